Context: an optimization exercise on an open-source flow, tuned for small area. The choices shown serve that exercise and are no tape-out recipe. At most, simulation tests tie the RTL to the original design; equivalence was not proved. The runs stand in the order in which they began. Some may have run side by side, so a run need not build on the results above it, and the first need not be the original design. The series may have gaps, and a smaller design here may also do less where the tests do not look. Only the layout flow was run in run 3; the RTL was not checked for function there. The flow treats the clock pin as an ideal source, which a real chip does not have. Power and IR drop assume default switching activity.

`design/flow/design.v`:
```
module bconv_layer_streamer #(
   parameter int DIM    = 26,
   parameter int BYTE_W = 8
) (
   input  logic                      clk,
   input  logic                      rst_n,
   input  logic                      start_i,
   input  logic [DIM*DIM-1:0]        layer_i,
   output logic [BYTE_W-1:0]         m_data_o,
   output logic                      m_valid_o,
   output logic                      m_last_o,
   input  logic                      m_ready_i,
   output logic                      busy_o,
   output logic                      done_o,
   output logic [1:0]                dbg_state_o
);
   localparam int NBITS  = DIM * DIM;
   localparam int NBYTES = (NBITS + BYTE_W - 1) / BYTE_W;
   localparam int CNT_W  = $clog2(NBYTES);
   localparam int PAD_W  = NBYTES * BYTE_W;
   localparam int IDX_W  = $clog2(PAD_W);
   typedef enum logic [1:0] {
      ST_IDLE = 2'd0,
      ST_SEND = 2'd1,
      ST_DONE = 2'd2
   } state_t;
   state_t            r_state;
   state_t            w_next;
   logic [NBITS-1:0]  r_snap;
   logic [CNT_W-1:0]  r_cnt;
   logic [PAD_W-1:0]  w_pad;
   logic [IDX_W-1:0]  w_base;
   logic              w_valid;
   logic              w_last_cnt;
   logic              w_xfer;
   logic              w_capture;
   assign w_last_cnt = (r_cnt == CNT_W'(NBYTES - 1));
   assign w_xfer     = w_valid & m_ready_i;
   assign w_capture  = (r_state == ST_IDLE) & start_i;
   assign w_base     = IDX_W'(r_cnt) * IDX_W'(BYTE_W);
   always_comb begin
      w_pad              = '0;
      w_pad[NBITS-1:0]   = r_snap;
   end
   always_ff @(posedge clk or negedge rst_n) begin
      if (!rst_n) r_state <= ST_IDLE;
      else        r_state <= w_next;
   end
   always_comb begin
      w_next  = r_state;
      w_valid = 1'b0;
      case (r_state)
         ST_IDLE: if (start_i) w_next = ST_SEND;
         ST_SEND: begin
            w_valid = 1'b1;
            if (m_ready_i && w_last_cnt) w_next = ST_DONE;
         end
         ST_DONE: w_next = ST_IDLE;
         default: w_next = ST_IDLE;
      endcase
   end
   always_ff @(posedge clk or negedge rst_n) begin
      if (!rst_n) begin
         r_snap <= '0;
         r_cnt  <= '0;
      end else if (w_capture) begin
         r_snap <= layer_i;
         r_cnt  <= '0;
      end else if (w_xfer && !w_last_cnt) begin
         r_cnt  <= r_cnt + 1'b1;
      end
   end
   assign m_valid_o   = w_valid;
   assign m_data_o    = w_valid ? w_pad[w_base +: BYTE_W] : '0;
   assign m_last_o    = w_valid & w_last_cnt;
   assign busy_o      = (r_state != ST_IDLE);
   assign done_o      = (r_state == ST_DONE);
   assign dbg_state_o = r_state;
endmodule
```
`design/flow/run.sh`:
```
#!/bin/bash
# synth_recipe.tcl (not shown) runs the flow's synth.tcl, then flattens the netlist and writes it again
# the make line also repeats each setting of config.mk as NAME=value (left out here)
make -C /OpenROAD-flow-scripts/flow DESIGN_CONFIG=/design/flow/config.mk WORK_HOME=/design/flow/orfs CLKGATE_MAP_FILE= SYNTH_SCRIPT=/design/flow/synth_recipe.tcl finish
```
`design/flow/config.mk`:
```
export PLATFORM = sky130hd
export DESIGN_NAME = bconv_layer_streamer
export DESIGN_NICKNAME = bconv_layer_streamer
export VERILOG_FILES = /design/flow/design.v
export SDC_FILE = /design/flow/constraint.sdc
export NUM_CORES = 4
export LEC_CHECK = 0
export CAP_MARGIN = 20
export CORE_MARGIN = 2
export CORE_UTILIZATION = 40
export SLEW_MARGIN = 20
```
`design/flow/constraint.sdc`:
```
create_clock -name core_clock -period 6.0 [get_ports {clk}]
set_input_delay 1.2000 -clock core_clock [delete_from_list [all_inputs] [get_ports {clk}]]
set_output_delay 1.2000 -clock core_clock [all_outputs]
set_load 0.01 [all_outputs]
```
==> results.sh, run 1 <==
export IMPL_outcome="no timing/DRC/antenna violations"
export IMPL_whs_path_depth=1
export IMPL_power_w=0.0215
export IMPL_vias_per_cell=5.41
export IMPL_cts_tree="done"
export IMPL_synth_top_area_share_pct=55.2
export IMPL_grt_pass1_vias=22300
export IMPL_yosysWarnings=1
export IMPL_num_io_pins=694
export IMPL_crit_path_end_kind="output pin"
export IMPL_min_period_ns=5.66
export IMPL_tns_ns=0
export IMPL_r2r_start="r_cnt[1]"
export IMPL_clock_path_buffers=3
export IMPL_hold_path_endpoint="r_snap[226]"
export IMPL_p_per_area_mw_per_mm2=514
export IMPL_synthTopCellsByCount="mux2_2, dfrtp_1, mux4_2"
export IMPL_port_buffers=693
export IMPL_arrival_ns=4.46
export IMPL_rsz0062_at_grt="false"
export IMPL_path_max_fanout=33
export IMPL_cpMostUsedCell="o22ai_1"
export IMPL_synth_area_sq_mm=0.0311
export IMPL_ys_seq_area_share_pct=55.2
export IMPL_min_delay_start="r_snap[226]"
export IMPL_num_nets_final=3307
export IMPL_wl_met2_mm=54.2
export IMPL_worst_setup_path_start_kind="flop"
export IMPL_cts_buffers=78
export IMPL_coreArea_sq_mm=0.0772
export IMPL_synth_most_common_cell="mux2_2"
export IMPL_reg2reg_to="r_cnt[5]"
export IMPL_num_rows=102
export IMPL_ff2ff_path_depth=6
export IMPL_met1_length_mm=42.6
export IMPL_fin_worst_skew_ns=0.0173
export IMPL_r2r_slack_ns=3.20
export IMPL_gp_congestion=0.898
export IMPL_ys_seq_elements=685
export IMPL_critical_path_required_ns=4.80
export IMPL_vias=20300
export IMPL_setup_viol=0
export IMPL_yosysTopAreaCell="dfrtp_1"
export IMPL_path_clk_slew_ns=0.06
export IMPL_hold_viol=0
export IMPL_met3_length_mm=5.94
export IMPL_dp_hpwl_mm=80.1
export IMPL_drv_slew=0
export IMPL_synth_ff_type="dfrtp_1"
export IMPL_ys_types=52
export IMPL_p_leak_nw=16.6
export IMPL_antenna_found_initial=32
export IMPL_overflow=0
export IMPL_crit_chain="mux4_2, mux2i_1, o22ai_1, o41ai_1, o22ai_1, clkdlybuf4s50_1"
export IMPL_ant_nets=0
export IMPL_syn2layout_area_growth_pct=34.5
export IMPL_fin_crit_sh_pct=94.3
export IMPL_slew_headroom_pct=29.1
export IMPL_maxCapViolCount=0
export IMPL_postSynth_asyncResetShare_pct=100
export IMPL_drtIter0Drc=1280
export IMPL_synth_edf_count=0
export IMPL_initial_utilization_pct=40.2
export IMPL_grt_pass1_wl_mm=151
export IMPL_hold_buffers=0
export IMPL_fmax_mhz=177
export IMPL_cts_root_buf="clkbuf_16"
export IMPL_layout_drive_gt1_share_pct=38.0
export IMPL_dp_cells=3585
export IMPL_whs_ns=0.501
export IMPL_track_usage_pct=26.4
export IMPL_first_pass_iters=5
export IMPL_peakVddDrop_uv=232
export IMPL_cts_resized=0
export IMPL_highest_layer="met5"
export IMPL_cpMaxStageDelayCell="dfrtp_4"
export IMPL_avgSynthCellArea_sq_um=16.0
export IMPL_final_cells=3753
export IMPL_hold_path_class="flop to flop"
export IMPL_cts_sinks=685
export IMPL_wl_per_cell_um=28.2
export IMPL_grt_max_degree=165
export IMPL_postSynthCellCount=1942
export IMPL_criticalPathCategory="flop to output pin"
export IMPL_die_h_um=283
export IMPL_clk_latency_ns=0.63
export IMPL_post_cts_setup_buffers=0
export IMPL_drt_wl_total_mm=106
export IMPL_synthTopCellsByArea="dfrtp_1, mux2_2, mux4_2"
export IMPL_worstMarginPinSlew_ns=1.06
export IMPL_cts_htree_levels=3
export IMPL_die_w_um=283
export IMPL_dieArea_sq_mm=0.0799
export IMPL_drc_errors=0
export IMPL_critPathMaxStageDelay_ns=0.98
-- worst max path at each step --
stage	to	slack [ns]	cells after the start	from
6_report	m_data_o[4]	0.34	6	r_cnt[0]
5_1_grt	m_data_o[3]	0.16	7	r_cnt[0]
4_1_cts	m_data_o[2]	0.28	8	r_cnt[0]
3_5_place_dp	m_data_o[2]	0.97	8	r_cnt[0]
3_3_place_gp	m_data_o[3]	0.99	7	r_cnt[0]
2_1_floorplan	m_data_o[5]	2.73	7	r_cnt[1]
-- cell type report --
cell class	instances	area (sq um)
Timing Repair Buffer	737	7470
Inverter	11	43.8
Antenna cell	27	67.6
Multi-Input combinational cell	1112	13100
Sequential cell	685	17200
Clock inverter	18	169
Clock buffer	123	2420
Fill cell	6367	35500
Tap cell	1040	1300
-- logic make-up after synthesis --
group           synth area share [%]
compound gates                  2.13
flops                           55.2
xor+xnor                       0.113
fa+ha+maj                     0.0806
simple gates                    1.72
buf+inv                         2.55
mux                             38.2
-- flip-flops by register name, indices dropped and copies added, names as in the netlist --
signal	cells
r_snap	676
r_cnt	7
r_state	2
-- cells in the final DEF, fill, tap and decap left out, types with 16 or more instances in the layout --
cell             count
clkdlybuf4s50_1    692
mux2_2             686
dfrtp_1            681
mux4_2             160
clkbuf_16           82
mux2i_1             54
nand2_1             42
buf_4               28
diode_2             27
a22oi_1             21
clkbuf_8            21
clkbuf_1            20
a21oi_1             16
buf_12              16
-- metrics by stage --
step | instance area [sq um] | util [%] | setup WS (ns)
floorplan | 31100 | - | 2.73
global placement | 39100 | 50.6 | 0.986
detailed placement | 39100 | 50.6 | 0.968
CTS | 41700 | 54.0 | 0.277
global route | 41800 | 54.1 | 0.159
finish | 41800 | 54.1 | 0.341
-- metal layers --
metal	vias up	track usage [%]
li1	8699	-
met1	10800	33.4
met2	680	44.9
met3	142	5.26
met4	8	9.50
met5	-	0
-- worst max-delay path, delay by kind of cell, from the launching register on --
family                 cells  cell delay, ns
AOI/OAI and AO/OA          3            1.20
muxes                      2            1.02
DFF                        1            0.98
buffers and inverters      1            0.60
-- where the power goes --
group / leakage, nW / internal (W) / total (W) / switching, W
Clock: 1.27 / 0.00285 / 0.00480 / 0.00195
Sequential: 8.03 / 0.00697 / 0.00859 / 0.00161
Combinational: 7.28 / 0.00471 / 0.00808 / 0.00338
Total: 16.6 / 0.0145 / 0.0215 / 0.00694
==> run 2: changes to the inputs <==
==> design/flow/design.v (replaced) <==
module bconv_layer_streamer #(
   parameter int DIM    = 26,
   parameter int BYTE_W = 8
) (
   input  logic                      clk,
   input  logic                      rst_n,
   input  logic                      start_i,
   input  logic [DIM*DIM-1:0]        layer_i,
   output logic [BYTE_W-1:0]         m_data_o,
   output logic                      m_valid_o,
   output logic                      m_last_o,
   input  logic                      m_ready_i,
   output logic                      busy_o,
   output logic                      done_o,
   output logic [1:0]                dbg_state_o
);
   localparam int NBITS  = DIM * DIM;
   localparam int NBYTES = (NBITS + BYTE_W - 1) / BYTE_W;
   localparam int CNT_W  = $clog2(NBYTES);
   localparam int NHI    = (NBYTES + 7) / 8;
   logic r_idle, r_send, r_done;
   logic r_phase;
   logic [CNT_W-1:0] r_cnt;
   logic [NBITS-1:0] r_snap;
   logic [NBYTES-1:0] w_sel;
   logic              w_last;
   logic              w_fin;
   assign w_last = w_sel[NBYTES-1];
   assign w_fin  = r_send & m_ready_i & w_last;
   always_ff @(posedge clk or negedge rst_n) begin
      if (!rst_n) begin
         r_idle <= 1'b1;
         r_send <= 1'b0;
         r_done <= 1'b0;
      end else begin
         r_idle <= (r_idle & ~start_i) | r_done;
         r_send <= (r_idle & start_i) | (r_send & ~(m_ready_i & w_last));
         r_done <= w_fin;
      end
   end
   always_ff @(posedge clk) begin
      r_phase <= r_idle | ~r_phase;
   end
   always_ff @(posedge clk) begin
      if (r_idle)                   r_cnt <= '0;
      else if (r_send & m_ready_i)  r_cnt <= r_cnt + 1'b1;
   end
   always_ff @(posedge clk) begin
      r_snap <= ~((r_snap | {NBITS{r_idle}}) & (layer_i | {NBITS{r_send}}));
   end
   logic [7:0]     w_lo;
   logic [NHI-1:0] w_hi;
   always_comb begin
      for (int i = 0; i < 8; i++)   w_lo[i] = (r_cnt[2:0] == 3'(i));
      for (int i = 0; i < NHI; i++) w_hi[i] = (r_cnt[CNT_W-1:3] == (CNT_W-3)'(i));
      for (int n = 0; n < NBYTES; n++) w_sel[n] = w_hi[n / 8] & w_lo[n % 8];
   end
   always_comb begin
      for (int j = 0; j < BYTE_W; j++) begin
         logic acc;
         acc = 1'b0;
         for (int n = 0; n < NBYTES; n++) begin
            if (n * BYTE_W + j < NBITS) acc = acc | (w_sel[n] & r_snap[n * BYTE_W + j]);
            else                        acc = acc | (w_sel[n] & r_phase);
         end
         m_data_o[j] = acc ^ r_phase;
      end
   end
   assign m_valid_o   = r_send;
   assign m_last_o    = w_last;
   assign busy_o      = ~r_idle;
   assign done_o      = r_done;
   assign dbg_state_o = {r_done, r_send};
endmodule
==> run 2 against run 1 <==
Effect of this change:
- the layout now fails its checks (setup timing)
- worst hold slack lost 0.058 ns
- critical path depth is 5 higher
- wire length rose by 41%
- global-route usage is 19 points higher
- worst setup slack lost 0.47 ns
- first-iteration DRC count rose to 2.7 times the previous value
==> results.sh, run 2 <==
export IMPL_min_period_ns=6.12
export IMPL_fmax_mhz=163
export IMPL_slew_headroom_pct=14.9
export IMPL_avgSynthCellArea_sq_um=10.4
export IMPL_r2r_slack_ns=2.70
export IMPL_maxCapViolCount=0
export IMPL_ys_types=79
export IMPL_initial_utilization_pct=40.4
export IMPL_worst_slack_ns=-0.125
export IMPL_num_io_pins=694
export IMPL_arrival_ns=4.92
export IMPL_num_rows=90
export IMPL_yosysTopAreaCell="dfxtp_1"
export IMPL_num_nets_final=3668
export IMPL_cts_tree="done"
export IMPL_port_buffers=693
export IMPL_fin_worst_skew_ns=0.0265
export IMPL_clk_latency_ns=0.64
export IMPL_syn2layout_area_growth_pct=42.3
export IMPL_final_area_sq_mm=0.0347
export IMPL_synthTopCellsByArea="dfxtp_1, o22ai_1, a32oi_1"
export IMPL_coreArea_sq_mm=0.0604
export IMPL_worstMarginPinSlew_ns=1.27
export IMPL_rsz0062_at_grt="false"
export IMPL_crit_path_end_kind="output pin"
export IMPL_vias_per_cell=6.82
export IMPL_drc_errors=0
export IMPL_setup_viol=4
export IMPL_ys_seq_elements=687
export IMPL_postSynth_asyncResetShare_pct=0.437
export IMPL_vias=26100
export IMPL_fin_crit_sh_pct=102
export IMPL_hold_path_class="flop to flop"
export IMPL_whs_path_depth=1
export IMPL_grt_max_degree=255
export IMPL_place_area_sq_mm=0.0322
export IMPL_yosysWarnings=1
export IMPL_clock_path_buffers=3
export IMPL_overflow=0
export IMPL_cts_htree_levels=3
export IMPL_whs_ns=0.443
export IMPL_track_usage_pct=45.5
export IMPL_drtIter0Drc=3470
export IMPL_reg2reg_to="r_snap[499]"
export IMPL_final_common_cell="clkdlybuf4s50_1"
export IMPL_drv_slew=0
export IMPL_violations="setup timing"
export IMPL_worst_setup_path_start_kind="flop"
export IMPL_peakVddDrop_uv=258
export IMPL_layout_common_cells="clkdlybuf4s50_1, dfxtp_1, o22ai_1"
export IMPL_synthTopCellsByCount="dfxtp_1, o22ai_1, clkbuf_1"
export IMPL_die_w_um=251
export IMPL_synth_edf_count=0
export IMPL_criticalPathCategory="flop to output pin"
export IMPL_synth_area_sq_mm=0.0244
export IMPL_drt_wl_total_mm=149
export IMPL_min_delay_start="r_snap[297]"
export IMPL_ff2ff_path_depth=3
export IMPL_dp_cells=3693
export IMPL_die_h_um=251
export IMPL_first_pass_iters=8
export IMPL_utilization_pct=57.5
export IMPL_p_per_area_mw_per_mm2=419
export IMPL_path_clk_slew_ns=0.07
export IMPL_p_leak_nw=12.8
export IMPL_grt_pass1_vias=24700
export IMPL_reg_top3="r_snap: 676 flops, r_cnt: 7 flops"
export IMPL_grt_pass1_wl_mm=199
export IMPL_antenna_found_initial=7
export IMPL_critical_path_required_ns=4.80
export IMPL_largest_reg_flops=676
export IMPL_final_cells=3822
export IMPL_outcome="finished with violations"
export IMPL_cts_root_buf="clkbuf_16"
export IMPL_synth_ff_type="dfxtp_1"
export IMPL_r2r_start="r_idle"
export IMPL_cts_sinks=687
export IMPL_cts_buffers=69
export IMPL_synth_most_common_cell="dfxtp_1"
export IMPL_ant_nets=0
export IMPL_layout_drive_gt1_share_pct=9.35
export IMPL_ys_seq_area_share_pct=56.4
export IMPL_post_cts_setup_buffers=0
export IMPL_hold_path_endpoint="r_snap[297]"
export IMPL_gp_congestion=1.08
export IMPL_dp_hpwl_mm=118
export IMPL_top_register="r_snap"
export IMPL_wl_per_cell_um=39.0
export IMPL_postSynthCellCount=2354
export IMPL_dieArea_sq_mm=0.0630
export IMPL_synth_top_area_share_pct=56.1
export IMPL_path_max_fanout=32
export IMPL_hold_viol=0
run 2: cell types whose count changed in the layout (fill, tap and decap cells not counted), moves of 51 or more:
cell and change:
mux2_2 -680, a32oi_1 +101, dfxtp_1 +681, buf_4 +76, a22oi_1 +76, dfrtp_1 -680
o22ai_1 +673, nand3_1 +51, mux4_2 -160
run 2: worst max-delay path by stage:
stage,to,from
finish,m_data_o[2],r_cnt[2]
global route,m_data_o[7],r_cnt[1]
CTS,m_data_o[5],r_cnt[4]
detailed placement,m_data_o[2],r_cnt[0]
global placement,m_data_o[5],r_cnt[6]
floorplan,m_data_o[0],r_cnt[2]
run 2: final cells by class:
cell class	count	area (sq um)
Antenna cell	4	10.0
Clock buffer	96	2010
Clock inverter	29	374
Fill cell	5033	25700
Inverter	5	18.8
Multi-Input combinational cell	1416	9690
Sequential cell	687	13800
Tap cell	782	978
Timing Repair Buffer	803	7840
run 2: kinds of logic (layout without fill, tap and decap cells):
family,after synthesis,count (layout),share of synthesized area (%)
xor gates and xnor gates,12,12,0.431
and+or+nand+nor,376,376,9.18
adders and majority gates,6,6,0.308
DFF,687,687,56.4
AOI/OAI and AO/OA,1002,1002,28.3
other,0,4,0
muxes,20,20,0.851
buffers and inverters,251,933,4.44
run 2: through the flow:
stage               setup WS (ns)  power (W)  setup TNS, ns
floorplan                    2.09    0.00737              0
global placement            0.115    0.00976              0
detailed placement          0.343    0.00977              0
CTS                       0.00776     0.0142              0
global route               0.0126     0.0147              0
finish                     -0.125     0.0145         -0.234
run 2: worst max-delay path: stages (launching register included):
cell and delay (ns):
dfxtp_1 0.36, buf_4 0.46, nor2b_1 0.13, buf_4 0.21, and2_1 0.31, buf_4 0.26
a32oi_1 0.58, nand2_1 0.14, nor4_2 0.53, nand4_1 0.19, xnor2_1 0.46, clkdlybuf4s50_1 0.65
run 2: what timing repair did:
item,CTS,global route
hold buffers,0,0
resized for setup,10,20
setup endpoints to repair,6,7
pin swaps,1,3
run 2: layer usage:
layer  vias up  routed length [um]  track usage (%)
li1      10700                   -                -
met1     12800               57000             58.5
met2      2051               65200             70.3
met3       475               16400             11.2
met4        12               10400             25.2
met5         -                  81                0
run 2: report_power, final:
part           leakage (nW)  switching (W)  total [W]  internal, W
clock                  1.17        0.00186    0.00452      0.00266
sequential             5.80        0.00101    0.00635      0.00535
combinational          5.84        0.00212    0.00365      0.00153
==> run 3: changes to the inputs <==
--- a/design/flow/design.v
+++ b/design/flow/design.v
@@ -55,16 +55,34 @@
       for (int i = 0; i < NHI; i++) w_hi[i] = (r_cnt[CNT_W-1:3] == (CNT_W-3)'(i));
       for (int n = 0; n < NBYTES; n++) w_sel[n] = w_hi[n / 8] & w_lo[n % 8];
    end
-   always_comb begin
-      for (int j = 0; j < BYTE_W; j++) begin
-         logic acc;
-         acc = 1'b0;
-         for (int n = 0; n < NBYTES; n++) begin
-            if (n * BYTE_W + j < NBITS) acc = acc | (w_sel[n] & r_snap[n * BYTE_W + j]);
-            else                        acc = acc | (w_sel[n] & r_phase);
+   localparam int NGRP = (NBYTES + 2) / 3;
+   logic [NGRP*3-1:0] w_selx;
+   assign w_selx = {{(NGRP*3-NBYTES){1'b0}}, w_sel};
+   for (genvar j = 0; j < BYTE_W; j++) begin : g_bit
+      logic [NGRP*3-1:0] w_d;
+      logic [NGRP-1:0]   w_t;
+      for (genvar n = 0; n < NGRP * 3; n++) begin : g_d
+         if (n * BYTE_W + j < NBITS) assign w_d[n] = r_snap[n * BYTE_W + j];
+         else if (n < NBYTES)        assign w_d[n] = r_phase;
+         else                        assign w_d[n] = 1'b0;
+      end
+      for (genvar g = 0; g < NGRP; g++) begin : g_grp
+         if (g * 3 + 2 < NBYTES) begin : g_3
+            bconv_aoi222 u_aoi (
+               .a0(w_selx[g*3]),   .b0(w_d[g*3]),
+               .a1(w_selx[g*3+1]), .b1(w_d[g*3+1]),
+               .a2(w_selx[g*3+2]), .b2(w_d[g*3+2]),
+               .y (w_t[g])
+            );
+         end else begin : g_2
+            bconv_aoi22 u_aoi (
+               .a0(w_selx[g*3]),   .b0(w_d[g*3]),
+               .a1(w_selx[g*3+1]), .b1(w_d[g*3+1]),
+               .y (w_t[g])
+            );
          end
-         m_data_o[j] = acc ^ r_phase;
       end
+      assign m_data_o[j] = ~(&w_t) ^ r_phase;
    end
    assign m_valid_o   = r_send;
    assign m_last_o    = w_last;
@@ -72,3 +90,15 @@
    assign done_o      = r_done;
    assign dbg_state_o = {r_done, r_send};
 endmodule
+module bconv_aoi222 (
+   input  logic a0, b0, a1, b1, a2, b2,
+   output logic y
+);
+   assign y = ~((a0 & b0) | (a1 & b1) | (a2 & b2));
+endmodule
+module bconv_aoi22 (
+   input  logic a0, b0, a1, b1,
+   output logic y
+);
+   assign y = ~((a0 & b0) | (a1 & b1));
+endmodule
==> design/flow/flow/run.sh (new file) <==
#!/bin/bash
# Standard ORFS layout, with two changes:
#  * port buffers are the smallest buffer (buf_1) instead of the one
#    buffer_ports picks by default;
#  * clock tree built from small clock buffers, without dummy loads.
set -euo pipefail
cd "$(dirname "$0")/.."
export BUFFER_PORTS_ARGS="-buffer_cell sky130_fd_sc_hd__buf_1"
export CTS_ARGS="-sink_clustering_enable -repair_clock_nets -dont_use_dummy_load -buf_list {sky130_fd_sc_hd__clkbuf_4 sky130_fd_sc_hd__clkbuf_8}"
bash standard.sh > standard_flow.log 2>&1
==> design/flow/standard.sh (new file) <==
#!/bin/bash
# synth_recipe.tcl (not shown) runs the flow's synth.tcl, then flattens the netlist and writes it again
# the make line also repeats each setting of config.mk as NAME=value (left out here)
make -C /OpenROAD-flow-scripts/flow DESIGN_CONFIG=/design/flow/config.mk WORK_HOME=/design/flow/orfs CLKGATE_MAP_FILE= SYNTH_SCRIPT=/design/flow/synth_recipe.tcl "${@:-finish}"
--- a/design/flow/config.mk
+++ b/design/flow/config.mk
@@ -9,3 +9,4 @@
 export CORE_MARGIN = 2
 export CORE_UTILIZATION = 40
 export SLEW_MARGIN = 20
+export SYNTH_HIERARCHICAL = 1
removed: design/flow/run.sh
==> run 3 against run 2 <==
Effect of this change:
- now clean on timing, DRC and antenna
- count of clock-buffer cells in the layout is 14 higher
- wire length is 36% lower
- area after synthesis is 7.4% lower
- sequential share of layout area is 11 points higher
- synthesized cell count is 15% lower
- critical path depth is 1 lower
- fmax is 5.2% higher
- sequential cell count stayed put
- non-clock buffer count is 95 lower
- die area is 7.3% lower
- worst hold slack worse by 0.13 ns
==> results.sh, run 3 <==
export IMPL_peakVddDrop_uv=222
export IMPL_synth_ff_type="dfxtp_1"
export IMPL_track_usage_pct=30.9
export IMPL_p_leak_nw=9.37
export IMPL_rsz0062_at_grt="false"
export IMPL_postSynthCellCount=2005
export IMPL_ys_seq_elements=687
export IMPL_yosysWarnings=7
export IMPL_maxCapViolCount=0
export IMPL_cpMaxStageDelayCell="nor4_1"
export IMPL_final_common_cell="buf_1"
export IMPL_grt_pass1_vias=21000
export IMPL_num_nets_final=3363
export IMPL_overflow=0
export IMPL_path_clk_slew_ns=0.06
export IMPL_cts_sinks=687
export IMPL_cts_root_buf="clkbuf_8"
export IMPL_min_period_ns=5.82
export IMPL_port_buffers=693
export IMPL_path_max_fanout=10
export IMPL_layout_common_cells="buf_1, dfxtp_1, o22ai_1"
export IMPL_first_pass_iters=11
export IMPL_gp_congestion=1.02
export IMPL_hold_viol=0
export IMPL_antenna_found_initial=31
export IMPL_die_h_um=242
export IMPL_whs_ns=0.309
export IMPL_clk_latency_ns=0.69
export IMPL_synthTopCellsByArea="dfxtp_1, o22ai_1, a222oi_1"
export IMPL_setup_viol=0
export IMPL_yosysTopAreaCell="dfxtp_1"
export IMPL_synth_area_sq_mm=0.0226
export IMPL_drtIter0Drc=2906
export IMPL_crit_path_end="m_data_o[2]"
export IMPL_fmax_mhz=172
export IMPL_cts_tree="done"
export IMPL_drv_slew=0
export IMPL_hold_buffers=0
export IMPL_criticalPathCategory="flop to output pin"
export IMPL_top_register="r_snap"
export IMPL_clock_path_buffers=3
export IMPL_critPathMaxStageDelay_ns=0.85
export IMPL_crit_start="r_cnt[0]"
export IMPL_hold_path_class="primary input to async pin"
export IMPL_largest_reg_flops=676
export IMPL_grt_max_degree=227
export IMPL_vias_per_cell=6.26
export IMPL_dieArea_sq_mm=0.0584
export IMPL_critical_path_required_ns=4.80
export IMPL_ant_nets=0
export IMPL_p_per_area_mw_per_mm2=414
export IMPL_worst_setup_path_start_kind="flop"
export IMPL_reg2reg_to="r_snap[461]"
export IMPL_tns_ns=0
export IMPL_num_rows=87
export IMPL_wl_per_cell_um=27.8
export IMPL_ys_seq_area_share_pct=60.9
export IMPL_syn2layout_area_growth_pct=19.4
export IMPL_drt_wl_total_mm=95.7
export IMPL_ys_types=36
export IMPL_dp_hpwl_mm=72.2
export IMPL_avgSynthCellArea_sq_um=11.3
export IMPL_grt_pass1_wl_mm=136
export IMPL_reg_top3="r_snap: 676 flops, r_cnt: 7 flops"
export IMPL_crit_chain="inv_1, ha_1, nand2_1, nor2_1, a222oi_1, nand4_1, nor4_1, nand2_1, xor2_1, buf_1"
export IMPL_cts_htree_levels=3
export IMPL_initial_utilization_pct=40.2
export IMPL_cpMostUsedCell="nand2_1"
export IMPL_synth_top_area_share_pct=60.6
export IMPL_cts_buffers=110
export IMPL_outcome="no timing/DRC/antenna violations"
export IMPL_die_w_um=242
export IMPL_slew_headroom_pct=12.2
export IMPL_crit_path_end_kind="output pin"
export IMPL_fin_worst_skew_ns=0.0514
export IMPL_worstMarginPinSlew_ns=1.32
export IMPL_synth_edf_count=0
export IMPL_drc_errors=0
export IMPL_synthTopCellsByCount="dfxtp_1, o22ai_1, a222oi_1"
export IMPL_num_io_pins=694
export IMPL_postSynth_asyncResetShare_pct=0.437
export IMPL_r2r_slack_ns=2.86
export IMPL_layout_drive_gt1_share_pct=5.23
export IMPL_r2r_start="r_idle"
export IMPL_coreArea_sq_mm=0.0562
export IMPL_arrival_ns=4.62
export IMPL_synth_most_common_cell="dfxtp_1"
export IMPL_fin_crit_sh_pct=97.0
export IMPL_ff2ff_path_depth=3
export IMPL_vias=21600
run 3: changes by cell type after synthesis, moves of 14 or more:
| cell | before | now |
|---|---|---|
| nand3_1 | 66 | 11 |
| and3_1 | 43 | 0 |
| a32oi_1 | 105 | 0 |
| nor2_1 | 47 | 89 |
| buf_2 | 26 | 115 |
| a222oi_1 | 2 | 224 |
| mux2i_1 | 14 | 0 |
| a22oi_1 | 99 | 0 |
| buf_1 | 28 | 0 |
| clkbuf_1 | 175 | 17 |
| a22o_1 | 32 | 1 |
| a32o_1 | 15 | 0 |
run 3: through the flow:
step                power [W]  instance area (sq um)  setup WS, ns  utilization, %  std cells
global route           0.0116                  27000        0.0190            48.0       3441
global placement      0.00795                  25400         0.883            45.2       3321
CTS                    0.0112                  26900         0.245            48.0       3431
finish                 0.0112                  27000         0.177            48.0       3447
floorplan             0.00692                  22700          2.55               -       2020
detailed placement    0.00799                  25400         0.746            45.2       3321
run 3: power by group:
part	total (W)	internal [W]	switching, W
clock	0.00324	0.00160	0.00164
sequential	0.00595	0.00535	0.000598
combinational	0.00199	0.000748	0.00124
total	0.0112	0.00771	0.00347
run 3: per-layer routing:
metal / GRT usage, % / vias to the layer above / part of all wire, %
met1: 37.5 / 10300 / 39
li1: - / 9741 / -
met3: 9.48 / 264 / 9.5
met2: 49.8 / 1232 / 46
met4: 15.5 / 36 / 5.2
met5: 0 / - / 0.24
run 3: critical path: cells and delay by family, from the launching register on:
family                     cells  cell delay [ns]
buffers and inverters          2             0.34
AOI/OAI and AO/OA              1             0.48
DFF                            1             0.44
adders and majority gates      1             0.23
xor gates and xnor gates       1             0.16
and+or+nand+nor                5             2.28
run 3: timing repair:
| item | in CTS | in global routing |
|---|---|---|
| setup buffers | 0 | 0 |
| setup endpoints to repair | 1 | 0 |
| gates resized for setup | 1 | 0 |
run 3: kinds of logic after synthesis:
| logic type | after synthesis | synth area share (%) |
|---|---|---|
| AOI/OAI and AO/OA | 916 | 29.3 |
| xor gates and xnor gates | 11 | 0.426 |
| adders and majority gates | 6 | 0.332 |
| buffers and inverters | 169 | 4.32 |
| DFF | 687 | 60.9 |
| other | 1 | 0.0166 |
| and+or+nand+nor | 215 | 4.66 |
run 3: Yosys stat by module (local to each module, per instance):
module                cell area, sq um  copies in the design
bconv_aoi22                       12.5                     8
bconv_aoi222                      10.0                   224
bconv_layer_streamer             20300                     1
run 3: worst min path at each step:
stage             endpoint  depth (start not counted)        start
2_1_floorplan    r_snap[0]                          1    r_snap[0]
5_1_grt             r_done                          1        rst_n
6_report            r_done                          1        rst_n
3_5_place_dp     r_snap[0]                          1    r_snap[0]
3_3_place_gp   r_snap[245]                          1  r_snap[245]
4_1_cts             r_send                          1        rst_n
run 3: final cells by class:
cell class	instances	area, sq um
Fill cell	5364	29200
Sequential cell	687	13800
Multi-Input combinational cell	1164	7910
Timing Repair Buffer	708	2760
Clock buffer	110	1510
Tap cell	756	946
Antenna cell	16	40.0
Inverter	6	22.5
==> run 4: changes to the inputs <==
==> design/flow/design.v (replaced) <==
module bconv_layer_streamer #(
   parameter int DIM    = 26,
   parameter int BYTE_W = 8
) (
   input  logic                      clk,
   input  logic                      rst_n,
   input  logic                      start_i,
   input  logic [DIM*DIM-1:0]        layer_i,
   output logic [BYTE_W-1:0]         m_data_o,
   output logic                      m_valid_o,
   output logic                      m_last_o,
   input  logic                      m_ready_i,
   output logic                      busy_o,
   output logic                      done_o,
   output logic [1:0]                dbg_state_o
);
   localparam int NBITS  = DIM * DIM;
   localparam int NBYTES = (NBITS + BYTE_W - 1) / BYTE_W;
   localparam int CNT_W  = $clog2(NBYTES);
   localparam int NSHIFT = NBITS - BYTE_W;
   localparam int NTAIL  = NBYTES * BYTE_W - NBITS;
   logic r_idle, r_send, r_done;
   logic r_phase;
   logic [CNT_W-1:0] r_cnt;
   logic [NBITS-1:0] r_snap;
   logic w_last;
   logic w_shift;
   logic w_hold;
   assign w_last  = (r_cnt == CNT_W'(NBYTES - 1));
   assign w_shift = r_send & m_ready_i;
   assign w_hold  = r_send & ~m_ready_i;
   always_ff @(posedge clk or negedge rst_n) begin
      if (!rst_n) begin
         r_idle <= 1'b1;
         r_send <= 1'b0;
         r_done <= 1'b0;
      end else begin
         r_idle <= (r_idle & ~start_i) | r_done;
         r_send <= (r_idle & start_i) | (r_send & ~(m_ready_i & w_last));
         r_done <= w_shift & w_last;
      end
   end
   always_ff @(posedge clk) begin
      r_phase <= r_idle | ~r_phase;
   end
   always_ff @(posedge clk) begin
      if (r_idle)       r_cnt <= '0;
      else if (w_shift) r_cnt <= r_cnt + 1'b1;
   end
   logic [NBITS-1:0] w_snap_d;
   for (genvar k = 0; k < NBITS; k++) begin : g_snap
      if (k < NSHIFT) begin : g_sh
         bconv_aoi222 u_next (
            .a0(r_idle),  .b0(layer_i[k]),
            .a1(w_shift), .b1(r_snap[k + BYTE_W]),
            .a2(w_hold),  .b2(r_snap[k]),
            .y (w_snap_d[k])
         );
      end else begin : g_ld
         assign w_snap_d[k] = ~((r_snap[k] | r_idle) & (layer_i[k] | r_send));
      end
   end
   always_ff @(posedge clk) begin
      r_snap <= w_snap_d;
   end
   always_comb begin
      for (int j = 0; j < BYTE_W; j++) begin
         if (j < BYTE_W - NTAIL) m_data_o[j] = r_snap[j] ^ r_phase;
         else                    m_data_o[j] = (r_snap[j] ^ r_phase) & ~w_last;
      end
   end
   assign m_valid_o   = r_send;
   assign m_last_o    = w_last;
   assign busy_o      = ~r_idle;
   assign done_o      = r_done;
   assign dbg_state_o = {r_done, r_send};
endmodule
module bconv_aoi222 (
   input  logic a0, b0, a1, b1, a2, b2,
   output logic y
);
   assign y = ~((a0 & b0) | (a1 & b1) | (a2 & b2));
endmodule
==> run 4 against run 3 <==
Effect of this change:
- still clean on timing, DRC and antenna
- die area decreased by 7.5%
- global-route usage fell by 6.9 points
- critical path depth decreased by 4
- sequential share of layout area up 1.7 points
- sequential power decreased by 3.5%
- combinational power decreased by 53%
- wire length is 26% lower
- via count fell by 9.7%
- core utilization is 2.6 points higher
- synthesized cell count shrank 29%
- largest cell class unchanged
==> results.sh, run 4 <==
export IMPL_outcome="no timing/DRC/antenna violations"
export IMPL_layout_common_cells="buf_1, dfxtp_1, a222oi_1"
export IMPL_cts_resized=0
export IMPL_drc_errors=0
export IMPL_dieArea_sq_mm=0.0540
export IMPL_cts_root_buf="clkbuf_8"
export IMPL_hold_viol=0
export IMPL_critical_path_required_ns=4.80
export IMPL_drt_wl_total_mm=70.8
export IMPL_hold_path_class="primary input to async pin"
export IMPL_die_h_um=232
export IMPL_grt_pass1_vias=18100
export IMPL_yosysWarnings=7
export IMPL_ys_seq_elements=687
export IMPL_cts_sinks=687
export IMPL_min_period_ns=3.40
export IMPL_reg_top3="r_snap: 676 flops, r_cnt: 7 flops"
export IMPL_vias=19500
export IMPL_synth_top_area_share_pct=65.6
export IMPL_hold_buffers=0
export IMPL_worstMarginPinSlew_ns=1.16
export IMPL_postSynth_asyncResetShare_pct=0.437
export IMPL_synth_area_sq_mm=0.0209
export IMPL_cts_buffers=109
export IMPL_overflow=0
export IMPL_largest_reg_flops=676
export IMPL_coreArea_sq_mm=0.0515
export IMPL_ant_nets=0
export IMPL_fmax_mhz=294
export IMPL_num_nets_final=2921
export IMPL_top_register="r_snap"
export IMPL_setup_viol=0
export IMPL_tns_ns=0
export IMPL_worst_setup_path_start_kind="flop"
export IMPL_p_per_area_mw_per_mm2=377
export IMPL_yosysTopAreaCell="dfxtp_1"
export IMPL_clock_path_buffers=3
export IMPL_p_leak_nw=9.51
export IMPL_final_common_cell="buf_1"
export IMPL_num_rows=83
export IMPL_arrival_ns=2.20
export IMPL_synth_edf_count=0
export IMPL_first_pass_iters=17
export IMPL_layout_drive_gt1_share_pct=5.99
export IMPL_antenna_found_initial=32
export IMPL_grt_pass1_wl_mm=102
export IMPL_port_buffers=693
export IMPL_synthTopCellsByCount="dfxtp_1, a222oi_1, o22ai_1"
export IMPL_clk_latency_ns=0.70
export IMPL_multi_input_area_sq_mm=0.00706
export IMPL_ys_seq_area_share_pct=66.0
export IMPL_synth_most_common_cell="dfxtp_1"
export IMPL_criticalPathCategory="flop to output pin"
export IMPL_wl_per_cell_um=24.1
export IMPL_postSynthCellCount=1422
export IMPL_maxCapViolCount=0
export IMPL_synthTopCellsByArea="dfxtp_1, a222oi_1, xnor2_1"
export IMPL_fin_crit_sh_pct=56.6
export IMPL_post_cts_setup_buffers=0
export IMPL_final_cells=2937
export IMPL_syn2layout_area_growth_pct=24.9
export IMPL_slew_headroom_pct=22.6
export IMPL_drv_slew=0
export IMPL_num_io_pins=694
export IMPL_rsz0062_at_grt="false"
export IMPL_vias_per_cell=6.63
export IMPL_dp_hpwl_mm=48.0
export IMPL_ys_types=25
export IMPL_gp_congestion=0.856
export IMPL_crit_path_end_kind="output pin"
export IMPL_path_clk_slew_ns=0.05
export IMPL_cts_htree_levels=3
export IMPL_avgSynthCellArea_sq_um=14.7
export IMPL_grt_max_degree=257
export IMPL_track_usage_pct=24.0
export IMPL_synth_ff_type="dfxtp_1"
export IMPL_dp_cells=2808
export IMPL_seqCellArea_sq_mm=0.0138
export IMPL_die_w_um=232
export IMPL_peakVddDrop_uv=216
export IMPL_drtIter0Drc=4360
export IMPL_cts_tree="done"
export IMPL_fillers=4706
export IMPL_initial_utilization_pct=40.5
export IMPL_path_max_fanout=7
export IMPL_fin_worst_skew_ns=0.0528
[run 4: modules after synthesis (local to each module, per instance)]
| module | area (sq um) | times used | flip-flops and latches |
|---|---|---|---|
| bconv_layer_streamer | 14200 | 1 | 687 |
| bconv_aoi222 | 10.0 | 668 | 0 |
[run 4: area by class of cell]
class	count	area share, %
Inverter	5	0.0720
Clock buffer	109	5.75
Timing Repair Buffer	713	10.8
Multi-Input combinational cell	723	27.1
Antenna cell	20	0.192
Sequential cell	687	52.8
Tap cell	680	3.26
[run 4: report_power, final]
group,switching [W],leakage (nW),internal (W),total [W]
logic,0.000412,2.92,0.000524,0.000937
registers,0.000428,5.81,0.00531,0.00574
clock network,0.00158,0.784,0.00159,0.00317
[run 4: final timing paths]
| check | cells past startpoint | end | slack [ns] | startpoint |
|---|---|---|---|---|
| setup reg to reg | 4 | r_snap[446] | 2.90 | r_send |
| hold reg to reg | 1 | r_snap[14] | 0.40 | r_snap[22] |
| hold / removal | 1 | r_done | 0.32 | rst_n |
| min in group core_clock | 1 | r_snap[14] | 0.40 | r_snap[22] |
| setup / recovery | 6 | m_data_o[5] | 2.60 | r_cnt[0] |
| max in group asynchronous | 1 | r_idle | 5.45 | rst_n |
[run 4: critical path, cell delays in order (launching register included)]
cell	delay, ns
dfxtp_1	0.34
inv_1	0.08
ha_1	0.15
nand2_1	0.09
nor4_4	0.54
nor2_1	0.13
buf_1	0.21
[run 4: per-layer routing]
| metal | vias to the layer above | part of all wire (%) | GRT usage (%) |
|---|---|---|---|
| met2 | 1039 | 48 | 39.4 |
| met1 | 9557 | 37 | 27.6 |
| met4 | 32 | 3.1 | 10.2 |
| li1 | 8671 | - | - |
| met5 | - | 0.29 | 0 |
| met3 | 178 | 12 | 9.79 |
[run 4: kinds of logic after synthesis]
logic type,count (synthesis),synth area share [%]
AO/OA/AOI/OAI,687,32.5
multiplexers,1,0.0479
flip-flops,687,66.0
AND/OR/NAND/NOR,23,0.653
buffers and inverters,12,0.264
adder cells (fa/ha/maj),2,0.120
XOR/XNOR,10,0.419
[run 4: stage by stage]
stage	cell area (sq um)	hold WS (ns)	total power [W]	util [%]	worst slack, ns
after CTS	26000	0.259	0.00993	50.5	2.52
after global placement	24500	0.423	0.00668	47.6	2.76
after detailed placement	24500	0.428	0.00675	47.6	2.68
after floorplan	20900	0.417	0.00639	-	-2.65
after global routing	26100	0.272	0.0103	50.6	2.43
final	26100	0.323	0.00984	50.6	2.60
==> run 5: changes to the inputs <==
==> design/flow/flow/run.sh (replaced) <==
#!/bin/bash
# Standard ORFS layout, with three changes:
#  * port buffers are the smallest buffer (buf_1) instead of the one
#    buffer_ports picks by default;
#  * clock tree built from clkbuf_8 with larger sink clusters and no dummy
#    loads;
#  * a max-fanout limit before floorplan, so high-fanout nets get buffered.
set -euo pipefail
cd "$(dirname "$0")/.."
export BUFFER_PORTS_ARGS="-buffer_cell sky130_fd_sc_hd__buf_1"
export CTS_ARGS="-sink_clustering_enable -repair_clock_nets -dont_use_dummy_load -buf_list {sky130_fd_sc_hd__clkbuf_8} -sink_clustering_size 20 -sink_clustering_max_diameter 60"
export PRE_FLOORPLAN_TCL="$PWD/flow/pre_floorplan.tcl"
bash standard.sh > standard_flow.log 2>&1
==> design/flow/flow/pre_floorplan.tcl (new file) <==
# Limit fanout so that repair_design splits the snapshot's three
# 676-load control nets into smaller buffered nets that route cleanly.
set_max_fanout 32 [current_design]
==> run 5 against run 4 <==
Effect of this change:
- still clean
- register-to-register slack gained 0.07 ns
- sequential cell count stayed put
- clock power is 38% lower
- sequential share of layout area rose by 1.1 points
- cell count decreased by 0.20%
- fmax grew 1.5%
- area after synthesis unchanged
- worst hold slack better by 0.037 ns
- global-route usage grew 0.23 points
- via count fell by 0.80%
- synthesized cell count stayed put
- final area decreased by 2.0%
- critical path type unchanged
- critical endpoint unchanged
==> results.sh, run 5 <==
export IMPL_outcome="no timing/DRC/antenna violations"
export IMPL_initial_utilization_pct=40.5
export IMPL_post_cts_setup_buffers=0
export IMPL_ys_types=25
export IMPL_critPathMaxStageDelay_ns=0.53
export IMPL_fmax_mhz=299
export IMPL_peakVddDrop_uv=242
export IMPL_cts_root_buf="clkbuf_8"
export IMPL_critical_path_required_ns=4.80
export IMPL_hold_path_class="primary input to async pin"
export IMPL_clock_path_buffers=3
export IMPL_largest_reg_flops=676
export IMPL_fin_worst_skew_ns=0.0390
export IMPL_ys_seq_elements=687
export IMPL_final_common_cell="buf_1"
export IMPL_grt_pass1_wl_mm=103
export IMPL_yosysWarnings=7
export IMPL_overflow=0
export IMPL_dp_hpwl_mm=52.5
export IMPL_track_usage_pct=24.2
export IMPL_synth_area_sq_mm=0.0209
export IMPL_cpMaxStageDelayCell="nor4_4"
export IMPL_hold_buffers=0
export IMPL_path_max_fanout=7
export IMPL_worst_slack_ns=2.65
export IMPL_top_register="r_snap"
export IMPL_maxCapViolCount=0
export IMPL_p_per_area_mw_per_mm2=340
export IMPL_p_leak_nw=9.33
export IMPL_r2r_start="r_send"
export IMPL_slew_headroom_pct=40.7
export IMPL_drv_slew=0
export IMPL_criticalPathCategory="flop to output pin"
export IMPL_cts_tree="done"
export IMPL_layout_drive_gt1_share_pct=5.82
export IMPL_place_area_sq_mm=0.0249
export IMPL_synth_edf_count=0
export IMPL_synthTopCellsByCount="dfxtp_1, a222oi_1, o22ai_1"
export IMPL_vias_per_cell=6.59
export IMPL_r2r_slack_ns=2.97
export IMPL_num_nets_final=2918
export IMPL_crit_path_end_kind="output pin"
export IMPL_reg2reg_to="r_snap[430]"
export IMPL_fin_crit_sh_pct=55.8
export IMPL_layout_common_cells="buf_1, dfxtp_1, a222oi_1"
export IMPL_crit_path_end="m_data_o[5]"
export IMPL_coreArea_sq_mm=0.0515
export IMPL_dp_cells=2872
export IMPL_port_buffers=693
export IMPL_rsz0062_at_grt="false"
export IMPL_synthTopCellsByArea="dfxtp_1, a222oi_1, xnor2_1"
export IMPL_cts_resized=0
export IMPL_ff2ff_path_depth=5
export IMPL_grt_pass1_vias=18100
export IMPL_final_cells=2931
export IMPL_synth_most_common_cell="dfxtp_1"
export IMPL_crit_chain="inv_1, ha_1, nand2_1, nor4_4, nor2_1, buf_1"
export IMPL_synth_top_area_share_pct=65.6
export IMPL_num_rows=83
export IMPL_min_period_ns=3.35
export IMPL_synth_ff_type="dfxtp_1"
export IMPL_postSynth_asyncResetShare_pct=0.437
export IMPL_arrival_ns=2.15
export IMPL_cts_htree_levels=2
export IMPL_ant_nets=0
export IMPL_vias=19300
export IMPL_ys_seq_area_share_pct=66.0
export IMPL_hold_viol=0
export IMPL_dieArea_sq_mm=0.0540
export IMPL_syn2layout_area_growth_pct=22.4
export IMPL_drc_errors=0
export IMPL_wl_per_cell_um=24.3
export IMPL_first_pass_iters=15
export IMPL_num_io_pins=694
export IMPL_gp_congestion=0.871
export IMPL_postSynthCellCount=1422
export IMPL_die_h_um=232
export IMPL_yosysTopAreaCell="dfxtp_1"
export IMPL_worst_setup_path_start_kind="flop"
export IMPL_avgSynthCellArea_sq_um=14.7
export IMPL_crit_start="r_cnt[0]"
export IMPL_cts_sinks=687
export IMPL_final_area_sq_mm=0.0256
export IMPL_path_clk_slew_ns=0.11
export IMPL_reg_top3="r_snap: 676 flops, r_cnt: 7 flops"
export IMPL_worstMarginPinSlew_ns=0.889
export IMPL_setup_viol=0
export IMPL_post_place_ws_ns=2.64
export IMPL_cts_buffers=42
export IMPL_drtIter0Drc=3830
export IMPL_antenna_found_initial=28
export IMPL_die_w_um=232
export IMPL_clk_latency_ns=0.65
export IMPL_grt_max_degree=33
export IMPL_drt_wl_total_mm=71.1
run 5: how the worst min path moves through the flow:
stage	slack, ns	depth (start not counted)	to	startpoint
CTS	0.29	1	r_done	rst_n
detailed placement	0.43	1	r_snap[31]	r_snap[39]
global placement	0.42	1	r_snap[559]	r_snap[567]
global route	0.32	1	r_done	rst_n
finish	0.36	1	r_send	rst_n
floorplan	0.42	1	r_snap[660]	r_snap[668]
run 5: cells by family (layout without fill, tap and decap cells):
family | after synthesis | count (layout) | synth area share (%)
and+or+nand+nor | 23 | 23 | 0.653
xor gates and xnor gates | 10 | 10 | 0.419
other | 0 | 17 | 0
adders and majority gates | 2 | 2 | 0.120
buffers and inverters | 12 | 824 | 0.264
AOI/OAI and AO/OA | 687 | 687 | 32.5
DFF | 687 | 687 | 66.0
muxes | 1 | 1 | 0.0479
run 5: worst max-delay path, delay by kind of cell (launching register included):
kind | cells | cell delay [ns]
flip-flops | 1 | 0.36
AND/OR/NAND/NOR | 3 | 0.73
adder cells (fa/ha/maj) | 1 | 0.15
buffers and inverters | 2 | 0.27
run 5: per-layer routing:
| layer | track usage [%] | wire (um) | up-vias |
|---|---|---|---|
| li1 | - | - | 8675 |
| met1 | 28.8 | 26900 | 9536 |
| met2 | 40.8 | 34700 | 946 |
| met3 | 8.05 | 7580 | 134 |
| met4 | 8.60 | 1790 | 30 |
| met5 | 0 | 207 | - |
run 5: power by group:
part           internal (W)  switching (W)  total [W]  leakage, nW
Combinational      0.000540       0.000434   0.000974         3.21
Clock              0.000635        0.00134    0.00197        0.302
Sequential          0.00530       0.000432    0.00573         5.81
run 5: cell type report:
type	count	area, sq um
fillers	4802	26000
flip-flops and latches	687	13800
multi-input cells	723	7060
repair buffers	777	3230
well taps	680	851
clock buffers	42	578
diodes	17	42.5
inverters	5	18.8
run 5: stage by stage:
stage                     hold WS [ns]  utilization [%]  TNS [ns]  power [W]
after global placement           0.423             48.4         0    0.00673
after detailed placement         0.427             48.4         0    0.00679
final                            0.360             49.6         0    0.00868
after floorplan                  0.417                -  -1785.95    0.00639
after global routing             0.319             49.6         0    0.00909
after CTS                        0.294             49.5         0    0.00873
run 5: Yosys stat by module, one instance, submodules excluded:
module | flops+latches | cells | area (sq um)
bconv_aoi222 | 0 | 1 | 10.0
bconv_layer_streamer | 687 | 754 | 14200
==> run 6: changes to the inputs <==
--- a/design/flow/config.mk
+++ b/design/flow/config.mk
@@ -6,6 +6,8 @@
 export NUM_CORES = 4
 export LEC_CHECK = 0
 export CAP_MARGIN = 20
+export CELL_PAD_IN_SITES_DETAIL_PLACEMENT = 1
+export CELL_PAD_IN_SITES_GLOBAL_PLACEMENT = 1
 export CORE_MARGIN = 2
 export CORE_UTILIZATION = 40
 export SLEW_MARGIN = 20
==> run 6 against run 5 <==
Effect of this change:
- still clean
- critical endpoint is now m_data_o[7]
- sequential cell count did not move
- via count rose by 1.8%
- final area rose by 0.53%
- critical path depth did not move
- synthesized cell count did not move
- fmax rose by 1.1%
- first-iteration DRC count barely moved
- global-route usage rose by 3.7 points
- count of clock-buffer cells in the layout rose by 5
- power rose by 2.0%
- cell count rose by 1.2%
- non-clock buffer count fell by 1
==> results.sh, run 6 <==
export IMPL_synth_top_area_share_pct=65.6
export IMPL_outcome="no timing/DRC/antenna violations"
export IMPL_cts_sinks=687
export IMPL_grt_pass1_vias=19000
export IMPL_clock_path_buffers=3
export IMPL_vias=19700
export IMPL_fin_crit_sh_pct=55.2
export IMPL_clk_latency_ns=0.66
export IMPL_peakVddDrop_uv=192
export IMPL_die_h_um=232
export IMPL_die_w_um=232
export IMPL_drc_errors=0
export IMPL_drv_slew=0
export IMPL_initial_utilization_pct=40.5
export IMPL_num_nets_final=2922
export IMPL_cts_buffers=47
export IMPL_synth_edf_count=0
export IMPL_port_buffers=693
export IMPL_vias_per_cell=6.63
export IMPL_yosysWarnings=7
export IMPL_worst_setup_path_start_kind="flop"
export IMPL_crit_start="r_cnt[0]"
export IMPL_arrival_ns=2.11
export IMPL_top_register="r_snap"
export IMPL_hold_viol=0
export IMPL_antenna_found_initial=69
export IMPL_tns_ns=0
export IMPL_dieArea_sq_mm=0.0540
export IMPL_cts_root_buf="clkbuf_8"
export IMPL_synth_most_common_cell="dfxtp_1"
export IMPL_reg_top3="r_snap: 676 flops, r_cnt: 7 flops"
export IMPL_cts_htree_levels=2
export IMPL_synth_ff_type="dfxtp_1"
export IMPL_layout_common_cells="buf_1, dfxtp_1, a222oi_1"
export IMPL_cts_resized=0
export IMPL_ant_nets=0
export IMPL_num_rows=83
export IMPL_final_common_cell="buf_1"
export IMPL_critical_path_required_ns=4.80
export IMPL_coreArea_sq_mm=0.0515
export IMPL_gp_congestion=0.856
export IMPL_worstMarginPinSlew_ns=0.734
export IMPL_grt_max_degree=33
export IMPL_track_usage_pct=27.9
export IMPL_fillers=5615
export IMPL_layout_drive_gt1_share_pct=5.99
export IMPL_overflow=0
export IMPL_dp_hpwl_mm=60.9
export IMPL_p_per_area_mw_per_mm2=344
export IMPL_p_leak_nw=9.36
export IMPL_largest_reg_flops=676
export IMPL_maxCapViolCount=0
export IMPL_synthTopCellsByCount="dfxtp_1, a222oi_1, o22ai_1"
export IMPL_crit_path_end_kind="output pin"
export IMPL_r2r_slack_ns=3.19
export IMPL_wl_per_cell_um=27.4
export IMPL_postSynthCellCount=1422
export IMPL_ys_seq_area_share_pct=66.0
export IMPL_worst_slack_ns=2.69
export IMPL_hold_path_class="primary input to async pin"
export IMPL_cts_tree="done"
export IMPL_path_clk_slew_ns=0.12
export IMPL_drt_wl_total_mm=81.1
export IMPL_fin_worst_skew_ns=0.0649
export IMPL_rsz0062_at_grt="false"
export IMPL_min_period_ns=3.31
export IMPL_slew_headroom_pct=51.0
export IMPL_post_cts_setup_buffers=0
export IMPL_synthTopCellsByArea="dfxtp_1, a222oi_1, xnor2_1"
export IMPL_drtIter0Drc=3827
export IMPL_ff2ff_path_depth=5
export IMPL_yosysTopAreaCell="dfxtp_1"
export IMPL_criticalPathCategory="flop to output pin"
export IMPL_ys_seq_elements=687
export IMPL_postSynth_asyncResetShare_pct=0.437
export IMPL_reg2reg_to="r_snap[193]"
export IMPL_post_place_ws_ns=2.55
export IMPL_ys_types=25
export IMPL_r2r_start="r_send"
export IMPL_grt_pass1_wl_mm=116
export IMPL_avgSynthCellArea_sq_um=14.7
export IMPL_synth_area_sq_mm=0.0209
export IMPL_first_pass_iters=14
export IMPL_hold_buffers=0
export IMPL_fmax_mhz=302
export IMPL_syn2layout_area_growth_pct=23.0
export IMPL_num_io_pins=694
export IMPL_path_max_fanout=7
export IMPL_setup_viol=0
[run 6: cell counts after synthesis]
No cell type changed its count.
[run 6: kinds of logic after synthesis]
family | after synthesis | synth area share (%)
compound gates | 687 | 32.5
flops | 687 | 66.0
simple gates | 23 | 0.653
buf+inv | 12 | 0.264
xor+xnor | 10 | 0.419
fa+ha+maj | 2 | 0.120
mux | 1 | 0.0479
[run 6: final cells by class]
type	instances	area [sq um]	area share (%)
timing repair buffer	776	3220	12.6
inverter	5	18.8	0.0731
multi-input combinational	723	7060	27.5
sequential	687	13800	53.6
antenna	47	118	0.458
clock buffer	47	647	2.52
tap	680	851	3.31
[run 6: critical path, cell delays in order (launching register included)]
cell and delay (ns):
dfxtp_1 0.39, inv_1 0.08, ha_1 0.14, nand2_1 0.08, nor4_4 0.45, nor2_1 0.10
buf_1 0.19
[run 6: metal layers]
metal  GRT usage, %  routed length [um]  vias up  share of wire (%)
li1               -                   -     8713                  -
met1           32.7               30600     9860                 38
met2           45.9               38800      873                 48
met3           10.1                8510      172                 10
met4           12.2                2860       52                3.5
met5              0                 336        -               0.41
[run 6: modules after synthesis, one instance, submodules excluded]
module | cells inside | flops+latches
bconv_layer_streamer | 754 | 687
bconv_aoi222 | 1 | 0
[run 6: power breakdown]
part           internal, W  leakage, nW  total [W]  switching [W]
clock network     0.000705        0.338    0.00212        0.00142
logic             0.000537         3.21   0.000986       0.000448
registers          0.00530         5.81    0.00574       0.000439
total              0.00654         9.36    0.00885        0.00231
[run 6: worst max-delay path by stage]
stage | endpoint | slack, ns | depth (start not counted)
2_1_floorplan | r_snap[0] | -2.65 | 2
3_3_place_gp | r_snap[134] | 2.64 | 6
3_5_place_dp | r_snap[140] | 2.55 | 6
4_1_cts | m_data_o[6] | 2.62 | 6
5_1_grt | m_data_o[5] | 2.56 | 6
6_report | m_data_o[7] | 2.69 | 6
[run 6: stage by stage]
step	cells	instance area [sq um]	utilization, %	hold WS [ns]	total power [W]
floorplan	1422	20900	-	0.417	0.00639
global placement	2871	24900	48.4	0.423	0.00673
detailed placement	2871	24900	48.4	0.428	0.00681
CTS	2918	25600	49.6	0.268	0.00892
global route	2946	25600	49.8	0.286	0.00928
finish	2965	25700	49.9	0.323	0.00885
==> run 7: changes to the inputs <==
==> design/flow/flow/pre_floorplan.tcl (replaced) <==
# Limit fanout so that repair_design splits the snapshot's three
# 676-load control nets into smaller buffered nets that route cleanly.
set_max_fanout 64 [current_design]
--- a/design/flow/config.mk
+++ b/design/flow/config.mk
@@ -6,8 +6,6 @@
 export NUM_CORES = 4
 export LEC_CHECK = 0
 export CAP_MARGIN = 20
-export CELL_PAD_IN_SITES_DETAIL_PLACEMENT = 1
-export CELL_PAD_IN_SITES_GLOBAL_PLACEMENT = 1
 export CORE_MARGIN = 2
 export CORE_UTILIZATION = 40
 export SLEW_MARGIN = 20
==> run 7 against run 6 <==
Effect of this change:
- sequential power hardly changed
- power shrank 1.2%
- largest power group unchanged
- final area decreased by 0.96%
- non-clock buffer count shrank 34
- core utilization down 0.48 points
- wire length down 13%
- critical path type unchanged
- still clean
==> results.sh, run 7 <==
export IMPL_rsz0062_at_grt="false"
export IMPL_cts_htree_levels=2
export IMPL_cts_sinks=687
export IMPL_syn2layout_area_growth_pct=21.9
export IMPL_synth_edf_count=0
export IMPL_first_pass_iters=17
export IMPL_fmax_mhz=295
export IMPL_criticalPathCategory="flop to output pin"
export IMPL_track_usage_pct=23.8
export IMPL_synth_top_area_share_pct=65.6
export IMPL_num_rows=83
export IMPL_avgSynthCellArea_sq_um=14.7
export IMPL_ys_types=25
export IMPL_ff2ff_path_depth=4
export IMPL_slew_headroom_pct=47.7
export IMPL_vias=19200
export IMPL_postSynthCellCount=1422
export IMPL_drv_slew=0
export IMPL_synthTopCellsByArea="dfxtp_1, a222oi_1, xnor2_1"
export IMPL_ys_seq_elements=687
export IMPL_cts_buffers=46
export IMPL_p_leak_nw=9.21
export IMPL_p_per_area_mw_per_mm2=343
export IMPL_outcome="no timing/DRC/antenna violations"
export IMPL_hold_path_class="primary input to async pin"
export IMPL_clock_path_buffers=3
export IMPL_layout_drive_gt1_share_pct=4.49
export IMPL_min_period_ns=3.39
export IMPL_worst_setup_path_start_kind="flop"
export IMPL_synthTopCellsByCount="dfxtp_1, a222oi_1, o22ai_1"
export IMPL_hold_viol=0
export IMPL_peakVddDrop_uv=216
export IMPL_fillers=4849
export IMPL_ant_nets=0
export IMPL_ys_seq_area_share_pct=66.0
export IMPL_cts_tree="done"
export IMPL_top_register="r_snap"
export IMPL_seqCellArea_sq_mm=0.0138
export IMPL_grt_pass1_wl_mm=101
export IMPL_num_io_pins=694
export IMPL_clk_latency_ns=0.66
export IMPL_grt_max_degree=65
export IMPL_dieArea_sq_mm=0.0540
export IMPL_tns_ns=0
export IMPL_grt_pass1_vias=17900
export IMPL_maxCapViolCount=0
export IMPL_die_h_um=232
export IMPL_synth_most_common_cell="dfxtp_1"
export IMPL_fin_worst_skew_ns=0.0652
export IMPL_overflow=0
export IMPL_worstMarginPinSlew_ns=0.782
export IMPL_synth_area_sq_mm=0.0209
export IMPL_postSynth_asyncResetShare_pct=0.437
export IMPL_largest_reg_flops=676
export IMPL_multi_input_area_sq_mm=0.00706
export IMPL_setup_viol=0
export IMPL_wl_per_cell_um=24.2
export IMPL_gp_congestion=0.867
export IMPL_vias_per_cell=6.60
export IMPL_cts_root_buf="clkbuf_8"
export IMPL_fin_crit_sh_pct=56.5
export IMPL_die_w_um=232
export IMPL_layout_common_cells="buf_1, dfxtp_1, a222oi_1"
export IMPL_drtIter0Drc=3909
export IMPL_coreArea_sq_mm=0.0515
export IMPL_synth_ff_type="dfxtp_1"
export IMPL_drc_errors=0
export IMPL_reg_top3="r_snap: 676 flops, r_cnt: 7 flops"
export IMPL_critical_path_required_ns=4.80
export IMPL_drt_wl_total_mm=70.3
export IMPL_final_cells=2904
export IMPL_arrival_ns=2.19
export IMPL_final_common_cell="buf_1"
export IMPL_path_clk_slew_ns=0.12
export IMPL_dp_cells=2837
export IMPL_yosysTopAreaCell="dfxtp_1"
export IMPL_yosysWarnings=7
export IMPL_path_max_fanout=43
export IMPL_post_cts_setup_buffers=0
export IMPL_cts_resized=0
export IMPL_num_nets_final=2887
export IMPL_hold_buffers=0
export IMPL_antenna_found_initial=37
export IMPL_port_buffers=693
export IMPL_initial_utilization_pct=40.5
export IMPL_dp_hpwl_mm=50.7
export IMPL_crit_path_end_kind="output pin"
[run 7: cell counts after synthesis]
No cell type changed its count.
[run 7: kinds of logic after synthesis]
group | count (synthesis) | share of synthesized area (%)
fa+ha+maj | 2 | 0.120
flops | 687 | 66.0
compound gates | 687 | 32.5
xor+xnor | 10 | 0.419
buf+inv | 12 | 0.264
mux | 1 | 0.0479
simple gates | 23 | 0.653
[run 7: worst paths after layout]
path,from,end,slack [ns]
worst max-delay path,r_idle,busy_o,2.61
min in group core_clock,r_snap[660],r_snap[652],0.36
worst min register to register,r_snap[660],r_snap[652],0.36
worst max register to register,r_idle,r_snap[544],2.68
worst min-delay path,rst_n,r_send,0.32
max in group asynchronous,rst_n,r_idle,5.46
[run 7: layout make-up]
type | count | area share, %
antenna | 21 | 0.207
timing repair buffer | 742 | 12.0
inverter | 5 | 0.0738
multi-input combinational | 723 | 27.8
sequential | 687 | 54.1
clock buffer | 46 | 2.49
tap | 680 | 3.34
[run 7: stage by stage]
stage / hold WS [ns] / util [%] / power, W / setup slack, ns / instance area (sq um)
after floorplan: 0.417 / - / 0.00639 / -2.65 / 20900
after global placement: 0.424 / 48.1 / 0.00670 / 2.80 / 24800
after detailed placement: 0.428 / 48.1 / 0.00677 / 2.74 / 24800
after CTS: 0.257 / 49.3 / 0.00881 / 2.55 / 25400
after global routing: 0.280 / 49.4 / 0.00914 / 2.44 / 25400
final: 0.315 / 49.4 / 0.00874 / 2.61 / 25400
[run 7: worst max-delay path: stages (launching register included)]
cell and delay (ns):
dfstp_2 1.06, inv_1 0.26, buf_1 0.21
[run 7: power breakdown]
part | switching, W | internal, W | total, W | leakage (nW)
Clock | 0.00136 | 0.000690 | 0.00206 | 0.331
Combinational | 0.000421 | 0.000534 | 0.000956 | 3.07
Sequential | 0.000431 | 0.00530 | 0.00573 | 5.81
Total | 0.00222 | 0.00652 | 0.00874 | 9.21
[run 7: per-module statistics from Yosys, one instance, submodules excluded]
module	cells	flops+latches	area, sq um
bconv_aoi222	1	0	10.0
bconv_layer_streamer	754	687	14200
[run 7: layer usage]
| layer | share of wire [%] | track usage [%] | up-vias |
|---|---|---|---|
| met5 | 0.32 | 0 | - |
| met4 | 2.7 | 8.36 | 36 |
| met2 | 49 | 40.5 | 966 |
| met1 | 37 | 27.0 | 9427 |
| met3 | 12 | 9.45 | 146 |
| li1 | - | - | 8604 |
==> run 8: changes to the inputs <==
==> design/flow/flow/pre_floorplan.tcl (replaced) <==
# Limit fanout so that repair_design splits the snapshot's three
# 676-load control nets into smaller buffered nets that route cleanly.
set_max_fanout 48 [current_design]
--- a/design/flow/config.mk
+++ b/design/flow/config.mk
@@ -6,6 +6,8 @@
 export NUM_CORES = 4
 export LEC_CHECK = 0
 export CAP_MARGIN = 20
+export CELL_PAD_IN_SITES_DETAIL_PLACEMENT = 1
+export CELL_PAD_IN_SITES_GLOBAL_PLACEMENT = 1
 export CORE_MARGIN = 2
 export CORE_UTILIZATION = 40
 export SLEW_MARGIN = 20
==> run 8 against run 7 <==
Effect of this change:
- non-clock buffer count up 6
- worst hold slack better by 0.059 ns
- fmax increased by 2.2%
- count of clock-buffer cells in the layout up 1
- sequential power is essentially flat
- core utilization up 0.12 points
- area after synthesis unchanged
- largest power group unchanged
- sequential share of layout area is 0.13 points lower
- synthesized cell count unchanged
==> results.sh, run 8 <==
export IMPL_outcome="no timing/DRC/antenna violations"
export IMPL_postSynth_asyncResetShare_pct=0.437
export IMPL_path_clk_slew_ns=0.10
export IMPL_cts_buffers=47
export IMPL_criticalPathCategory="flop to flop"
export IMPL_vias=19500
export IMPL_synthTopCellsByArea="dfxtp_1, a222oi_1, xnor2_1"
export IMPL_p_leak_nw=9.23
export IMPL_initial_utilization_pct=40.5
export IMPL_fin_worst_skew_ns=0.0568
export IMPL_antenna_found_initial=72
export IMPL_largest_reg_flops=676
export IMPL_final_common_cell="buf_1"
export IMPL_slew_headroom_pct=42.7
export IMPL_hold_viol=0
export IMPL_clock_path_buffers=3
export IMPL_layout_common_cells="buf_1, dfxtp_1, a222oi_1"
export IMPL_synth_edf_count=0
export IMPL_dp_cells=2843
export IMPL_cts_root_buf="clkbuf_8"
export IMPL_crit_chain="buf_4, buf_4, buf_4, buf_4, a222oi_1"
export IMPL_syn2layout_area_growth_pct=22.2
export IMPL_critical_path_required_ns=6.49
export IMPL_synth_most_common_cell="dfxtp_1"
export IMPL_track_usage_pct=27.7
export IMPL_clk_latency_ns=0.66
export IMPL_synth_ff_type="dfxtp_1"
export IMPL_cts_sinks=687
export IMPL_overflow=0
export IMPL_num_io_pins=694
export IMPL_worstMarginPinSlew_ns=0.858
export IMPL_utilization_pct=49.5
export IMPL_crit_path_end_kind="flop"
export IMPL_arrival_ns=3.81
export IMPL_place_area_sq_mm=0.0247
export IMPL_dieArea_sq_mm=0.0540
export IMPL_r2r_start="r_idle"
export IMPL_port_buffers=693
export IMPL_fmax_mhz=301
export IMPL_synth_top_area_share_pct=65.6
export IMPL_cts_resized=0
export IMPL_ant_nets=0
export IMPL_first_pass_iters=15
export IMPL_setup_viol=0
export IMPL_drc_errors=0
export IMPL_worst_slack_ns=2.68
export IMPL_maxCapViolCount=0
export IMPL_ys_seq_area_share_pct=66.0
export IMPL_crit_start="r_idle"
export IMPL_drt_wl_total_mm=80.2
export IMPL_final_area_sq_mm=0.0255
export IMPL_die_h_um=232
export IMPL_critPathTopFamily="buffers and inverters"
export IMPL_wl_per_cell_um=27.3
export IMPL_dp_hpwl_mm=59.5
export IMPL_drv_slew=0
export IMPL_top_register="r_snap"
export IMPL_peakVddDrop_uv=213
export IMPL_critPathMaxStageDelay_ns=1.00
export IMPL_cts_htree_levels=2
export IMPL_final_cells=2937
export IMPL_p_per_area_mw_per_mm2=345
export IMPL_ys_types=25
export IMPL_crit_buf_inv=4
export IMPL_coreArea_sq_mm=0.0515
export IMPL_path_max_fanout=48
export IMPL_cpMostUsedCell="buf_4"
export IMPL_avgSynthCellArea_sq_um=14.7
export IMPL_postSynthCellCount=1422
export IMPL_post_cts_setup_buffers=0
export IMPL_gp_congestion=0.844
export IMPL_yosysTopAreaCell="dfxtp_1"
export IMPL_drtIter0Drc=4012
export IMPL_grt_max_degree=49
export IMPL_min_period_ns=3.32
export IMPL_reg_top3="r_snap: 676 flops, r_cnt: 7 flops"
export IMPL_fin_crit_sh_pct=55.3
export IMPL_synthTopCellsByCount="dfxtp_1, a222oi_1, o22ai_1"
export IMPL_cpMaxStageDelayCell="dfstp_2"
export IMPL_hold_buffers=0
export IMPL_grt_pass1_vias=19000
export IMPL_worst_setup_path_start_kind="flop"
export IMPL_ys_seq_elements=687
export IMPL_synth_area_sq_mm=0.0209
export IMPL_cts_tree="done"
export IMPL_die_w_um=232
export IMPL_grt_pass1_wl_mm=115
export IMPL_hold_path_class="primary input to async pin"
export IMPL_vias_per_cell=6.64
export IMPL_layout_drive_gt1_share_pct=4.80
export IMPL_post_place_ws_ns=2.69
export IMPL_num_rows=83
export IMPL_num_nets_final=2894
export IMPL_rsz0062_at_grt="false"
export IMPL_yosysWarnings=7
==> run 8: cell counts after synthesis <==
Identical to the previous run, type by type.
==> run 8: cell families (layout without fill, tap and decap cells) <==
logic type	after synthesis	after routing	share of synthesized area, %
compound gates	687	687	32.5
flops	687	687	66.0
simple gates	23	23	0.653
buf+inv	12	800	0.264
xor+xnor	10	10	0.419
fa+ha+maj	2	2	0.120
mux	1	1	0.0479
other cells	0	47	0
==> run 8: path summary, 6_finish.rpt <==
| check | end | slack (ns) | cells past startpoint |
|---|---|---|---|
| setup / recovery | r_snap[122] | 2.68 | 5 |
| min in group core_clock | r_snap[649] | 0.38 | 1 |
| max in group asynchronous | r_idle | 5.42 | 1 |
| hold / removal | r_done | 0.37 | 1 |
| setup reg to reg | r_snap[122] | 2.68 | 5 |
| hold reg to reg | r_snap[649] | 0.38 | 1 |
==> run 8: layout make-up <==
type                       count  area, sq um
antenna                       47          118
clock buffer                  47          647
fill                        5624        26000
inverter                       5         18.8
multi-input combinational    723         7060
sequential                   687        13800
tap                          680          851
timing repair buffer         748         3040
==> run 8: metrics by stage <==
| stage | setup TNS [ns] | hold WS, ns | power [W] |
|---|---|---|---|
| after global routing | 0 | 0.348 | 0.00926 |
| after global placement | 0 | 0.423 | 0.00671 |
| after CTS | 0 | 0.314 | 0.00889 |
| after detailed placement | 0 | 0.430 | 0.00680 |
| final | 0 | 0.375 | 0.00881 |
| after floorplan | -1785.95 | 0.417 | 0.00639 |
==> run 8: per-module statistics from Yosys, one instance, submodules excluded <==
module                flip-flops and latches  copies in the design  area (sq um)  cells inside
bconv_aoi222                               0                   668          10.0             1
bconv_layer_streamer                     687                     1         14200           754
==> run 8: per-layer routing <==
| layer | share of wire [%] | track usage [%] |
|---|---|---|
| met5 | 0.39 | 0 |
| met4 | 2.9 | 10.9 |
| met3 | 11 | 11.5 |
| met2 | 49 | 46.4 |
| met1 | 37 | 31.4 |
==> run 8: worst register-to-register path: cells and delay by family (launching register included) <==
family | cells | cell delay [ns]
AOI/OAI and AO/OA | 1 | 0.18
buffers and inverters | 4 | 1.98
DFF | 1 | 1.00
==> run 8: report_power, final <==
part / internal [W] / switching [W] / leakage (nW) / total (W)
Clock: 0.000705 / 0.00140 / 0.338 / 0.00210
Combinational: 0.000532 / 0.000440 / 3.08 / 0.000972
Sequential: 0.00530 / 0.000435 / 5.81 / 0.00573
Total: 0.00653 / 0.00227 / 9.23 / 0.00881
==> run 9: changes to the inputs <==
==> design/flow/flow/run.sh (replaced) <==
#!/bin/bash
# Standard ORFS layout, with these changes:
#  * port buffers are the smallest buffer (buf_1) instead of the one
#    buffer_ports picks by default;
#  * clock tree built from clkbuf_8 with larger sink clusters and no dummy
#    loads;
#  * a max-fanout limit before floorplan, so high-fanout nets get buffered;
#  * after CTS, cells on paths with spare setup slack are downsized.
set -euo pipefail
cd "$(dirname "$0")/.."
export BUFFER_PORTS_ARGS="-buffer_cell sky130_fd_sc_hd__buf_1"
export CTS_ARGS="-sink_clustering_enable -repair_clock_nets -dont_use_dummy_load -buf_list {sky130_fd_sc_hd__clkbuf_8} -sink_clustering_size 20 -sink_clustering_max_diameter 60"
export PRE_FLOORPLAN_TCL="$PWD/flow/pre_floorplan.tcl"
export POST_CTS_TCL="$PWD/flow/post_cts.tcl"
bash standard.sh > standard_flow.log 2>&1
==> design/flow/flow/post_cts.tcl (new file) <==
# After CTS and its timing repair, downsize cells on paths with setup slack
# to spare (the design has over 2 ns of slack), then re-legalize.
repair_timing -recover_power 100
detailed_placement
check_placement -verbose
==> run 9 against run 8 <==
Effect of this change:
- synthesized cell count unchanged
- still clean
- critical endpoint unchanged
- critical path depth unchanged
- highest routed layer unchanged
- area after synthesis did not move
- largest cell class unchanged
- core utilization barely moved
- first-iteration DRC count up 3.0%
- final area is essentially flat
- clock power about the same
==> results.sh, run 9 <==
export IMPL_slew_headroom_pct=29.9
export IMPL_gp_congestion=0.844
export IMPL_arrival_ns=3.79
export IMPL_maxCapViolCount=0
export IMPL_syn2layout_area_growth_pct=22.3
export IMPL_drtIter0Drc=4132
export IMPL_p_per_area_mw_per_mm2=345
export IMPL_ys_seq_area_share_pct=66.0
export IMPL_port_buffers=693
export IMPL_ys_types=25
export IMPL_critPathMaxStageDelay_ns=1.01
export IMPL_dp_hpwl_mm=59.5
export IMPL_crit_path_end_kind="flop"
export IMPL_min_period_ns=3.30
export IMPL_fmax_mhz=303
export IMPL_synth_ff_type="dfxtp_1"
export IMPL_yosysTopAreaCell="dfxtp_1"
export IMPL_die_h_um=232
export IMPL_num_rows=83
export IMPL_hold_path_class="primary input to async pin"
export IMPL_synthTopCellsByArea="dfxtp_1, a222oi_1, xnor2_1"
export IMPL_final_common_cell="buf_1"
export IMPL_crit_buf_inv=4
export IMPL_synth_area_sq_mm=0.0209
export IMPL_cpMaxStageDelayCell="dfstp_2"
export IMPL_dieArea_sq_mm=0.0540
export IMPL_avgSynthCellArea_sq_um=14.7
export IMPL_layout_drive_gt1_share_pct=4.74
export IMPL_final_area_sq_mm=0.0255
export IMPL_num_nets_final=2897
export IMPL_hold_viol=0
export IMPL_ys_seq_elements=687
export IMPL_p_leak_nw=9.23
export IMPL_worst_setup_path_start_kind="flop"
export IMPL_cts_tree="done"
export IMPL_path_max_fanout=48
export IMPL_num_io_pins=694
export IMPL_drt_wl_total_mm=80.2
export IMPL_ff2ff_path_depth=5
export IMPL_yosysWarnings=7
export IMPL_reg2reg_to="r_snap[122]"
export IMPL_drv_slew=0
export IMPL_ant_nets=0
export IMPL_largest_reg_flops=676
export IMPL_multi_input_area_sq_mm=0.00705
export IMPL_die_w_um=232
export IMPL_critPathTopFamily="buffers and inverters"
export IMPL_synth_top_area_share_pct=65.6
export IMPL_critical_path_required_ns=6.50
export IMPL_peakVddDrop_uv=212
export IMPL_fillers=5623
export IMPL_postSynthCellCount=1422
export IMPL_outcome="no timing/DRC/antenna violations"
export IMPL_grt_pass1_vias=19000
export IMPL_synthTopCellsByCount="dfxtp_1, a222oi_1, o22ai_1"
export IMPL_antenna_found_initial=72
export IMPL_overflow=0
export IMPL_drc_errors=0
export IMPL_r2r_start="r_idle"
export IMPL_fin_crit_sh_pct=54.9
export IMPL_worst_slack_ns=2.70
export IMPL_crit_chain="buf_4, buf_4, buf_4, buf_4, a222oi_1"
export IMPL_synth_edf_count=0
export IMPL_reg_top3="r_snap: 676 flops, r_cnt: 7 flops"
export IMPL_r2r_slack_ns=2.70
export IMPL_setup_viol=0
export IMPL_vias=19500
export IMPL_vias_per_cell=6.63
export IMPL_fin_worst_skew_ns=0.0565
export IMPL_postSynth_asyncResetShare_pct=0.437
export IMPL_path_clk_slew_ns=0.10
export IMPL_worstMarginPinSlew_ns=1.05
export IMPL_clk_latency_ns=0.66
export IMPL_seqCellArea_sq_mm=0.0138
export IMPL_layout_common_cells="buf_1, dfxtp_1, a222oi_1"
export IMPL_synth_most_common_cell="dfxtp_1"
export IMPL_cts_sinks=687
export IMPL_track_usage_pct=27.8
export IMPL_rsz0062_at_grt="false"
export IMPL_top_register="r_snap"
export IMPL_coreArea_sq_mm=0.0515
export IMPL_criticalPathCategory="flop to flop"
export IMPL_first_pass_iters=14
export IMPL_wl_per_cell_um=27.3
export IMPL_initial_utilization_pct=40.5
export IMPL_grt_pass1_wl_mm=115
export IMPL_grt_max_degree=49
export IMPL_cpMostUsedCell="buf_4"
export IMPL_place_area_sq_mm=0.0247
export IMPL_post_place_ws_ns=2.69
## run 9: cell types whose count changed in the layout (fill, tap and decap cells not counted), sizes merged
cell	before	now
diode	47	49
buf	748	738
clkbuf	47	60
## run 9: how the worst max path moves through the flow
stage               slack (ns)  cells past startpoint       from     endpoint
global route              2.47                      5     r_idle  r_snap[122]
detailed placement        2.69                      5  m_ready_i  r_snap[521]
global placement          2.77                      5  m_ready_i  r_snap[569]
finish                    2.70                      5     r_idle  r_snap[122]
floorplan                -2.65                      2  m_ready_i    r_snap[0]
## run 9: cell type report
type,count,share of cell area (%)
multi-input combinational,723,27.6
inverter,5,0.0735
timing repair buffer,751,12.0
antenna,49,0.480
clock buffer,47,2.53
sequential,687,53.9
tap,680,3.33
## run 9: logic make-up after synthesis
logic type               share of synthesized area, %
buffers and inverters                           0.264
multiplexers                                   0.0479
adder cells (fa/ha/maj)                         0.120
flip-flops                                       66.0
XOR/XNOR                                        0.419
AO/OA/AOI/OAI                                    32.5
AND/OR/NAND/NOR                                 0.653
## run 9: routing by layer
metal / vias to the layer above / track usage, % / wire length (um)
met5: - / 0 / 330
met4: 50 / 10.9 / 2100
met3: 144 / 11.5 / 8980
met2: 839 / 46.4 / 39200
met1: 9806 / 31.4 / 29600
li1: 8656 / - / -
## run 9: power by group
part | switching, W | internal (W) | total, W
sequential | 0.000433 | 0.00530 | 0.00573
combinational | 0.000439 | 0.000532 | 0.000971
clock | 0.00140 | 0.000705 | 0.00210
total | 0.00227 | 0.00653 | 0.00880
## run 9: per-module statistics from Yosys, one instance, submodules excluded
module	area, sq um	copies in the design
bconv_layer_streamer	14200	1
bconv_aoi222	10.0	668
## run 9: stage by stage
step	setup TNS, ns	power, W	util [%]	hold WS [ns]	instances
global route	0	0.00925	49.5	0.348	2921
floorplan	-1785.95	0.00639	-	0.417	1422
detailed placement	0	0.00680	48.0	0.430	2843
finish	0	0.00880	49.6	0.373	2942
global placement	0	0.00671	48.0	0.423	2843
==> run 10: changes to the inputs <==
==> design/flow/flow/run.sh (replaced) <==
#!/bin/bash
# Standard ORFS layout, with three changes:
#  * port buffers are the smallest buffer (buf_1) instead of the one
#    buffer_ports picks by default;
#  * clock tree built from clkbuf_8 with larger sink clusters and no dummy
#    loads;
#  * a max-fanout limit before floorplan, so high-fanout nets get buffered.
set -euo pipefail
cd "$(dirname "$0")/.."
export BUFFER_PORTS_ARGS="-buffer_cell sky130_fd_sc_hd__buf_1"
export CTS_ARGS="-sink_clustering_enable -repair_clock_nets -dont_use_dummy_load -buf_list {sky130_fd_sc_hd__clkbuf_8} -sink_clustering_size 16 -sink_clustering_max_diameter 60"
export PRE_FLOORPLAN_TCL="$PWD/flow/pre_floorplan.tcl"
bash standard.sh > standard_flow.log 2>&1
removed: design/flow/flow/post_cts.tcl
==> run 10 against run 9 <==
Effect of this change:
- largest power group unchanged
- clock skew about the same
- global-route usage up 0.092 points
- non-clock buffer count down 3
- synthesized cell count unchanged
- combinational power about the same
==> results.sh, run 10 <==
export IMPL_outcome="no timing/DRC/antenna violations"
export IMPL_critPathMaxStageDelay_ns=1.00
export IMPL_die_w_um=232
export IMPL_final_cells=2940
export IMPL_multi_input_area_sq_mm=0.00706
export IMPL_track_usage_pct=27.8
export IMPL_hold_path_class="primary input to async pin"
export IMPL_overflow=0
export IMPL_fillers=5622
export IMPL_wl_met2_mm=39.1
export IMPL_p_leak_nw=9.26
export IMPL_p_per_area_mw_per_mm2=348
export IMPL_criticalPathCategory="flop to output pin"
export IMPL_reg_top3="r_snap: 676 flops, r_cnt: 7 flops"
export IMPL_worstMarginPinSlew_ns=0.861
export IMPL_final_area_sq_mm=0.0256
export IMPL_setup_viol=0
export IMPL_ys_seq_area_share_pct=66.0
export IMPL_post_cts_setup_buffers=0
export IMPL_clk_latency_ns=0.67
export IMPL_final_common_cell="buf_1"
export IMPL_port_buffers=693
export IMPL_cpMaxStageDelayCell="dfstp_2"
export IMPL_grt_max_degree=49
export IMPL_min_period_ns=3.31
export IMPL_top_register="r_snap"
export IMPL_vias=19600
export IMPL_cts_buffers=52
export IMPL_first_pass_iters=15
export IMPL_avgSynthCellArea_sq_um=14.7
export IMPL_cts_root_buf="clkbuf_8"
export IMPL_synthTopCellsByCount="dfxtp_1, a222oi_1, o22ai_1"
export IMPL_worst_setup_path_start_kind="flop"
export IMPL_gp_congestion=0.844
export IMPL_synth_edf_count=0
export IMPL_grt_pass1_vias=19100
export IMPL_cts_htree_levels=2
export IMPL_clock_path_buffers=3
export IMPL_num_rows=83
export IMPL_rsz0062_at_grt="false"
export IMPL_dp_cells=2843
export IMPL_peakVddDrop_uv=212
export IMPL_yosysTopAreaCell="dfxtp_1"
export IMPL_reg2reg_to="r_snap[90]"
export IMPL_path_max_fanout=38
export IMPL_fin_crit_sh_pct=55.2
export IMPL_drv_slew=0
export IMPL_cts_sinks=687
export IMPL_drtIter0Drc=3850
export IMPL_highest_layer="met5"
export IMPL_crit_path_end_kind="output pin"
export IMPL_synthTopCellsByArea="dfxtp_1, a222oi_1, xnor2_1"
export IMPL_dp_hpwl_mm=59.5
export IMPL_cts_tree="done"
export IMPL_synth_ff_type="dfxtp_1"
export IMPL_syn2layout_area_growth_pct=22.5
export IMPL_r2r_start="r_idle"
export IMPL_yosysWarnings=7
export IMPL_critical_path_required_ns=4.80
export IMPL_synth_top_area_share_pct=65.6
export IMPL_synth_most_common_cell="dfxtp_1"
export IMPL_initial_utilization_pct=40.5
export IMPL_slew_headroom_pct=42.5
export IMPL_dieArea_sq_mm=0.0540
export IMPL_grt_pass1_wl_mm=116
export IMPL_postSynth_asyncResetShare_pct=0.437
export IMPL_antenna_found_initial=68
export IMPL_num_nets_final=2899
export IMPL_coreArea_sq_mm=0.0515
export IMPL_drc_errors=0
export IMPL_met1_length_mm=29.9
export IMPL_vias_per_cell=6.66
export IMPL_place_area_sq_mm=0.0247
export IMPL_largest_reg_flops=676
export IMPL_ff2ff_path_depth=5
export IMPL_num_io_pins=694
export IMPL_ys_seq_elements=687
export IMPL_postSynthCellCount=1422
export IMPL_wl_per_cell_um=27.4
export IMPL_layout_common_cells="buf_1, dfxtp_1, a222oi_1"
export IMPL_fmax_mhz=302
export IMPL_seqCellArea_sq_mm=0.0138
export IMPL_ys_types=25
export IMPL_crit_chain="inv_1, buf_1"
export IMPL_hold_buffers=0
export IMPL_layout_drive_gt1_share_pct=5.01
export IMPL_r2r_slack_ns=2.71
export IMPL_die_h_um=232
export IMPL_met3_length_mm=8.87
export IMPL_arrival_ns=2.11
export IMPL_cts_resized=0
export IMPL_fin_worst_skew_ns=0.0570
export IMPL_path_clk_slew_ns=0.10
export IMPL_maxCapViolCount=0
export IMPL_drt_wl_total_mm=80.6
export IMPL_hold_viol=0
export IMPL_synth_area_sq_mm=0.0209
export IMPL_ant_nets=0
==> run 10: layer usage <==
| metal | vias up | track usage (%) |
|---|---|---|
| li1 | 8654 | - |
| met3 | 150 | 11.0 |
| met4 | 50 | 10.8 |
| met5 | - | 0 |
| met2 | 866 | 46.7 |
| met1 | 9870 | 31.8 |
==> run 10: worst max path at each step <==
| stage | startpoint | endpoint | depth (start not counted) |
|---|---|---|---|
| after floorplan | m_ready_i | r_snap[0] | 2 |
| after global placement | m_ready_i | r_snap[569] | 5 |
| after detailed placement | m_ready_i | r_snap[521] | 5 |
| after CTS | r_cnt[0] | m_data_o[6] | 6 |
| after global routing | r_idle | r_snap[122] | 5 |
| final | r_idle | busy_o | 2 |
==> run 10: power by group <==
group / switching [W] / internal [W] / total (W)
clock network: 0.00142 / 0.000775 / 0.00220
registers: 0.000435 / 0.00530 / 0.00573
logic: 0.000440 / 0.000532 / 0.000972
==> run 10: Yosys stat by module, one instance, submodules excluded <==
module / copies in the design / cells / flops+latches / area, sq um
bconv_aoi222: 668 / 1 / 0 / 10.0
bconv_layer_streamer: 1 / 754 / 687 / 14200
==> run 10: final cells by class <==
type,count,share of cell area (%)
Multi-Input combinational cell,723,27.6
Timing Repair Buffer,748,11.9
Clock buffer,52,2.80
Tap cell,680,3.33
Antenna cell,45,0.440
Inverter,5,0.0734
Sequential cell,687,53.9
==> run 10: through the flow <==
| step | power [W] | utilization, % | setup TNS [ns] | hold slack, ns | worst slack, ns |
|---|---|---|---|---|---|
| floorplan | 0.00639 | - | -1785.95 | 0.417 | -2.65 |
| global placement | 0.00671 | 48.0 | 0 | 0.423 | 2.77 |
| detailed placement | 0.00680 | 48.0 | 0 | 0.430 | 2.69 |
| CTS | 0.00900 | 49.4 | 0 | 0.263 | 2.57 |
| global route | 0.00935 | 49.5 | 0 | 0.296 | 2.45 |
| finish | 0.00890 | 49.6 | 0 | 0.336 | 2.69 |
==> run 10: kinds of logic (layout without fill, tap and decap cells) <==
logic type / count (synthesis) / count (layout) / share of synthesized area [%]
mux: 1 / 1 / 0.0479
fa+ha+maj: 2 / 2 / 0.120
other cells: 0 / 45 / 0
compound gates: 687 / 687 / 32.5
flops: 687 / 687 / 66.0
buf+inv: 12 / 805 / 0.264
xor+xnor: 10 / 10 / 0.419
simple gates: 23 / 23 / 0.653
==> run 10: critical path, delay by kind of cell, from the launching register on <==
kind	cells	cell delay, ns
DFF	1	1.00
buffers and inverters	2	0.43

-- port drivers added, routing unchanged --
The results above use ideal ports. As a check the final layouts listed here were re-extracted and re-timed, cells and wires unchanged.
Step 1 (the two cells are an assumption about what drives the block):
set clk [get_ports {clk}]
set_driving_cell -lib_cell sky130_fd_sc_hd__clkbuf_16 $clk
set_driving_cell -lib_cell sky130_fd_sc_hd__buf_2 [delete_from_list [all_inputs] $clk]
Step 2 times the ports against the registers' clock, not the clock port: input delays grow and output delays shrink by t, the midpoint of the rising clock arrivals with the driver on.
Slacks: ideal ports / drivers / drivers and shift; pairs: ideal ports / drivers.
| run | shift t [ns] | slack for setup (ns) | slew at the worst register clock pin (ns) |
|---|---|---|---|
| run 1 | 0.680 | 0.341 / 0.273 / 0.954 | 0.06 / 0.06 |
| run 2 | 0.687 | -0.125 / -0.192 / 0.495 | 0.07 / 0.07 |
| run 3 | 0.725 | 0.177 / 0.117 / 0.842 | 0.07 / 0.07 |
| run 4 | 0.720 | 2.601 / 2.549 / 2.516 | 0.07 / 0.07 |
| run 5 | 0.677 | 2.652 / 2.601 / 2.563 | 0.12 / 0.12 |
| run 6 | 0.696 | 2.689 / 2.633 / 2.525 | 0.12 / 0.12 |
| run 7 | 0.687 | 2.607 / 2.552 / 2.634 | 0.12 / 0.12 |
| run 8 | 0.699 | 2.682 / 2.666 / 2.655 | 0.12 / 0.12 |
| run 9 | 0.700 | 2.703 / 2.646 / 2.528 | 0.12 / 0.12 |
| run 10 | 0.703 | 2.690 / 2.631 / 2.658 | 0.10 / 0.10 |
For run 9, which loses most, drivers alone change the setup slack by -0.057 ns; drivers and shift together by -0.175 ns.
